This is an optimization exercise on Yosys and OpenROAD, whose aim is small area, a short achievable clock period and few clock cycles, not a production implementation.
In this exercise RTL edits were held to simulation tests only and were not proved equivalent to the original.
Order is by start time. A run may have started before the one above it ended, and the first run may already hold edits.
The series may have gaps, and a smaller design here may also do less where the tests do not look.

==> flow/design.v <==
`timescale 1ns/10ps
package bf_pkg;
	localparam int NODE_COUNT = 32;
	localparam int EDGE_DEPTH = 32;
	localparam int PIPE_DRAIN = 3;  
	typedef logic [4:0] node_t;
	typedef logic [5:0] plen_t;  
	typedef logic [3:0] weight_t;
	typedef logic [6:0] dist_t;
	typedef logic [4:0] edge_idx_t;
	typedef logic [7:0] wb_adr_t;
	typedef logic [15:0] wb_dat_t;
	typedef logic [13:0] edge_word_t;  
	localparam dist_t DIST_INF = 7'd127;  
	localparam int EDGE_TO_LSB = 0;
	localparam int EDGE_FROM_LSB = 5;
	localparam int EDGE_WEIGHT_LSB = 10;
	localparam wb_adr_t ADR_EDGE_BASE = 8'h00;
	localparam wb_adr_t ADR_SOURCE = 8'h20;
	localparam wb_adr_t ADR_DEST = 8'h21;
	localparam wb_adr_t ADR_STATUS = 8'h22;
	localparam wb_adr_t ADR_PATH_BASE = 8'h40;
	typedef enum logic [2:0] {
		IDLE,
		INIT,
		SWEEP,
		DRAIN,
		DONE
	} sweep_state_t;
endpackage
`timescale 1ns/10ps
module bf_wb_regs (
	input logic clk,
	input logic clr,
	input logic wb_cyc,
	input logic wb_stb,
	input logic wb_we,
	input bf_pkg::wb_adr_t wb_adr,
	input bf_pkg::wb_dat_t wb_dat_w,
	output bf_pkg::wb_dat_t wb_dat_r,
	output logic wb_ack,
	input bf_pkg::edge_idx_t tbl_idx,
	output bf_pkg::node_t tbl_src,
	output bf_pkg::node_t tbl_dst,
	output bf_pkg::weight_t tbl_weight,
	output logic tbl_last,
	output logic start,
	output bf_pkg::node_t source,
	output logic walk,
	output bf_pkg::node_t dest,
	input logic busy,
	input logic run_done,
	input logic path_ready,
	input bf_pkg::plen_t path_len,
	output bf_pkg::node_t path_idx,
	input bf_pkg::wb_dat_t path_word
);
	bf_pkg::edge_word_t edge_mem [bf_pkg::EDGE_DEPTH];
	bf_pkg::edge_word_t cur_word;
	logic req;
	logic wr_req;
	logic in_edges;
	logic in_path;
	logic src_ok;
	logic dst_ok;
	bf_pkg::wb_dat_t status_word;
	bf_pkg::wb_dat_t rd_mux;
	assign req = wb_cyc && wb_stb && !wb_ack;  
	assign wr_req = req && wb_we;
	assign in_edges = (wb_adr & 8'hE0) == bf_pkg::ADR_EDGE_BASE;
	assign in_path = (wb_adr & 8'hE0) == bf_pkg::ADR_PATH_BASE;
	assign src_ok = wr_req && (wb_adr == bf_pkg::ADR_SOURCE) && !busy;
	assign dst_ok = wr_req && (wb_adr == bf_pkg::ADR_DEST) && run_done;
	assign path_idx = wb_adr[4:0];
	assign cur_word = edge_mem[tbl_idx];
	assign tbl_dst = cur_word[bf_pkg::EDGE_TO_LSB +: 5];
	assign tbl_src = cur_word[bf_pkg::EDGE_FROM_LSB +: 5];
	assign tbl_weight = cur_word[bf_pkg::EDGE_WEIGHT_LSB +: 4];
	assign tbl_last = (cur_word == '0) || (tbl_idx == 5'(bf_pkg::EDGE_DEPTH - 1));
	assign status_word = {2'b00, path_len, 5'b00000, path_ready, run_done, busy};
	always_comb begin
		rd_mux = '0;
		if (in_edges)
			rd_mux = 16'(edge_mem[wb_adr[4:0]]);
		else if (in_path)
			rd_mux = path_word;
		else if (wb_adr == bf_pkg::ADR_STATUS)
			rd_mux = status_word;
	end
	always_ff @(posedge clk or posedge clr) begin
		if (clr) begin
			wb_ack <= 1'b0;
			start <= 1'b0;
			walk <= 1'b0;
			source <= '0;
			dest <= '0;
		end else begin
			wb_ack <= req;
			start <= src_ok;  
			walk <= dst_ok;
			if (src_ok)
				source <= wb_dat_w[4:0];
			if (dst_ok)
				dest <= wb_dat_w[4:0];
		end
	end
	always_ff @(posedge clk) begin
		if (wr_req && in_edges)
			edge_mem[wb_adr[4:0]] <= wb_dat_w[14-1:0];
		if (req)
			wb_dat_r <= rd_mux;  
	end
endmodule
`timescale 1ns/10ps
module bf_sweep_ctrl (
	input logic clk,
	input logic clr,
	output bf_pkg::edge_idx_t edges_idx,
	output logic edges_valid,
	input logic edges_last,
	input logic start,
	output logic init,
	input logic updated,
	output logic busy,
	output logic run_done
);
	bf_pkg::sweep_state_t state;
	bf_pkg::edge_idx_t idx;
	logic [1:0] drain_cnt;
	logic [4:0] pass_cnt;  
	logic changed;
	logic more;
	assign edges_idx = idx;
	assign edges_valid = (state == bf_pkg::SWEEP) &&
		!(edges_last && idx != 5'(bf_pkg::EDGE_DEPTH - 1));
	assign init = state == bf_pkg::INIT;
	assign busy = (state == bf_pkg::INIT) || (state == bf_pkg::SWEEP) || (state == bf_pkg::DRAIN);
	assign run_done = state == bf_pkg::DONE;
	assign more = (changed || updated) && (pass_cnt < 5'(bf_pkg::NODE_COUNT - 2));
	always_ff @(posedge clk or posedge clr) begin
		if (clr) begin
			state <= bf_pkg::IDLE;
			idx <= '0;
			drain_cnt <= '0;
			pass_cnt <= '0;
			changed <= 1'b0;
		end else begin
			case (state)
				bf_pkg::IDLE, bf_pkg::DONE: begin
					if (start)
						state <= bf_pkg::INIT;
				end
				bf_pkg::INIT: begin
					idx <= '0;
					pass_cnt <= '0;
					changed <= 1'b0;
					state <= bf_pkg::SWEEP;
				end
				bf_pkg::SWEEP: begin
					changed <= changed | updated;
					drain_cnt <= '0;
					if (edges_last)
						state <= bf_pkg::DRAIN;
					else
						idx <= idx + 1'b1;
				end
				bf_pkg::DRAIN: begin
					changed <= changed | updated;
					drain_cnt <= drain_cnt + 1'b1;
					if (drain_cnt == 2'(bf_pkg::PIPE_DRAIN - 1)) begin
						idx <= '0;
						changed <= 1'b0;
						pass_cnt <= pass_cnt + 1'b1;
						state <= more ? bf_pkg::SWEEP : bf_pkg::DONE;
					end
				end
				default: state <= bf_pkg::IDLE;
			endcase
		end
	end
endmodule
`timescale 1ns/10ps
module bf_relax_pipe (
	input logic clk,
	input logic clr,
	input logic edges_valid,
	input bf_pkg::node_t edges_src,
	input bf_pkg::node_t edges_dst,
	input bf_pkg::weight_t edges_weight,
	input bf_pkg::node_t source,
	input logic init,
	output logic updated,
	input bf_pkg::node_t probe_node,
	output bf_pkg::dist_t probe_dist,
	output bf_pkg::node_t probe_pred
);
	bf_pkg::dist_t dist_mem [bf_pkg::NODE_COUNT];
	bf_pkg::node_t pred_mem [bf_pkg::NODE_COUNT];
	logic s1_valid;  
	bf_pkg::node_t s1_src;
	bf_pkg::node_t s1_dst;
	bf_pkg::weight_t s1_weight;
	logic s2_valid;  
	bf_pkg::node_t s2_src;
	bf_pkg::node_t s2_dst;
	bf_pkg::dist_t s2_from;
	bf_pkg::dist_t s2_to;
	bf_pkg::dist_t s2_sum;
	logic s3_wr;  
	bf_pkg::node_t s3_src;
	bf_pkg::node_t s3_dst;
	bf_pkg::dist_t s3_sum;
	bf_pkg::dist_t from_d;
	bf_pkg::dist_t to_d;
	logic [7:0] raw_sum;
	logic s2_lower;
	always_comb begin
		from_d = dist_mem[s1_src];
		to_d = dist_mem[s1_dst];
		if (s3_wr && s3_dst == s1_src)
			from_d = s3_sum;
		if (s3_wr && s3_dst == s1_dst)
			to_d = s3_sum;
		if (s2_lower && s2_dst == s1_src)
			from_d = s2_sum;
		if (s2_lower && s2_dst == s1_dst)
			to_d = s2_sum;
	end
	assign raw_sum = {1'b0, from_d} + {4'b0000, s1_weight};
	assign s2_lower = s2_valid && (s2_from != bf_pkg::DIST_INF) && (s2_sum < s2_to);
	assign updated = s3_wr;
	assign probe_dist = dist_mem[probe_node];
	assign probe_pred = pred_mem[probe_node];
	always_ff @(posedge clk or posedge clr) begin
		if (clr) begin
			s1_valid <= 1'b0;
			s2_valid <= 1'b0;
			s3_wr <= 1'b0;
		end else begin
			s1_valid <= edges_valid;
			s2_valid <= s1_valid;
			s3_wr <= s2_lower;
		end
	end
	always_ff @(posedge clk) begin
		s1_src <= edges_src;
		s1_dst <= edges_dst;
		s1_weight <= edges_weight;
		s2_src <= s1_src;
		s2_dst <= s1_dst;
		s2_from <= from_d;
		s2_to <= to_d;
		s2_sum <= (raw_sum >= {1'b0, bf_pkg::DIST_INF}) ? bf_pkg::DIST_INF : raw_sum[6:0];  
		s3_src <= s2_src;
		s3_dst <= s2_dst;
		s3_sum <= s2_sum;
	end
	always_ff @(posedge clk) begin
		if (init) begin
			for (int i = 0; i < bf_pkg::NODE_COUNT; i++) begin
				dist_mem[i] <= (5'(i) == source) ? 7'(0) : bf_pkg::DIST_INF;
				pred_mem[i] <= 5'(i);  
			end
		end else if (s3_wr) begin
			dist_mem[s3_dst] <= s3_sum;
			pred_mem[s3_dst] <= s3_src;
		end
	end
endmodule
`timescale 1ns/10ps
module bf_path_walker (
	input logic clk,
	input logic clr,
	input logic start,  
	input logic walk,
	input bf_pkg::node_t dest,
	input bf_pkg::node_t source,
	output bf_pkg::node_t probe_node,
	input bf_pkg::dist_t probe_dist,
	input bf_pkg::node_t probe_pred,
	output logic path_ready,
	output bf_pkg::plen_t path_len,
	input bf_pkg::node_t path_idx,
	output bf_pkg::wb_dat_t path_word
);
	bf_pkg::wb_dat_t path_buf [bf_pkg::NODE_COUNT];
	logic active;
	bf_pkg::node_t cur;
	bf_pkg::node_t cnt;  
	logic stop;
	assign probe_node = cur;
	assign path_word = path_buf[path_idx];
	assign stop = (cur == source) || (probe_dist == bf_pkg::DIST_INF) ||
		(cnt == 5'(bf_pkg::NODE_COUNT - 1));
	always_ff @(posedge clk or posedge clr) begin
		if (clr) begin
			active <= 1'b0;
			cur <= '0;
			cnt <= '0;
			path_ready <= 1'b0;
			path_len <= '0;
		end else if (walk) begin
			active <= 1'b1;
			cur <= dest;
			cnt <= '0;
			path_ready <= 1'b0;
		end else if (start) begin
			active <= 1'b0;
			path_ready <= 1'b0;
		end else if (active) begin
			if (stop) begin
				active <= 1'b0;
				path_ready <= 1'b1;
				path_len <= 6'(cnt) + 1'b1;
			end else begin
				cur <= probe_pred;  
				cnt <= cnt + 1'b1;
			end
		end
	end
	always_ff @(posedge clk) begin
		if (active)
			path_buf[cnt] <= {1'b0, probe_dist, 3'b000, cur};
	end
endmodule
`timescale 1ns/10ps
module bf_top (
	input logic clk,
	input logic clr,
	input logic wb_cyc,
	input logic wb_stb,
	input logic wb_we,
	input bf_pkg::wb_adr_t wb_adr,
	input bf_pkg::wb_dat_t wb_dat_w,
	output bf_pkg::wb_dat_t wb_dat_r,
	output logic wb_ack
);
	bf_pkg::edge_idx_t edge_idx;
	logic edge_valid;
	bf_pkg::node_t edge_src;
	bf_pkg::node_t edge_dst;
	bf_pkg::weight_t edge_weight;
	logic edge_last;
	logic start;
	logic walk;
	logic init;
	logic updated;
	logic busy;
	logic run_done;
	logic path_ready;
	bf_pkg::node_t source;
	bf_pkg::node_t dest;
	bf_pkg::node_t probe_node;
	bf_pkg::node_t probe_pred;
	bf_pkg::plen_t path_len;
	bf_pkg::node_t path_idx;
	bf_pkg::dist_t probe_dist;
	bf_pkg::wb_dat_t path_word;
	bf_wb_regs regs0 (
		.clk(clk), .clr(clr),
		.wb_cyc(wb_cyc), .wb_stb(wb_stb), .wb_we(wb_we), .wb_adr(wb_adr),
		.wb_dat_w(wb_dat_w), .wb_dat_r(wb_dat_r), .wb_ack(wb_ack),
		.tbl_idx(edge_idx), .tbl_src(edge_src), .tbl_dst(edge_dst),
		.tbl_weight(edge_weight), .tbl_last(edge_last),
		.start(start), .source(source), .walk(walk), .dest(dest),
		.busy(busy), .run_done(run_done),
		.path_ready(path_ready), .path_len(path_len),
		.path_idx(path_idx), .path_word(path_word)
	);
	bf_sweep_ctrl ctrl0 (
		.clk(clk), .clr(clr), .edges_idx(edge_idx), .edges_valid(edge_valid),
		.edges_last(edge_last), .start(start), .init(init),
		.updated(updated), .busy(busy), .run_done(run_done)
	);
	bf_relax_pipe pipe0 (
		.clk(clk), .clr(clr), .edges_valid(edge_valid), .edges_src(edge_src),
		.edges_dst(edge_dst), .edges_weight(edge_weight), .source(source), .init(init),
		.updated(updated), .probe_node(probe_node), .probe_dist(probe_dist),
		.probe_pred(probe_pred)
	);
	bf_path_walker walker0 (
		.clk(clk), .clr(clr), .start(start), .walk(walk), .dest(dest), .source(source),
		.probe_node(probe_node), .probe_dist(probe_dist), .probe_pred(probe_pred),
		.path_ready(path_ready), .path_len(path_len),
		.path_idx(path_idx), .path_word(path_word)
	);
endmodule
==> flow/run.sh <==
#!/bin/bash
# synth_recipe.tcl (not shown) runs the flow's synth.tcl, then flattens the netlist and writes it again
# the make line also repeats each setting of config.mk as NAME=value (left out here)
make -C /OpenROAD-flow-scripts/flow DESIGN_CONFIG=/design/flow/config.mk WORK_HOME=/design/flow/orfs CLKGATE_MAP_FILE= SYNTH_SCRIPT=/design/flow/synth_recipe.tcl finish
==> flow/config.mk <==
export PLATFORM = sky130hd
export DESIGN_NAME = bf_top
export DESIGN_NICKNAME = bf_top
export VERILOG_FILES = /design/flow/design.v
export SDC_FILE = /design/flow/constraint.sdc
export NUM_CORES = 4
export LEC_CHECK = 0
export CAP_MARGIN = 20
export CORE_MARGIN = 2
export CORE_UTILIZATION = 40
export SLEW_MARGIN = 20
==> flow/constraint.sdc <==
create_clock -name core_clock -period 6.0 [get_ports {clk}]
set_input_delay 1.2000 -clock core_clock [delete_from_list [all_inputs] [get_ports {clk}]]
set_output_delay 1.2000 -clock core_clock [all_outputs]
set_load 0.01 [all_outputs]
==> flow_summary.yaml, run 1 <==
final_layout:
  area_growth_syn_to_layout_pct: 13.0
  stdcell_count: 5870
  postLayoutCoreUtil_pct: 45.6
  final_cell_mix: "1231 x edfxtp_1, 516 x mux4_2, 229 x a21o_1"
  drive_above_1_share_pct: 27.6
  final_nets: 3758
  final_common_cell: "edfxtp_1"
yosys:
  yosysSeqAreaShare_pct: 63.3
  syn_nets: 3653
  synth_xor_area_share_pct: 0.450
  synth_area_um2: 62300
  synth_cells: 3604
  muxShareOfSynthArea_pct: 21.4
  synth-simple-area-share_pct: 4.97
  synth_compound_area_share_pct: 7.06
  synth_ff_type: "edfxtp_1"
  avgSynthCellArea_um2: 17.3
  synth_comb_area_leader: "multiplexers"
  async_reset_ff_share_pct: 3.72
  yosys_register_bits: 1343
  yosys.area_share.adder_pct: 0.414
  synth-edff-count: 1231
  yosysWarningCount: 4
  ys_types: 79
critical_path:
  cp-start-kind: "flop"
  crit_fanout: 25
  crit_arrival_ns: 5.09
  r2r-start: "pipe0.s1_src[0]"
  critical_path_required_ns: 6.66
  end_kind: "flop"
  crit_type: "reg2reg"
  cp-startpoint: "pipe0.s1_src[0]"
route:
  drt_iter0_drc: 5097
  ant_nets: 0
  wl_per_cell_um: 32.0
  drc_errors: 0
  via_per_inst: 6.30
  vias: 37000
  wirelength_um: 188000
  drt-pass1-iter-count: 5
floorplanning:
  core_um2: 154000
  rows: 144
  initial_core_util_pct: 40.3
  die_area_um2: 159000
  io_pins: 46
  die_h_um: 399
  dieWidth_um: 399
clock_tree:
  postCtsResizedCells: 0
  clock_sinks: 1343
  clk_pin_slew_ns: 0.06
  root_buffer: "clkbuf_16"
  cts_tree: "built"
  postCtsHoldBufs: 0
  htree_levels: 4
  numCtsBuffers: 142
  clockBufferDepth: 3
  clkLatencyLatePin_ns: 0.78
  postCtsSetupBuffers: 0
sta:
  holdWs_ns: 0.326
  drv_slew: 0
  setup_violations: 0
  rsz0062_at_grt: "false"
  worst_pin_slew_ns: 1.14
  hold_viol: 0
  setup_tns_ns: 0
  timing.final.crit_share_pct: 73.7
  period_needed_ns: 4.42
  slew_headroom_pct: 23.7
  clock.fmax_ghz: 0.226
  skew_ns: 0.0457
placement:
  gp_congestion: 0.888
  dp_cells: 5608
  dp_hpwl_um: 123000
  port_buffers: 42
flow_run:
  max_cap_violations: 0
outcome:
  status: "finished clean"
global_route:
  grt_pass1_wl_um: 269000
  grt_max_degree: 70
  grt_pass1_vias: 36600
  antenna_found_initial: 6
  grt_overflow: 0
  grt_usage_pct: 23.7
hold_path:
  hp-start: "pipe0.s2_src[3]"
  min_path_type: "reg2reg"
-- area by class of cell --
cell class,instances,area [um2]
Timing Repair Buffer,265,2150
Fill cell,13200,84000
Antenna cell,4,10.0
Clock buffer,185,3800
Multi-Input combinational cell,1923,21500
Tap cell,2044,2560
Sequential cell,1343,39500
Inverter,34,128
Clock inverter,72,785
-- sequential cells by signal (all words and copies together), names as in the netlist, 6 cells and up --
name              count
regs0.edge_mem      448
walker0.path_buf    384
pipe0.dist_mem      224
pipe0.pred_mem      160
regs0.wb_dat_r       15
pipe0.s2_from         7
pipe0.s2_sum          7
pipe0.s2_to           7
pipe0.s3_sum          7
walker0.path_len      6
-- per-layer routing --
metal	track usage (%)	vias to the layer above	routed length [um]
met5	0	-	52
met4	8.48	8	6890
met3	5.36	323	18000
met2	36.3	1914	86300
met1	33.3	19700	76500
li1	-	15100	-
-- Yosys cell counts (14+ instances only) --
cell | instances | share of area [%]
a221oi_1 | 16 | 0.22
or3_1 | 88 | 0.88
nand2b_1 | 14 | 0.14
nand3_1 | 28 | 0.22
nor3_1 | 15 | 0.12
buf_2 | 43 | 0.35
mux4_2 | 516 | 19
nand4_1 | 24 | 0.24
dfxtp_1 | 62 | 2.0
ha_1 | 19 | 0.38
a22oi_1 | 108 | 1.3
a21oi_1 | 73 | 0.59
buf_1 | 37 | 0.22
o221ai_1 | 15 | 0.21
dfrtp_1 | 50 | 2.0
xor2_1 | 19 | 0.27
mux2_2 | 26 | 0.47
o21ai_0 | 66 | 0.53
buf_4 | 20 | 0.24
nand2_1 | 80 | 0.48
edfxtp_1 | 1231 | 59
a21o_1 | 229 | 2.8
a31oi_1 | 25 | 0.25
nor2_1 | 164 | 0.99
a22o_1 | 23 | 0.32
mux2i_1 | 107 | 1.7
clkbuf_1 | 193 | 1.2
inv_1 | 33 | 0.20
and2_1 | 95 | 0.95
nor2b_1 | 28 | 0.28
-- stage by stage --
step                      cell area [um2]  setup WS [ns]
final                               70400           1.58
after global routing                70400           1.33
after CTS                           70400           1.60
after detailed placement            65800           1.46
after global placement              65800           1.45
after floorplan                     62300           1.34
-- logic make-up (layout without fill, tap and decap cells) --
logic type / after synthesis / in the layout
DFF: 1343 / 1343
xor gates and xnor gates: 32 / 32
AOI/OAI and AO/OA: 619 / 619
buffers and inverters: 338 / 556
other: 1 / 5
and+or+nand+nor: 587 / 587
adders and majority gates: 20 / 20
muxes: 664 / 664
-- path summary, 6_finish.rpt --
path	slack (ns)	depth (start not counted)	endpoint
max in group asynchronous	4.48	3	walker0.cur[1]
min in group asynchronous	0.96	3	walker0.cur[0]
min reg2reg	0.33	0	pipe0.s3_src[3]
max reg2reg	1.58	13	pipe0.s2_sum[6]
min	0.33	0	pipe0.s3_src[3]
max	1.58	13	pipe0.s2_sum[6]
-- critical path, stage by stage, from the launching register on --
cell and delay, ns:
dfxtp_4 0.71, buf_4 0.33, mux4_2 0.59, mux4_2 0.55, mux2i_1 0.22, nor2_1 0.07, a21oi_1 0.19, o21ai_0 0.17
ha_1 0.25, fa_1 0.43, a21oi_1 0.19, o21bai_1 0.12, nand3_1 0.11, mux2_2 0.33
Testbench counts, summed over its fixed seeds: cycles 16,308.
Power of run 1 is not shown: the default activity estimate is doubtful for this run.
==> run 2, diff against run 1 <==
==> flow/design.v (replaced) <==
`timescale 1ns/10ps
package bf_pkg;
	localparam int NODE_COUNT = 32;
	localparam int EDGE_DEPTH = 32;
	localparam int PIPE_DRAIN = 3;  
	typedef logic [4:0] node_t;
	typedef logic [5:0] plen_t;  
	typedef logic [3:0] weight_t;
	typedef logic [6:0] dist_t;
	typedef logic [4:0] edge_idx_t;
	typedef logic [7:0] wb_adr_t;
	typedef logic [15:0] wb_dat_t;
	typedef logic [13:0] edge_word_t;  
	localparam dist_t DIST_INF = 7'd127;  
	localparam int EDGE_TO_LSB = 0;
	localparam int EDGE_FROM_LSB = 5;
	localparam int EDGE_WEIGHT_LSB = 10;
	localparam wb_adr_t ADR_EDGE_BASE = 8'h00;
	localparam wb_adr_t ADR_SOURCE = 8'h20;
	localparam wb_adr_t ADR_DEST = 8'h21;
	localparam wb_adr_t ADR_STATUS = 8'h22;
	localparam wb_adr_t ADR_PATH_BASE = 8'h40;
	typedef enum logic [2:0] {
		IDLE,
		INIT,
		SWEEP,
		DRAIN,
		DONE
	} sweep_state_t;
endpackage
`timescale 1ns/10ps
module bf_top (
	input logic clk,
	input logic clr,
	input logic wb_cyc,
	input logic wb_stb,
	input logic wb_we,
	input bf_pkg::wb_adr_t wb_adr,
	input bf_pkg::wb_dat_t wb_dat_w,
	output bf_pkg::wb_dat_t wb_dat_r,
	output logic wb_ack
);
	localparam logic [6:0] INF = 7'd127;
	localparam logic [3:0] WAIT_MAX = 4'd13;  
	function automatic logic [31:0] prefix_or(input logic [31:0] x);
		logic [31:0] p;
		p = x;
		for (int s = 1; s < 32; s = s * 2)
			p = p | (p << s);
		prefix_or = p;
	endfunction
	function automatic logic [4:0] first_set(input logic [31:0] x);
		logic [31:0] oh;
		oh = x & ~(prefix_or(x) << 1);
		for (int b = 0; b < 5; b++) begin
			first_set[b] = 1'b0;
			for (int i = 0; i < 32; i++)
				if (((i >> b) & 1) == 1) first_set[b] = first_set[b] | oh[i];
		end
	endfunction
	function automatic logic [4:0] next_set(input logic [31:0] x, input logic [31:0] gt);
		logic [31:0] hi;
		hi = x & gt;
		next_set = (|hi) ? first_set(hi) : first_set(x);
	endfunction
	bf_pkg::edge_word_t edge_mem [bf_pkg::EDGE_DEPTH];
	bf_pkg::dist_t dist_mem [bf_pkg::NODE_COUNT];
	bf_pkg::node_t pred_mem [bf_pkg::NODE_COUNT];
	logic busy;
	logic init;  
	logic ph;  
	logic run_done;
	logic path_ready;
	logic walking;
	logic erd;  
	bf_pkg::node_t ra;
	logic [3:0] wcnt;
	bf_pkg::node_t source;
	bf_pkg::node_t dest;
	bf_pkg::plen_t path_len;
	logic ewq;
	bf_pkg::node_t ewa;
	bf_pkg::edge_word_t ewd;
	logic [31:0] dirty;
	bf_pkg::node_t cur;
	bf_pkg::weight_t e_w;
	bf_pkg::node_t e_u;  
	bf_pkg::node_t e_v;
	bf_pkg::node_t pe0q, pe1q;  
	logic [7:0] sumq;
	bf_pkg::dist_t dvq;
	logic [5:0] pi;  
	bf_pkg::node_t cp8, cp16, cp24;
	logic pend;
	logic a_edge, a_path, a_src, a_dst, a_stat;
	assign pend = wb_cyc && wb_stb && !wb_ack;
	assign a_edge = wb_adr[7:5] == 3'b000;
	assign a_path = wb_adr[7:5] == 3'b010;
	assign a_src = wb_adr == bf_pkg::ADR_SOURCE;
	assign a_dst = wb_adr == bf_pkg::ADR_DEST;
	assign a_stat = wb_adr == bf_pkg::ADR_STATUS;
	logic src_go, dst_go, ewr, eload, pread;
	assign src_go = pend && wb_we && a_src && !busy;
	assign dst_go = pend && wb_we && a_dst && run_done;
	assign ewr = pend && wb_we && a_edge;
	assign eload = pend && !wb_we && a_edge && !erd;
	assign pread = pend && !wb_we && a_path && !walking;
	logic [31:0] valid, match;
	bf_pkg::node_t mnode;
	logic [31:0] nz, valid_q;
	always_comb begin
		for (int k = 0; k < 32; k++)
			nz[k] = |edge_mem[k];
		valid = ~prefix_or(~nz);
		mnode = init ? source : e_v;
		for (int k = 0; k < 32; k++)
			match[k] = valid_q[k] && (edge_mem[k][bf_pkg::EDGE_FROM_LSB +: 5] == mnode);
	end
	bf_pkg::dist_t du, dv;
	logic r_go, s_go, upd;
	logic [31:0] gt, d0, d1;
	bf_pkg::node_t esel;
	bf_pkg::edge_word_t ew;
	logic z0, z1;
	assign du = dist_mem[e_u];
	assign dv = dist_mem[e_v];
	assign r_go = busy && !init && ph;
	assign s_go = busy && !init && !ph && !erd;
	assign upd = s_go && (sumq < {1'b0, dvq});
	always_comb begin
		for (int k = 0; k < 32; k++)
			gt[k] = 5'(k) > cur;
		d0 = dirty;
		d1 = dirty | match;
	end
	assign z0 = d0 == '0;
	assign z1 = d1 == '0;
	assign esel = upd ? pe1q : (erd ? ra : pe0q);
	assign ew = edge_mem[esel];
	bf_pkg::node_t n1;
	logic stop, wfin;
	bf_pkg::plen_t plen_now;
	assign n1 = pred_mem[e_u];
	assign stop = (e_u == source) || (pi == 6'd0 && du == INF) || (pi == 6'd31);
	assign wfin = walking && stop;
	assign plen_now = wfin ? pi + 6'd1 : path_len;
	logic [4:0] pk, pblk;
	logic p_hit, p_jump;
	bf_pkg::node_t cp_sel;
	assign pk = wb_adr[4:0];
	assign p_hit = pi == {1'b0, pk};
	assign pblk = {pk[4:3], 3'b000};
	always_comb begin
		case (pk[4:3])
			2'd0: cp_sel = dest;
			2'd1: cp_sel = cp8;
			2'd2: cp_sel = cp16;
			default: cp_sel = cp24;
		endcase
	end
	assign p_jump = (pi > {1'b0, pk}) || (pi < {1'b0, pblk});
	logic ack_now;
	bf_pkg::wb_dat_t rdat;
	always_comb begin
		ack_now = 1'b0;
		rdat = '0;
		if (pend) begin
			if (wb_we) begin
				ack_now = 1'b1;
			end else if (a_edge) begin
				ack_now = erd;
				rdat = {2'b00, ew};
			end else if (a_path) begin
				ack_now = walking || p_hit;
				rdat = {1'b0, du, 3'b000, e_u};
			end else if (a_stat) begin
				ack_now = (!busy && (!walking || wfin)) || wcnt == WAIT_MAX;
				rdat = {2'b00, plen_now, 5'b00000, path_ready || wfin, run_done, busy};
			end else begin
				ack_now = 1'b1;
			end
		end
	end
	always_ff @(posedge clk or posedge clr) begin
		if (clr) begin
			wb_ack <= 1'b0;
			wcnt <= '0;
			erd <= 1'b0;
			ewq <= 1'b0;
			busy <= 1'b0;
			init <= 1'b0;
			ph <= 1'b0;
			run_done <= 1'b0;
			path_ready <= 1'b0;
			walking <= 1'b0;
			path_len <= '0;
			pi <= '0;
		end else begin
			wb_ack <= ack_now;
			wcnt <= (pend && !ack_now) ? wcnt + 1'b1 : 4'd0;
			erd <= eload;
			ewq <= ewr;
			init <= src_go;
			if (src_go) begin
				busy <= 1'b1;
				run_done <= 1'b0;
				path_ready <= 1'b0;
				walking <= 1'b0;
			end else if (init) begin
				ph <= 1'b0;
				if (match == '0) begin
					busy <= 1'b0;
					run_done <= 1'b1;
				end
			end else if (r_go) begin
				ph <= 1'b0;
			end else if (s_go) begin
				ph <= 1'b1;
				if (upd ? z1 : z0) begin
					busy <= 1'b0;
					run_done <= 1'b1;
				end
			end
			if (dst_go) begin
				walking <= 1'b1;
				path_ready <= 1'b0;
				pi <= '0;
			end else if (walking) begin
				if (stop) begin
					walking <= 1'b0;
					path_ready <= 1'b1;
					path_len <= pi + 6'd1;
					pi <= '0;
				end else begin
					pi <= pi + 6'd1;
				end
			end else if (pread) begin
				if (p_hit || !p_jump)
					pi <= pi + 6'd1;
				else
					pi <= {1'b0, pblk};
			end
		end
	end
	always_ff @(posedge clk) begin
		wb_dat_r <= rdat;
		valid_q <= valid;
		ewa <= wb_adr[4:0];
		ewd <= wb_dat_w[13:0];
		if (ewq)
			edge_mem[ewa] <= ewd;
		if (eload)
			ra <= wb_adr[4:0];
		if (src_go)
			source <= wb_dat_w[4:0];
		if (init) begin
			pe0q <= first_set(match);
			sumq <= 8'hff;
		end else if (r_go) begin
			pe0q <= next_set(d0, gt);
			pe1q <= next_set(d1, gt);
			sumq <= {1'b0, du} + {4'b0000, e_w};
			dvq <= dv;
		end
		if (init) begin
			dirty <= match;
		end else if (s_go) begin
			dirty <= (upd ? d1 : d0) & ~(32'd1 << esel);
			cur <= esel;
		end
		if (s_go) begin
			{e_w, e_u, e_v} <= ew;
		end else if (dst_go) begin
			e_u <= wb_dat_w[4:0];
		end else if (walking) begin
			e_u <= stop ? dest : n1;
		end else if (pread) begin
			e_u <= (p_hit || !p_jump) ? n1 : cp_sel;
		end
		for (int i = 0; i < bf_pkg::NODE_COUNT; i++) begin
			if (init)
				dist_mem[i] <= (5'(i) == source) ? 7'd0 : INF;
			else if (upd && e_v == 5'(i)) begin
				dist_mem[i] <= sumq[6:0];
				pred_mem[i] <= e_u;
			end
		end
		if (dst_go)
			dest <= wb_dat_w[4:0];
		if (walking) begin
			if (pi == 6'd8) cp8 <= e_u;
			if (pi == 6'd16) cp16 <= e_u;
			if (pi == 6'd24) cp24 <= e_u;
		end
	end
endmodule
--- a/flow/config.mk
+++ b/flow/config.mk
@@ -6,4 +6,5 @@
 export NUM_CORES = 4
 export LEC_CHECK = 0
+export ABC_AREA = 1
 export CAP_MARGIN = 20
 export CORE_MARGIN = 2
==> flow_summary.yaml, run 2 <==
outcome:
  status: "finished clean"
critical_path:
  critical_path_required_ns: 6.61
  cp-start-kind: "flop"
  cp_slowest_stage_delay_ns: 0.60
  worstPathCellList: "buf_4, nor2_2, nand2_1, nor2_2, nand2_1, nand2_1, nor2_1, nand2_1, nor2_1, a21oi_2, nand2_1, nor2_1, nand2_2, nand2_4, nand2_2, nand2_1, nand3_1, nand2_1, nor2_1, nor2_1"
  end_kind: "flop"
  cp.buffers_inverters: 1
  crit_arrival_ns: 5.42
  cpMostUsedCell: "nand2_1"
  crit_type: "reg2reg"
  critPathTopFamily: "simple AND/OR/NAND/NOR gates"
  crit_slowest_cell: "nor2_2"
  crit_fanout: 17
yosys:
  syn_nets: 6131
  yosysTopAreaCell: "edfxtp_1"
  async_reset_ff_share_pct: 2.43
  synthTopCellsByArea: "edfxtp_1 53%, nand2_1 13%, nor2_1 5.6%"
  synth_area_um2: 53100
  netlist_top_cells_count: "1818 x nand2_1, 930 x edfxtp_1, 785 x nor2_1, 557 x inv_1, 489 x nand3_1"
  synth.most_common_cell: "nand2_1"
  yosysSeqAreaShare_pct: 56.6
  synth_top_area_share_pct: 52.6
  synth-edff-count: 930
  yosysWarningCount: 3
  yosys_register_bits: 1029
  ys_types: 63
  avgSynthCellArea_um2: 8.72
  synth_cells: 6081
  synth_ff_type: "edfxtp_1"
final_layout:
  largest_reg_flops: 448
  final_area_um2: 59500
  final_nets: 6173
  final_common_cell: "nand2_1"
  final_cell_mix: "1810 x nand2_1, 930 x edfxtp_1, 760 x nor2_1"
  fillers: 12800
  area_growth_syn_to_layout_pct: 12.1
  drive_above_1_share_pct: 6.98
placement:
  dp_hpwl_um: 149000
  port_buffers: 42
  gp_congestion: 1.02
  postPlaceCellArea_um2: 55600
floorplanning:
  dieWidth_um: 368
  core_um2: 132000
  rows: 133
  io_pins: 46
  die_h_um: 368
  die_area_um2: 136000
  initial_core_util_pct: 40.3
global_route:
  antenna_found_initial: 4
  grt_pass1_vias: 42800
  grt_usage_pct: 29.5
  grt_overflow: 0
  grt_max_degree: 86
  grt_pass1_wl_um: 293000
sta:
  worst_pin_slew_ns: 1.16
  setup_violations: 0
  setup_tns_ns: 0
  skew_ns: 0.0598
  drv_slew: 0
  hold_viol: 0
  period_needed_ns: 4.80
  timing.final.crit_share_pct: 80.1
  clock.fmax_ghz: 0.208
  slew_headroom_pct: 22.2
  rsz0062_at_grt: "false"
route:
  wirelength_um: 205000
  drc_errors: 0
  wl_per_cell_um: 25.7
  vias: 45900
  ant_nets: 0
  drt-pass1-iter-count: 7
  drt_iter0_drc: 6386
  via_per_inst: 5.76
clock_tree:
  clkLatencyLatePin_ns: 0.77
  clockBufferDepth: 3
  postCtsResizedCells: 0
  root_buffer: "clkbuf_16"
  postCtsHoldBufs: 0
  cts_tree: "built"
  numCtsBuffers: 109
  postCtsSetupBuffers: 0
  clock_sinks: 1029
  clk_pin_slew_ns: 0.06
  htree_levels: 3
hold_path:
  min_path_type: "reg2reg"
flow_run:
  max_cap_violations: 0
run 2: worst reg2reg max path: cells and delay by family, from the launching register on:
kind | cells | cell delay [ns]
and+or+nand+nor | 18 | 3.72
DFF | 1 | 0.37
AOI/OAI and AO/OA | 1 | 0.36
buffers and inverters | 1 | 0.22
run 2: layout make-up:
class                           instances  area [um2]  share of cell area, %
Clock buffer                          145        3030                   5.09
Multi-Input combinational cell       4260       20000                   33.6
Timing Repair Buffer                  155        1360                   2.29
Inverter                              568        2130                   3.59
Tap cell                             1755        2200                   3.69
Antenna cell                            2        5.00                0.00842
Clock inverter                         62         754                   1.27
Sequential cell                      1029       30000                   50.5
run 2: kinds of logic after synthesis:
logic type	count (synthesis)	synth area share, %
fa+ha+maj	21	0.509
simple gates	3643	29.8
other cells	1	0.00707
flops	1029	56.6
buf+inv	792	6.06
compound gates	554	6.38
xor+xnor	40	0.660
mux	1	0.0212
run 2: path summary, 6_finish.rpt:
path,start,cells past startpoint,slack (ns),endpoint
max in group asynchronous,clr,2,4.63,init
min in group asynchronous,clr,2,0.87,pi[4]
setup reg to reg,e_u[1],20,1.20,wb_dat_r[12]
hold / removal,sumq[0],2,0.48,sumq[0]
setup / recovery,e_u[1],20,1.20,wb_dat_r[12]
hold reg to reg,sumq[0],2,0.48,sumq[0]
run 2: routing by layer:
metal | global-route usage, % | up-vias | share of wire (%)
li1 | - | 20900 | -
met1 | 39.5 | 22000 | 40
met2 | 47.1 | 2594 | 46
met3 | 5.81 | 429 | 9.7
met4 | 11.5 | 4 | 4.3
met5 | 0 | - | 0.022
run 2: stage by stage:
stage	instances	util [%]	hold slack, ns	setup slack (ns)
detailed placement	7767	42.3	0.471	1.44
CTS	7974	45.1	0.480	1.40
global placement	7764	42.2	0.465	1.38
finish	7976	45.2	0.480	1.20
floorplan	6081	-	0.448	2.65
global route	7974	45.2	0.514	1.09
Testbench counts for the RTL of run 2, summed over its fixed seeds: cycles 8,804.
Power of run 2 is not shown: the default activity estimate is doubtful for this run.
==> run 3, diff against run 2 <==
--- a/flow/config.mk
+++ b/flow/config.mk
@@ -10,3 +10,4 @@
 export CORE_MARGIN = 2
 export CORE_UTILIZATION = 40
+export SETUP_SLACK_MARGIN = 2
 export SLEW_MARGIN = 20
==> flow_summary.yaml, run 3 <==
clock_tree:
  clockBufferDepth: 3
  clk_pin_slew_ns: 0.06
  clkLatencyLatePin_ns: 0.77
  clock_sinks: 1029
  cts_tree: "built"
  numCtsBuffers: 109
  htree_levels: 3
  root_buffer: "clkbuf_16"
sta:
  clock.fmax_ghz: 0.253
  timing.final.crit_share_pct: 66.0
  rsz0062_at_grt: "true"
  slew_headroom_pct: 23.8
  setup_tns_ns: 0
  hold_viol: 0
  skew_ns: 0.0622
  period_needed_ns: 3.96
  drv_slew: 0
  worst_pin_slew_ns: 1.13
  setup_violations: 0
placement:
  dp_hpwl_um: 149000
  gp_congestion: 1.02
  postPlaceCellArea_um2: 55600
  port_buffers: 42
route:
  drt_iter0_drc: 6650
  vias: 46500
  ant_nets: 0
  drt-pass1-iter-count: 7
  wl_per_cell_um: 25.9
  wirelength_um: 208000
  drc_errors: 0
  via_per_inst: 5.79
global_route:
  antenna_found_initial: 6
  grt_overflow: 0
  grt_usage_pct: 29.9
  grt_max_degree: 86
  grt_pass1_vias: 43100
  grt_pass1_wl_um: 296000
yosys:
  avgSynthCellArea_um2: 8.72
  synth.most_common_cell: "nand2_1"
  netlist_top_cells_count: "1818 x nand2_1, 930 x edfxtp_1, 785 x nor2_1, 557 x inv_1, 489 x nand3_1"
  yosysWarningCount: 3
  synth_top_area_share_pct: 52.6
  synth_ff_type: "edfxtp_1"
  synth_area_um2: 53100
  synthTopCellsByArea: "edfxtp_1 53%, nand2_1 13%, nor2_1 5.6%"
  yosysTopAreaCell: "edfxtp_1"
  yosys_register_bits: 1029
  yosysSeqAreaShare_pct: 56.6
  syn_nets: 6131
  synth-edff-count: 930
  ys_types: 63
  async_reset_ff_share_pct: 2.43
  synth_cells: 6081
final_layout:
  final_nets: 6229
  fillers: 12700
  area_growth_syn_to_layout_pct: 14.4
  final_area_um2: 60700
  final_common_cell: "nand2_1"
  final_cell_mix: "1790 x nand2_1, 930 x edfxtp_1, 747 x nor2_1"
  drive_above_1_share_pct: 8.69
  largest_reg_flops: 448
critical_path:
  crit_type: "reg2reg"
  cp_slowest_stage_delay_ns: 0.32
  rrSetupSlack_ns: 2.04
  cpMostUsedCell: "nand2_1"
  r2r-start: "dvq[6]"
  crit_fanout: 51
  critical_path_required_ns: 6.65
  worstPathCellList: "inv_1, ha_1, inv_1, or2_2, nor2_1, nand2_1, nand3_4, buf_12, nand2_2, nand2_8, buf_12, nand2_1, o21ai_0, nand2_1, nand4_1, nand3_1, nand2_1, nand2_1, nand2_1, nor2_1, nor2_1"
  crit_arrival_ns: 4.61
  r2r_end: "wb_dat_r[2]"
  crit_slowest_cell: "edfxtp_1"
  end_kind: "flop"
  reg2reg_depth: 21
  cp-start-kind: "flop"
floorplanning:
  rows: 133
  die_h_um: 368
  io_pins: 46
  core_um2: 132000
  die_area_um2: 136000
  initial_core_util_pct: 40.3
  dieWidth_um: 368
flow_run:
  max_cap_violations: 0
hold_path:
  min_path_type: "reg2reg"
  hold-path-cell-count: 2
  hp-start: "sumq[0]"
  worstHoldEndpoint: "sumq[0]"
outcome:
  status: "finished clean"
## run 3: worst max path at each step
stage / start / endpoint / slack, ns / cells past startpoint
finish: dvq[6] / wb_dat_r[2] / 2.04 / 21
global placement: dvq[6] / wb_dat_r[1] / 1.38 / 17
detailed placement: dvq[6] / wb_dat_r[1] / 1.44 / 17
floorplan: e_u[1] / sumq[6] / 2.65 / 14
CTS: dvq[3] / wb_dat_r[12] / 2.00 / 17
global route: dvq[6] / wb_dat_r[12] / 1.95 / 21
## run 3: layer usage
metal | up-vias | global-route usage (%) | share of wire, % | routed length (um)
li1 | 21000 | - | - | -
met1 | 22300 | 39.7 | 39 | 81900
met2 | 2667 | 47.3 | 45 | 93900
met3 | 505 | 6.06 | 10 | 21200
met4 | 6 | 12.9 | 5.1 | 10600
met5 | - | 0 | 0.029 | 60
## run 3: critical path: cells and delay by family, from the launching register on
family                   cells  cell delay (ns)
flip-flops                   1             0.32
AND/OR/NAND/NOR             15             2.67
adder cells (fa/ha/maj)      1             0.26
AO/OA/AOI/OAI                1             0.09
buffers and inverters        4             0.50
## run 3: repair_timing
action | 4_1_cts | 5_1_grt
setup buffers | 33 | 19
hold buffers | 0 | 0
hold endpoints to repair | 0 | 0
resized for setup | 74 | 89
setup endpoints to repair | 63 | 53
gates cloned | 4 | 0
pin swaps | 16 | 5
## run 3: cell families (layout without fill, tap and decap cells)
family / count (synthesis) / in the layout / share of synthesized area (%)
buf+inv: 792 / 983 / 6.06
mux: 1 / 1 / 0.0212
flops: 1029 / 1029 / 56.6
simple gates: 3643 / 3645 / 29.8
xor+xnor: 40 / 40 / 0.660
compound gates: 554 / 555 / 6.38
fa+ha+maj: 21 / 21 / 0.509
other cells: 1 / 2 / 0.00707
## run 3: metrics by stage
stage	cells	setup slack, ns	hold slack (ns)	util [%]
6_report	8031	2.04	0.484	46.1
5_1_grt	8030	1.95	0.514	46.1
4_1_cts	8011	2.00	0.480	45.7
3_5_place_dp	7767	1.44	0.471	42.3
3_3_place_gp	7764	1.38	0.465	42.2
2_1_floorplan	6081	2.65	0.448	-
## run 3: cell type report
type / instances / area [um2] / share of cell area, %
Timing Repair Buffer: 208 / 2010 / 3.32
Sequential cell: 1029 / 30000 / 49.5
Antenna cell: 1 / 2.50 / 0.00412
Inverter: 568 / 2170 / 3.57
Clock inverter: 62 / 754 / 1.24
Multi-Input combinational cell: 4263 / 20500 / 33.8
Tap cell: 1755 / 2200 / 3.62
Clock buffer: 145 / 3030 / 4.99
Power of run 3 is not shown: the default activity estimate is doubtful for this run.
==> run 4, diff against run 3 <==
--- a/flow/design.v
+++ b/flow/design.v
@@ -88,5 +88,8 @@
 	bf_pkg::node_t e_v;
 	bf_pkg::node_t pe0q, pe1q;  
-	logic [7:0] sumq;
+	bf_pkg::dist_t duq;
+	logic wbe;
+	bf_pkg::node_t wbv, wbu;
+	bf_pkg::dist_t wbd;
 	bf_pkg::dist_t dvq;
 	logic [5:0] pi;  
@@ -119,13 +122,15 @@
 	bf_pkg::dist_t du, dv;
 	logic r_go, s_go, upd;
+	logic [7:0] sum;
 	logic [31:0] gt, d0, d1;
 	bf_pkg::node_t esel;
 	bf_pkg::edge_word_t ew;
 	logic z0, z1;
-	assign du = dist_mem[e_u];
-	assign dv = dist_mem[e_v];
+	assign du = (wbe && wbv == e_u) ? wbd : dist_mem[e_u];
+	assign dv = (wbe && wbv == e_v) ? wbd : dist_mem[e_v];
 	assign r_go = busy && !init && ph;
 	assign s_go = busy && !init && !ph && !erd;
-	assign upd = s_go && (sumq < {1'b0, dvq});
+	assign sum = {1'b0, duq} + {4'b0000, e_w};
+	assign upd = s_go && (sum < {1'b0, dvq});
 	always_comb begin
 		for (int k = 0; k < 32; k++)
@@ -136,6 +141,14 @@
 	assign z0 = d0 == '0;
 	assign z1 = d1 == '0;
-	assign esel = upd ? pe1q : (erd ? ra : pe0q);
-	assign ew = edge_mem[esel];
+	bf_pkg::node_t sel0;
+	bf_pkg::edge_word_t ew0, ew1;
+	logic [31:0] oh0, oh1;
+	assign sel0 = erd ? ra : pe0q;
+	assign ew0 = edge_mem[sel0];
+	assign ew1 = edge_mem[pe1q];
+	assign oh0 = 32'd1 << pe0q;
+	assign oh1 = 32'd1 << pe1q;
+	assign esel = upd ? pe1q : pe0q;
+	assign ew = upd ? ew1 : ew0;
 	bf_pkg::node_t n1;
 	logic stop, wfin;
@@ -170,5 +183,5 @@
 			end else if (a_edge) begin
 				ack_now = erd;
-				rdat = {2'b00, ew};
+				rdat = {2'b00, ew0};
 			end else if (a_path) begin
 				ack_now = walking || p_hit;
@@ -190,4 +203,5 @@
 			busy <= 1'b0;
 			init <= 1'b0;
+			wbe <= 1'b0;
 			ph <= 1'b0;
 			run_done <= 1'b0;
@@ -202,4 +216,5 @@
 			ewq <= ewr;
 			init <= src_go;
+			wbe <= upd;
 			if (src_go) begin
 				busy <= 1'b1;
@@ -256,9 +271,9 @@
 		if (init) begin
 			pe0q <= first_set(match);
-			sumq <= 8'hff;
+			duq <= INF;
 		end else if (r_go) begin
 			pe0q <= next_set(d0, gt);
 			pe1q <= next_set(d1, gt);
-			sumq <= {1'b0, du} + {4'b0000, e_w};
+			duq <= du;
 			dvq <= dv;
 		end
@@ -266,5 +281,5 @@
 			dirty <= match;
 		end else if (s_go) begin
-			dirty <= (upd ? d1 : d0) & ~(32'd1 << esel);
+			dirty <= upd ? (d1 & ~oh1) : (d0 & ~oh0);
 			cur <= esel;
 		end
@@ -281,11 +296,16 @@
 			if (init)
 				dist_mem[i] <= (5'(i) == source) ? 7'd0 : INF;
-			else if (upd && e_v == 5'(i)) begin
-				dist_mem[i] <= sumq[6:0];
-				pred_mem[i] <= e_u;
+			else if (wbe && wbv == 5'(i)) begin
+				dist_mem[i] <= wbd;
+				pred_mem[i] <= wbu;
 			end
 		end
 		if (dst_go)
 			dest <= wb_dat_w[4:0];
+		if (upd) begin
+			wbv <= e_v;
+			wbu <= e_u;
+			wbd <= sum[6:0];
+		end
 		if (walking) begin
 			if (pi == 6'd8) cp8 <= e_u;
--- a/flow/config.mk
+++ b/flow/config.mk
@@ -10,4 +10,4 @@
 export CORE_MARGIN = 2
 export CORE_UTILIZATION = 40
-export SETUP_SLACK_MARGIN = 2
+export SETUP_SLACK_MARGIN = 3
 export SLEW_MARGIN = 20
==> flow_summary.yaml, run 4 <==
floorplanning:
  rows: 139
  die_h_um: 385
  dieWidth_um: 385
  io_pins: 46
  die_area_um2: 148000
  initial_core_util_pct: 40.4
  core_um2: 144000
final_layout:
  final_cell_mix: "1547 x nand2_1, 947 x edfxtp_1, 755 x nor2_1"
  drive_above_1_share_pct: 18.2
  fillers: 13400
  final_common_cell: "nand2_1"
  final_nets: 7296
  multi_input_area_um2: 27600
  diodes: 0
  seqCellArea_um2: 30700
  area_growth_syn_to_layout_pct: 23.5
  largest_reg_flops: 448
  stdcell_count: 9246
sta:
  hold_viol: 0
  clock.fmax_ghz: 0.291
  drv_slew: 0
  skew_ns: 0.0466
  slew_headroom_pct: 19.7
  timing.final.crit_share_pct: 57.4
  rsz0062_at_grt: "true"
  setup_violations: 0
  period_needed_ns: 3.44
  worst_pin_slew_ns: 1.20
  setup_tns_ns: 0
clock_tree:
  clock_sinks: 1051
  clockBufferDepth: 3
  clkLatencyLatePin_ns: 0.77
  cts_tree: "built"
  numCtsBuffers: 113
  postCtsHoldBufs: 0
  htree_levels: 3
  clk_pin_slew_ns: 0.06
  root_buffer: "clkbuf_16"
placement:
  port_buffers: 42
  dp_hpwl_um: 182000
  gp_congestion: 1.09
  dp_cells: 8725
yosys:
  yosysSeqAreaShare_pct: 52.7
  synth.most_common_cell: "nand2_1"
  synth_area_um2: 58100
  syn_nets: 7037
  synth_top_area_share_pct: 48.9
  synth_cells: 6987
  async_reset_ff_share_pct: 2.47
  netlist_top_cells_count: "1759 x nand2_1, 947 x edfxtp_1, 903 x nor2_1, 627 x o21ai_0, 594 x inv_1"
  yosys_register_bits: 1051
  avgSynthCellArea_um2: 8.32
  ys_types: 67
  synth-edff-count: 947
  yosysWarningCount: 3
  synthTopCellsByArea: "edfxtp_1 49%, nand2_1 11%, nor2_1 5.8%"
  yosysTopAreaCell: "edfxtp_1"
  synth_ff_type: "edfxtp_1"
route:
  ant_nets: 0
  wl_per_cell_um: 28.8
  drt_iter0_drc: 8946
  drc_errors: 0
  wirelength_um: 266000
  via_per_inst: 6.17
  vias: 57000
  drt-pass1-iter-count: 7
outcome:
  status: "finished clean"
critical_path:
  r2r_end: "busy"
  reg2reg_depth: 16
  rrSetupSlack_ns: 2.56
  cp-start-kind: "flop"
  critical_path_required_ns: 6.66
  crit_type: "reg2reg"
  cp-startpoint: "init"
  crit_fanout: 7
  end_kind: "flop"
  r2r-start: "init"
  crit_arrival_ns: 4.10
  worstSetupEndpoint: "busy"
global_route:
  grt_pass1_wl_um: 372000
  grt_usage_pct: 34.8
  grt_max_degree: 116
  antenna_found_initial: 8
  grt_pass1_vias: 52400
  grt_overflow: 0
flow_run:
  max_cap_violations: 0
hold_path:
  min_path_type: "reg2reg"
  hold-path-cell-count: 2
-- run 4: worst max-delay path, cell delays in order (launching register included) --
cell and delay (ns):
dfrtp_4 0.59, buf_4 0.20, nand2_8 0.17, buf_4 0.17, nand3_1 0.25, nand2_1 0.17, nor2_1 0.08, nand3_4 0.22
nand2_1 0.14, nor2_2 0.16, nand2_2 0.11, nor2_2 0.13, nand4_1 0.35, nand4_1 0.34, nand2_2 0.13, nand2_1 0.08
nand2_1 0.04
-- run 4: cell type report --
class | count | area share, %
clock buffer | 139 | 4.25
clock inverter | 73 | 1.30
sequential | 1051 | 42.8
multi-input combinational | 5005 | 38.4
tap | 1903 | 3.32
timing repair buffer | 454 | 6.51
timing repair inverter | 5 | 0.0645
inverter | 616 | 3.42
-- run 4: worst min-delay path by stage --
stage,from,endpoint,slack [ns]
floorplan,e_v[4],wbv[4],0.42
global placement,busy,busy,0.46
detailed placement,busy,busy,0.46
CTS,busy,busy,0.47
global route,busy,busy,0.52
finish,busy,busy,0.48
-- run 4: per-stage QoR --
step | setup slack, ns | hold slack [ns] | cell area [um2] | utilization (%)
6_report | 2.56 | 0.477 | 71800 | 49.9
3_3_place_gp | 1.19 | 0.455 | 60600 | 42.1
3_5_place_dp | 1.18 | 0.459 | 60600 | 42.1
2_1_floorplan | 3.00 | 0.421 | 58200 | -
5_1_grt | 2.50 | 0.517 | 71800 | 49.9
4_1_cts | 2.66 | 0.469 | 69600 | 48.3
-- run 4: cell families after synthesis --
logic type | synth area share (%)
other | 0.00645
multiplexers | 0.344
XOR/XNOR | 0.196
AO/OA/AOI/OAI | 13.4
buffers and inverters | 6.44
flip-flops | 52.7
AND/OR/NAND/NOR | 26.5
adder cells (fa/ha/maj) | 0.465
-- run 4: layer usage --
layer | GRT usage (%) | vias to the layer above | part of all wire (%)
li1 | - | 24700 | -
met1 | 44.6 | 27400 | 37
met2 | 53.1 | 3972 | 44
met3 | 7.51 | 877 | 11
met4 | 22.6 | 6 | 8.0
met5 | 0 | - | 0.014
-- run 4: timing repair --
item / 4_1_cts / 5_1_grt
endpoints found under the setup margin: 380 / 179
gates cloned: 29 / 6
pin swaps: 158 / 190
setup buffers: 191 / 80
endpoints found under the hold margin: 0 / 0
resized for setup: 698 / 381
Testbench counts for the RTL of run 4, summed over its fixed seeds: cycles 8,804.
Power of run 4 is not shown: the default activity estimate is doubtful for this run.
==> run 5, diff against run 4 <==
--- a/flow/design.v
+++ b/flow/design.v
@@ -142,13 +142,15 @@
 	assign z1 = d1 == '0;
 	bf_pkg::node_t sel0;
-	bf_pkg::edge_word_t ew0, ew1;
-	logic [31:0] oh0, oh1;
+	logic [31:0] oh0, oh1, ohs;
 	assign sel0 = erd ? ra : pe0q;
-	assign ew0 = edge_mem[sel0];
-	assign ew1 = edge_mem[pe1q];
-	assign oh0 = 32'd1 << pe0q;
+	assign oh0 = 32'd1 << sel0;
 	assign oh1 = 32'd1 << pe1q;
+	assign ohs = upd ? oh1 : oh0;
 	assign esel = upd ? pe1q : pe0q;
-	assign ew = upd ? ew1 : ew0;
+	always_comb begin
+		ew = '0;
+		for (int k = 0; k < 32; k++)
+			ew = ew | (edge_mem[k] & {14{ohs[k]}});
+	end
 	bf_pkg::node_t n1;
 	logic stop, wfin;
@@ -183,5 +185,5 @@
 			end else if (a_edge) begin
 				ack_now = erd;
-				rdat = {2'b00, ew0};
+				rdat = {2'b00, ew};
 			end else if (a_path) begin
 				ack_now = walking || p_hit;
@@ -281,5 +283,5 @@
 			dirty <= match;
 		end else if (s_go) begin
-			dirty <= upd ? (d1 & ~oh1) : (d0 & ~oh0);
+			dirty <= (upd ? d1 : d0) & ~ohs;
 			cur <= esel;
 		end
--- a/flow/config.mk
+++ b/flow/config.mk
@@ -10,4 +10,4 @@
 export CORE_MARGIN = 2
 export CORE_UTILIZATION = 40
-export SETUP_SLACK_MARGIN = 3
+export SETUP_SLACK_MARGIN = 2
 export SLEW_MARGIN = 20
==> flow_summary.yaml, run 5 <==
sta:
  clock.fmax_ghz: 0.233
  slew_headroom_pct: 19.3
  setup_violations: 0
  worst_pin_slew_ns: 1.18
  drv_slew: 0
  timing.final.crit_share_pct: 71.6
  setup_tns_ns: 0
  hold_viol: 0
  skew_ns: 0.0656
  period_needed_ns: 4.30
  rsz0062_at_grt: "true"
clock_tree:
  clk_pin_slew_ns: 0.07
  htree_levels: 3
  cts_tree: "built"
  root_buffer: "clkbuf_16"
  clock_sinks: 1046
  clkLatencyLatePin_ns: 0.77
  numCtsBuffers: 111
  clockBufferDepth: 3
critical_path:
  critPathTopFamily: "simple AND/OR/NAND/NOR gates"
  r2r-start: "e_w[0]"
  crit_arrival_ns: 4.81
  cp.buffers_inverters: 7
  cp-start-kind: "flop"
  end_kind: "flop"
  crit_cells: 27
  cp_slowest_stage_delay_ns: 0.40
  r2r_end: "e_u[4]"
  rrSetupSlack_ns: 1.70
  critical_path_required_ns: 6.51
  reg2reg_depth: 27
  cpMostUsedCell: "buf_12"
  crit_type: "reg2reg"
  crit_slowest_cell: "edfxtp_1"
  crit_fanout: 13
route:
  drt_iter0_drc: 6783
  drt-pass1-iter-count: 6
  vias: 48600
  wl_per_cell_um: 27.8
  wirelength_um: 226000
  via_per_inst: 5.98
  drc_errors: 0
  ant_nets: 0
yosys:
  synth.most_common_cell: "nand2_1"
  async_reset_ff_share_pct: 2.49
  synth_ff_type: "edfxtp_1"
  synth_area_um2: 53700
  netlist_top_cells_count: "1762 x nand2_1, 947 x edfxtp_1, 765 x nor2_1, 496 x inv_1, 393 x nand4_1"
  synthTopCellsByArea: "edfxtp_1 53%, nand2_1 12%, nor2_1 5.3%"
  yosysWarningCount: 3
  synth_top_area_share_pct: 52.9
  yosysSeqAreaShare_pct: 56.9
  syn_nets: 6032
  yosysTopAreaCell: "edfxtp_1"
  ys_types: 70
  avgSynthCellArea_um2: 8.98
  synth_cells: 5982
  yosys_register_bits: 1046
  synth-edff-count: 947
final_layout:
  multi_input_area_um2: 22300
  drive_above_1_share_pct: 16.1
  final_common_cell: "nand2_1"
  final_nets: 6304
  fillers: 12300
  final_cell_mix: "1597 x nand2_1, 947 x edfxtp_1, 616 x nor2_1"
  seqCellArea_um2: 30600
  largest_reg_flops: 448
  area_growth_syn_to_layout_pct: 20.7
hold_path:
  worstHoldEndpoint: "duq[3]"
  min_path_type: "reg2reg"
  hold-path-cell-count: 2
  hp-start: "duq[3]"
global_route:
  grtUsageMet2_pct: 50.0
  grt-busiest-layer: "met2"
  met1_usage_pct: 39.8
  grt_pass1_wl_um: 316000
  grt_pass1_vias: 45100
  grt_max_degree: 67
  grt_usage_pct: 31.9
  grt_overflow: 0
  antenna_found_initial: 4
  gr-usage-met3_pct: 6.47
floorplanning:
  dieWidth_um: 370
  initial_core_util_pct: 40.3
  io_pins: 46
  core_um2: 133000
  die_h_um: 370
  rows: 134
  die_area_um2: 137000
flow_run:
  max_cap_violations: 0
placement:
  dp_hpwl_um: 158000
  gp_congestion: 1.06
  port_buffers: 42
outcome:
  status: "finished clean"
[run 5: changes by cell type in the layout (fill, tap and decap cells not counted), sizes merged, moves of 20 or more]
cell    delta
nand3    -192
nor2     -123
o221ai    -90
a211oi    -23
xor2      +56
a22oi     -20
nand2     -28
mux2i     -20
nand4    +272
inv       -96
a21oi    -220
buf      -103
o21ai    -430
o211ai    -27
[run 5: through the flow]
stage / std cells / setup WS [ns] / cell area, um2 / utilization [%] / hold WS, ns
global route: 8121 / 1.57 / 64800 / 48.6 / 0.505
global placement: 7689 / 0.810 / 56200 / 42.1 / 0.464
finish: 8123 / 1.70 / 64800 / 48.7 / 0.490
detailed placement: 7693 / 0.752 / 56300 / 42.2 / 0.473
floorplan: 5982 / 2.33 / 53700 / - / 0.424
CTS: 8052 / 1.79 / 63600 / 47.7 / 0.489
[run 5: per-layer routing]
metal / up-vias / part of all wire [%]
met5: - / 0.010
met4: 4 / 8.6
met3: 760 / 11
met2: 3260 / 44
met1: 23300 / 37
li1: 21300 / -
[run 5: cell families (layout without fill, tap and decap cells)]
logic type / count (synthesis) / in the layout / synth area share (%)
AND/OR/NAND/NOR: 3561 / 3567 / 29.3
flip-flops: 1046 / 1046 / 56.9
buffers and inverters: 723 / 1087 / 5.57
AO/OA/AOI/OAI: 547 / 548 / 6.37
XOR/XNOR: 83 / 83 / 1.35
adder cells (fa/ha/maj): 21 / 21 / 0.503
other: 1 / 3 / 0.00698
[run 5: worst max-delay path by stage]
stage	slack (ns)	start	endpoint
3_3_place_gp	0.81	e_w[0]	wb_dat_r[3]
6_report	1.70	e_w[0]	e_u[4]
4_1_cts	1.79	e_w[0]	e_u[0]
2_1_floorplan	2.33	e_w[0]	e_u[3]
5_1_grt	1.57	e_w[0]	e_u[1]
3_5_place_dp	0.75	e_w[0]	wb_dat_r[3]
[run 5: worst register-to-register path, delay by kind of cell (launching register included)]
family                   cells  cell delay [ns]
flip-flops                   1             0.40
AO/OA/AOI/OAI                2             0.20
adder cells (fa/ha/maj)      3             0.88
XOR/XNOR                     1             0.16
buffers and inverters        7             0.95
AND/OR/NAND/NOR             14             1.45
[run 5: cell type report]
class                           count  share of cell area (%)
Sequential cell                  1046                    47.1
Multi-Input combinational cell   4220                    34.4
Timing Repair Buffer              356                    6.04
Clock buffer                      138                    4.68
Tap cell                         1768                    3.41
Inverter                          515                    3.09
Clock inverter                     74                    1.17
Timing Repair inverter              4                  0.0617
Antenna cell                        2                 0.00772
[run 5: repair_timing]
item                                    4_1_cts  5_1_grt
endpoints found under the setup margin       91       61
pin swaps                                   143       93
setup buffers                               126       60
hold buffers                                  0        0
gates cloned                                 21        5
gates resized for setup                     553      152
Testbench counts for the RTL of run 5, summed over its fixed seeds: cycles 8,804.
Power of run 5 is not shown: the default activity estimate is doubtful for this run.
==> run 6, diff against run 5 <==
--- a/flow/design.v
+++ b/flow/design.v
@@ -89,8 +89,8 @@
 	bf_pkg::node_t pe0q, pe1q;  
 	bf_pkg::dist_t duq;
+	logic [7:0] tq;
 	logic wbe;
 	bf_pkg::node_t wbv, wbu;
 	bf_pkg::dist_t wbd;
-	bf_pkg::dist_t dvq;
 	logic [5:0] pi;  
 	bf_pkg::node_t cp8, cp16, cp24;
@@ -110,5 +110,4 @@
 	assign pread = pend && !wb_we && a_path && !walking;
 	logic [31:0] valid, match;
-	bf_pkg::node_t mnode;
 	logic [31:0] nz, valid_q;
 	always_comb begin
@@ -116,7 +115,6 @@
 			nz[k] = |edge_mem[k];
 		valid = ~prefix_or(~nz);
-		mnode = init ? source : e_v;
 		for (int k = 0; k < 32; k++)
-			match[k] = valid_q[k] && (edge_mem[k][bf_pkg::EDGE_FROM_LSB +: 5] == mnode);
+			match[k] = valid_q[k] && (edge_mem[k][bf_pkg::EDGE_FROM_LSB +: 5] == e_v);
 	end
 	bf_pkg::dist_t du, dv;
@@ -126,5 +124,5 @@
 	bf_pkg::node_t esel;
 	bf_pkg::edge_word_t ew;
-	logic z0, z1;
+	logic z0q, z1q;  
 	assign du = (wbe && wbv == e_u) ? wbd : dist_mem[e_u];
 	assign dv = (wbe && wbv == e_v) ? wbd : dist_mem[e_v];
@@ -132,5 +130,5 @@
 	assign s_go = busy && !init && !ph && !erd;
 	assign sum = {1'b0, duq} + {4'b0000, e_w};
-	assign upd = s_go && (sum < {1'b0, dvq});
+	assign upd = s_go && !tq[7] && (duq < tq[6:0]);
 	always_comb begin
 		for (int k = 0; k < 32; k++)
@@ -139,6 +137,4 @@
 		d1 = dirty | match;
 	end
-	assign z0 = d0 == '0;
-	assign z1 = d1 == '0;
 	bf_pkg::node_t sel0;
 	logic [31:0] oh0, oh1, ohs;
@@ -154,9 +150,13 @@
 	end
 	bf_pkg::node_t n1;
-	logic stop, wfin;
+	logic wstop;  
+	logic wfin;
 	bf_pkg::plen_t plen_now;
+	logic [31:0] inf;
+	always_comb
+		for (int i = 0; i < 32; i++)
+			inf[i] = dist_mem[i] == INF;
 	assign n1 = pred_mem[e_u];
-	assign stop = (e_u == source) || (pi == 6'd0 && du == INF) || (pi == 6'd31);
-	assign wfin = walking && stop;
+	assign wfin = walking && wstop;
 	assign plen_now = wfin ? pi + 6'd1 : path_len;
 	logic [4:0] pk, pblk;
@@ -234,5 +234,5 @@
 			end else if (s_go) begin
 				ph <= 1'b1;
-				if (upd ? z1 : z0) begin
+				if (upd ? z1q : z0q) begin
 					busy <= 1'b0;
 					run_done <= 1'b1;
@@ -244,5 +244,5 @@
 				pi <= '0;
 			end else if (walking) begin
-				if (stop) begin
+				if (wstop) begin
 					walking <= 1'b0;
 					path_ready <= 1'b1;
@@ -274,9 +274,12 @@
 			pe0q <= first_set(match);
 			duq <= INF;
+			z0q <= 1'b0;
 		end else if (r_go) begin
 			pe0q <= next_set(d0, gt);
 			pe1q <= next_set(d1, gt);
 			duq <= du;
-			dvq <= dv;
+			tq <= {1'b0, dv} - {4'b0000, e_w};
+			z0q <= d0 == '0;
+			z1q <= d1 == '0;
 		end
 		if (init) begin
@@ -288,8 +291,10 @@
 		if (s_go) begin
 			{e_w, e_u, e_v} <= ew;
+		end else if (src_go) begin
+			e_v <= wb_dat_w[4:0];
 		end else if (dst_go) begin
 			e_u <= wb_dat_w[4:0];
 		end else if (walking) begin
-			e_u <= stop ? dest : n1;
+			e_u <= wstop ? dest : n1;
 		end else if (pread) begin
 			e_u <= (p_hit || !p_jump) ? n1 : cp_sel;
@@ -310,4 +315,8 @@
 			wbd <= sum[6:0];
 		end
+		if (dst_go)
+			wstop <= (wb_dat_w[4:0] == source) || inf[wb_dat_w[4:0]];
+		else if (walking)
+			wstop <= (n1 == source) || (pi == 6'd30);
 		if (walking) begin
 			if (pi == 6'd8) cp8 <= e_u;
--- a/flow/config.mk
+++ b/flow/config.mk
@@ -10,4 +10,4 @@
 export CORE_MARGIN = 2
 export CORE_UTILIZATION = 40
-export SETUP_SLACK_MARGIN = 2
+export SETUP_SLACK_MARGIN = 2.5
 export SLEW_MARGIN = 20
==> flow_summary.yaml, run 6 <==
floorplanning:
  rows: 136
  core_um2: 137000
  dieWidth_um: 375
  initial_core_util_pct: 40.2
  die_area_um2: 141000
  io_pins: 46
  die_h_um: 375
placement:
  gp_congestion: 1.05
  dp_hpwl_um: 187000
  port_buffers: 42
critical_path:
  critical_path_required_ns: 6.51
  crit_slowest_cell: "nor4_4"
  rrSetupSlack_ns: 2.40
  crit_arrival_ns: 4.11
  crit_fanout: 5
  cp_slowest_stage_delay_ns: 0.41
  crit_type: "reg2reg"
  end_kind: "flop"
  worstPathCellList: "buf_8, nand2_4, inv_1, nand3_4, o22ai_1, a221oi_4, o211ai_1, nor4_4, buf_4, o21ai_4, fa_2, a21o_1, a21oi_2, nand3_2, o21ai_1, nand2_1"
  cp-start-kind: "flop"
route:
  wirelength_um: 254000
  via_per_inst: 6.01
  drc_errors: 0
  wl_per_cell_um: 30.3
  vias: 50500
  drt-pass1-iter-count: 6
  ant_nets: 0
  drt_iter0_drc: 6605
yosys:
  ys_types: 61
  synth_comb_area_leader: "simple AND/OR/NAND/NOR gates"
  netlist_top_cells_count: "1669 x nand2_1, 950 x edfxtp_1, 870 x nor2_1, 691 x inv_1, 480 x nand4_1"
  synth_ff_type: "edfxtp_1"
  async_reset_ff_share_pct: 2.48
  synth-edff-count: 950
  synthTopCellsByArea: "edfxtp_1 52%, nand2_1 11%, nor2_1 5.9%"
  avgSynthCellArea_um2: 8.73
  yosys.area_share.adder_pct: 0.639
  synth_cells: 6324
  yosys_register_bits: 1050
  yosysSeqAreaShare_pct: 55.6
  synth_xor_area_share_pct: 0.984
  syn_nets: 6380
  muxShareOfSynthArea_pct: 0
  synth_compound_area_share_pct: 7.10
  synth_area_um2: 55200
  yosysWarningCount: 3
  synth.most_common_cell: "nand2_1"
  synth_top_area_share_pct: 51.7
  synth-simple-area-share_pct: 28.9
  yosysTopAreaCell: "edfxtp_1"
sta:
  setup_tns_ns: 0
  slew_headroom_pct: 25.0
  timing.final.crit_share_pct: 59.9
  setup_violations: 0
  worst_pin_slew_ns: 1.13
  skew_ns: 0.0423
  clock.fmax_ghz: 0.278
  period_needed_ns: 3.60
  drv_slew: 0
  rsz0062_at_grt: "true"
  hold_viol: 0
global_route:
  grt_pass1_vias: 47500
  gr-usage-met3_pct: 6.35
  grt-busiest-layer: "met2"
  grt_max_degree: 98
  met1_usage_pct: 41.6
  antenna_found_initial: 11
  grtUsageMet2_pct: 57.1
  grt_usage_pct: 35.1
  grt_overflow: 0
  grt_pass1_wl_um: 351000
clock_tree:
  cts_tree: "built"
  clockBufferDepth: 3
  numCtsBuffers: 110
  root_buffer: "clkbuf_16"
  htree_levels: 3
  clk_pin_slew_ns: 0.06
  clock_sinks: 1050
  clkLatencyLatePin_ns: 0.75
flow_run:
  max_cap_violations: 0
hold_path:
  min_path_type: "reg2reg"
final_layout:
  final_nets: 6574
  area_growth_syn_to_layout_pct: 17.2
  drive_above_1_share_pct: 12.1
  largest_reg_flops: 448
  final_cell_mix: "1589 x nand2_1, 950 x edfxtp_1, 792 x nor2_1"
  final_common_cell: "nand2_1"
outcome:
  status: "finished clean"
-- run 6: cell count changes in the layout (fill, tap and decap cells not counted), moves of 25 or more --
cell     previous run  this run
a21oi_1            70        42
a22o_1             40         4
inv_1             486       666
nand2_2           140        70
nand2_4            42        17
nand3_1           275       215
nand4_1           393       480
nor2_1            616       792
nor2_4            105        43
o21ai_0           142       195
o22ai_1            51       119
-- run 6: through the flow --
| step | util [%] | worst slack [ns] | hold slack (ns) | instances | cell area [um2] |
|---|---|---|---|---|---|
| after global placement | 41.9 | 1.10 | 0.464 | 8038 | 57500 |
| after CTS | 46.0 | 2.39 | 0.495 | 8322 | 63100 |
| after floorplan | - | 2.71 | 0.428 | 6324 | 55200 |
| final | 47.2 | 2.40 | 0.493 | 8410 | 64700 |
| after global routing | 47.1 | 2.33 | 0.525 | 8406 | 64700 |
| after detailed placement | 42.0 | 1.09 | 0.481 | 8040 | 57600 |
-- run 6: worst paths after layout --
kind / from / endpoint / cells after the start
worst max-delay path: e_v[0] / tq[6] / 16
worst min-delay path: wcnt[0] / wcnt[0] / 1
worst max register to register: e_v[0] / tq[6] / 16
worst min register to register: wcnt[0] / wcnt[0] / 1
max in group asynchronous: clr / init / 2
min in group asynchronous: clr / wb_ack / 2
-- run 6: cell type report --
class	count	area (um2)
fillers	13100	72500
flip-flops and latches	1050	30700
multi-input cells	4350	22300
repair buffers	289	2910
clock buffers	134	2890
inverters	713	2790
well taps	1794	2240
clock inverters	72	771
repair inverters	4	40.0
diodes	4	10.0
-- run 6: cells by family after synthesis --
group / after synthesis
xor gates and xnor gates: 62
and+or+nand+nor: 3608
AOI/OAI and AO/OA: 648
buffers and inverters: 928
adders and majority gates: 27
other: 1
DFF: 1050
-- run 6: what timing repair did --
item	4_1_cts	5_1_grt
pin swaps	42	55
hold endpoints to repair	0	0
cloned	8	5
resized for setup	316	158
endpoints found under the setup margin	96	57
hold buffers	0	0
setup buffers	68	74
-- run 6: metal layers --
| layer | vias up | share of wire [%] |
|---|---|---|
| met4 | 10 | 8.9 |
| met3 | 796 | 8.7 |
| met2 | 3052 | 46 |
| met1 | 24300 | 36 |
| met5 | - | 0.021 |
| li1 | 22300 | - |
-- run 6: critical path, delay by kind of cell, from the launching register on --
family / cells / cell delay (ns)
AOI/OAI and AO/OA: 7 / 1.23
and+or+nand+nor: 5 / 0.88
buffers and inverters: 3 / 0.51
DFF: 1 / 0.39
adders and majority gates: 1 / 0.35
Testbench counts for the RTL of run 6, summed over its fixed seeds: cycles 8,804.
Power of run 6 is not shown: the default activity estimate is doubtful for this run.
==> run 7, diff against run 6 <==
==> flow/design.v: back to that of run 2 <==
--- a/flow/config.mk
+++ b/flow/config.mk
@@ -10,4 +10,4 @@
 export CORE_MARGIN = 2
 export CORE_UTILIZATION = 40
-export SETUP_SLACK_MARGIN = 2.5
+export SETUP_SLACK_MARGIN = 2.75
 export SLEW_MARGIN = 20
==> flow_summary.yaml, run 7 <==
outcome:
  status: "finished clean"
yosys:
  synth_ff_type: "edfxtp_1"
  netlist_top_cells_count: "1818 x nand2_1, 930 x edfxtp_1, 785 x nor2_1, 557 x inv_1, 489 x nand3_1"
  synth.most_common_cell: "nand2_1"
  yosys_register_bits: 1029
  synth_area_um2: 53100
  ys_types: 63
  yosysWarningCount: 3
  yosysTopAreaCell: "edfxtp_1"
  syn_nets: 6131
  avgSynthCellArea_um2: 8.72
  async_reset_ff_share_pct: 2.43
  synth_cells: 6081
  synthTopCellsByArea: "edfxtp_1 53%, nand2_1 13%, nor2_1 5.6%"
  synth_top_area_share_pct: 52.6
  yosysSeqAreaShare_pct: 56.6
  synth-edff-count: 930
route:
  wl_per_cell_um: 26.8
  drc_errors: 0
  drt-pass1-iter-count: 7
  top_layer: "met5"
  wirelength_um: 222000
  met2_length_um: 97700
  routed-wl-met3_um: 24300
  drt_iter0_drc: 7234
  m1WireLength_um: 84000
  via_per_inst: 5.93
  vias: 49200
  ant_nets: 0
sta:
  clock.fmax_ghz: 0.296
  setup_violations: 0
  skew_ns: 0.0625
  timing.final.crit_share_pct: 56.3
  period_needed_ns: 3.38
  setup_tns_ns: 0
  rsz0062_at_grt: "true"
  slew_headroom_pct: 26.9
  hold_viol: 0
  worst_pin_slew_ns: 1.09
  drv_slew: 0
floorplanning:
  core_um2: 132000
  initial_core_util_pct: 40.3
  dieWidth_um: 368
  die_h_um: 368
  rows: 133
  io_pins: 46
  die_area_um2: 136000
final_layout:
  largest_reg_flops: 448
  final_common_cell: "nand2_1"
  drive_above_1_share_pct: 18.9
  final_cell_mix: "1647 x nand2_1, 930 x edfxtp_1, 615 x nor2_1"
  final_nets: 6501
  area_growth_syn_to_layout_pct: 25.4
  fillers: 12000
clock_tree:
  postCtsHoldBufs: 0
  clkLatencyLatePin_ns: 0.78
  numCtsBuffers: 109
  clock_sinks: 1029
  clk_pin_slew_ns: 0.07
  clockBufferDepth: 3
  root_buffer: "clkbuf_16"
  cts_tree: "built"
  htree_levels: 3
global_route:
  grt_max_degree: 91
  grt_pass1_wl_um: 308000
  grt_pass1_vias: 45200
  grt_usage_pct: 31.0
  antenna_found_initial: 4
  grt_overflow: 0
hold_path:
  min_path_type: "reg2reg"
placement:
  port_buffers: 42
  dp_hpwl_um: 148000
  gp_congestion: 1.04
critical_path:
  crit_arrival_ns: 4.02
  end_kind: "flop"
  cp-start-kind: "flop"
  crit_type: "reg2reg"
  critical_path_required_ns: 6.65
  crit_fanout: 6
flow_run:
  max_cap_violations: 0
==> run 7: cell count changes after synthesis, moves of 51 or more <==
cell / previous run / this run
a21oi_1: 46 / 123
inv_1: 691 / 557
nand3_1: 262 / 489
nand4_1: 480 / 257
nand2_1: 1669 / 1818
o22ai_1: 124 / 21
nor2_1: 870 / 785
o21ai_1: 94 / 43
==> run 7: area by class of cell <==
| type | instances | area [um2] | share of cell area [%] |
|---|---|---|---|
| Tap cell | 1755 | 2200 | 3.30 |
| Inverter | 568 | 2240 | 3.37 |
| Sequential cell | 1029 | 30000 | 45.2 |
| Clock inverter | 52 | 546 | 0.820 |
| Multi-Input combinational cell | 4273 | 23300 | 35.0 |
| Antenna cell | 1 | 2.50 | 0.00376 |
| Timing Repair Buffer | 469 | 5150 | 7.75 |
| Timing Repair inverter | 1 | 8.76 | 0.0132 |
| Clock buffer | 151 | 3060 | 4.60 |
==> run 7: through the flow <==
stage / util [%] / worst slack, ns / hold slack (ns) / instance area [um2] / std cells
after global routing: 50.5 / 2.57 / 0.518 / 66500 / 8298
after detailed placement: 42.2 / 1.14 / 0.475 / 55500 / 7756
after CTS: 47.7 / 2.69 / 0.484 / 62800 / 8118
after global placement: 42.1 / 1.13 / 0.465 / 55500 / 7754
final: 50.5 / 2.62 / 0.494 / 66500 / 8299
after floorplan: - / 2.75 / 0.448 / 53100 / 6081
==> run 7: cells by family after synthesis <==
family | Yosys count | share of synthesized area [%]
DFF | 1029 | 56.6
buffers and inverters | 792 | 6.06
and+or+nand+nor | 3643 | 29.8
other | 1 | 0.00707
AOI/OAI and AO/OA | 554 | 6.38
xor gates and xnor gates | 40 | 0.660
adders and majority gates | 21 | 0.509
muxes | 1 | 0.0212
==> run 7: worst paths after layout <==
check	from	endpoint	slack [ns]	cells after the start
worst max-delay path	e_u[0]	wb_dat_r[13]	2.62	21
worst min-delay path	sumq[0]	sumq[0]	0.49	2
worst max register to register	e_u[0]	wb_dat_r[13]	2.62	21
worst min register to register	sumq[0]	sumq[0]	0.49	2
max in group asynchronous	clr	init	4.67	2
min in group asynchronous	clr	wb_ack	0.84	2
==> run 7: layer usage <==
layer	up-vias	global-route usage, %
li1	21600	-
met1	23600	40.6
met3	798	6.42
met4	4	17.2
met2	3227	48.1
met5	-	0
==> run 7: worst max-delay path: stages (launching register included) <==
cell,delay (ns)
edfxtp_1,0.44
buf_6,0.20
buf_4,0.15
nor2_4,0.16
buf_4,0.16
buf_4,0.16
nand4_1,0.19
nand2_1,0.22
nor2_1,0.07
nand2_1,0.15
nor2_4,0.08
a21oi_4,0.19
nand2_2,0.10
nor2_4,0.13
nand2_4,0.10
nand2_8,0.12
buf_6,0.12
nand3_1,0.08
nand3_2,0.14
nand2_1,0.07
nor2_1,0.13
nor2_2,0.10
==> run 7: what timing repair did <==
action                                  4_1_cts  5_1_grt
hold endpoints to repair                      0        0
endpoints found under the setup margin      146      222
pin swaps                                    96      199
cloned                                       23       14
gates resized for setup                     449      534
setup buffers                               136      165
Testbench counts for the RTL of run 7, summed over its fixed seeds: cycles 8,804.
Power of run 7 is not shown: the default activity estimate is doubtful for this run.
==> run 8, diff against run 7 <==
--- a/flow/design.v
+++ b/flow/design.v
@@ -107,5 +107,4 @@
 	assign pread = pend && !wb_we && a_path && !walking;
 	logic [31:0] valid, match;
-	bf_pkg::node_t mnode;
 	logic [31:0] nz, valid_q;
 	always_comb begin
@@ -113,7 +112,6 @@
 			nz[k] = |edge_mem[k];
 		valid = ~prefix_or(~nz);
-		mnode = init ? source : e_v;
 		for (int k = 0; k < 32; k++)
-			match[k] = valid_q[k] && (edge_mem[k][bf_pkg::EDGE_FROM_LSB +: 5] == mnode);
+			match[k] = valid_q[k] && (edge_mem[k][bf_pkg::EDGE_FROM_LSB +: 5] == e_v);
 	end
 	bf_pkg::dist_t du, dv;
@@ -122,5 +120,5 @@
 	bf_pkg::node_t esel;
 	bf_pkg::edge_word_t ew;
-	logic z0, z1;
+	logic z0q, z1q;  
 	assign du = dist_mem[e_u];
 	assign dv = dist_mem[e_v];
@@ -130,10 +128,11 @@
 	always_comb begin
 		for (int k = 0; k < 32; k++)
-			gt[k] = 5'(k) > cur;
+			gt[k] = !init && (5'(k) > cur);
 		d0 = dirty;
-		d1 = dirty | match;
-	end
-	assign z0 = d0 == '0;
-	assign z1 = d1 == '0;
+		d1 = (init ? '0 : dirty) | match;
+	end
+	bf_pkg::node_t pe0, pe1;
+	assign pe0 = next_set(d0, gt);
+	assign pe1 = next_set(d1, gt);
 	assign esel = upd ? pe1q : (erd ? ra : pe0q);
 	assign ew = edge_mem[esel];
@@ -217,5 +216,5 @@
 			end else if (s_go) begin
 				ph <= 1'b1;
-				if (upd ? z1 : z0) begin
+				if (upd ? z1q : z0q) begin
 					busy <= 1'b0;
 					run_done <= 1'b1;
@@ -255,9 +254,12 @@
 			source <= wb_dat_w[4:0];
 		if (init) begin
-			pe0q <= first_set(match);
+			pe0q <= pe1;
 			sumq <= 8'hff;
+			z0q <= 1'b0;
 		end else if (r_go) begin
-			pe0q <= next_set(d0, gt);
-			pe1q <= next_set(d1, gt);
+			z0q <= d0 == '0;
+			z1q <= d1 == '0;
+			pe0q <= pe0;
+			pe1q <= pe1;
 			sumq <= {1'b0, du} + {4'b0000, e_w};
 			dvq <= dv;
@@ -271,4 +273,6 @@
 		if (s_go) begin
 			{e_w, e_u, e_v} <= ew;
+		end else if (src_go) begin
+			e_v <= wb_dat_w[4:0];
 		end else if (dst_go) begin
 			e_u <= wb_dat_w[4:0];
==> flow_summary.yaml, run 8 <==
clock_tree:
  postCtsHoldBufs: 0
  htree_levels: 3
  numCtsBuffers: 109
  clk_pin_slew_ns: 0.07
  clock_sinks: 1031
  cts_tree: "built"
  clkLatencyLatePin_ns: 0.77
  clockBufferDepth: 3
  root_buffer: "clkbuf_16"
route:
  wl_per_cell_um: 27.5
  vias: 46300
  drt-pass1-iter-count: 7
  wirelength_um: 212000
  drt_iter0_drc: 6982
  via_per_inst: 6.00
  ant_nets: 0
  drc_errors: 0
critical_path:
  crit_cells: 12
  cp-start-kind: "flop"
  reg2reg_depth: 12
  cp-startpoint: "e_v[0]"
  cp.buffers_inverters: 4
  rrSetupSlack_ns: 2.63
  cp_slowest_stage_delay_ns: 0.51
  critical_path_required_ns: 6.45
  r2r-start: "e_v[0]"
  crit_slowest_cell: "edfxtp_1"
  crit_fanout: 9
  worstPathCellList: "bufinv_16, buf_4, nor2_1, inv_1, nor2_2, nand2_1, inv_1, a22o_1, a221oi_1, nand4_1, nor4_4, nand2_1"
  crit_arrival_ns: 3.82
  critPathTopFamily: "simple AND/OR/NAND/NOR gates"
  worstSetupEndpoint: "dvq[2]"
  crit_type: "reg2reg"
  end_kind: "flop"
  r2r_end: "dvq[2]"
floorplanning:
  die_h_um: 362
  die_area_um2: 131000
  initial_core_util_pct: 40.3
  rows: 131
  core_um2: 128000
  io_pins: 46
  dieWidth_um: 362
yosys:
  muxShareOfSynthArea_pct: 0
  yosys_register_bits: 1031
  synth_area_um2: 51300
  avgSynthCellArea_um2: 9.08
  yosysTopAreaCell: "edfxtp_1"
  synth-simple-area-share_pct: 26.9
  synth_cells: 5652
  synthTopCellsByArea: "edfxtp_1 54%, nand2_1 11%, nor2_1 5.6%"
  synth_ff_type: "edfxtp_1"
  yosys.area_share.adder_pct: 0.526
  yosysWarningCount: 3
  synth_xor_area_share_pct: 1.01
  yosysSeqAreaShare_pct: 58.6
  synth_compound_area_share_pct: 7.77
  netlist_top_cells_count: "1519 x nand2_1, 931 x edfxtp_1, 764 x nor2_1, 458 x nand3_1, 451 x inv_1"
  synth_comb_area_leader: "simple AND/OR/NAND/NOR gates"
  ys_types: 63
  syn_nets: 5702
  synth.most_common_cell: "nand2_1"
  synth-edff-count: 931
  async_reset_ff_share_pct: 2.42
  synth_top_area_share_pct: 54.5
global_route:
  grt_pass1_vias: 42500
  met1_usage_pct: 40.7
  grt-busiest-layer: "met2"
  grtUsageMet2_pct: 48.2
  grt_max_degree: 65
  grt_pass1_wl_um: 293000
  grt_overflow: 0
  antenna_found_initial: 4
  grt_usage_pct: 30.9
  gr-usage-met3_pct: 6.04
final_layout:
  final_cell_mix: "1389 x nand2_1, 931 x edfxtp_1, 661 x nor2_1"
  area_growth_syn_to_layout_pct: 22.6
  largest_reg_flops: 448
  diodes: 0
  drive_above_1_share_pct: 16.6
  final_nets: 6006
  final_common_cell: "nand2_1"
sta:
  setup_violations: 0
  worst_pin_slew_ns: 1.07
  period_needed_ns: 3.37
  timing.final.crit_share_pct: 56.2
  clock.fmax_ghz: 0.297
  slew_headroom_pct: 28.4
  drv_slew: 0
  setup_tns_ns: 0
  hold_viol: 0
  rsz0062_at_grt: "true"
  skew_ns: 0.0801
hold_path:
  hp-start: "ewd[13]"
  min_path_type: "reg2reg"
outcome:
  status: "finished clean"
flow_run:
  max_cap_violations: 0
placement:
  dp_hpwl_um: 142000
  gp_congestion: 1.04
  port_buffers: 42
## run 8: what timing repair did
item | 4_1_cts | 5_1_grt
setup buffers | 130 | 98
gates cloned | 24 | 13
gates resized for setup | 331 | 361
pin swaps | 70 | 134
setup endpoints to repair | 567 | 275
## run 8: per-layer routing
metal	share of wire, %	vias up
li1	-	20300
met1	38	22300
met2	44	3037
met3	11	675
met4	6.9	6
met5	0.016	-
## run 8: worst reg2reg max path, cell delays in order, from the launching register on
cell       delay [ns]
edfxtp_1         0.51
bufinv_16        0.29
buf_4            0.13
nor2_1           0.05
inv_1            0.14
nor2_2           0.17
nand2_1          0.18
inv_1            0.18
a22o_1           0.25
a221oi_1         0.43
nand4_1          0.24
nor4_4           0.36
nand2_1          0.17
## run 8: area by class of cell
type	instances	area, um2
multi-input cells	3950	21100
flip-flops and latches	1031	30100
fillers	11700	64600
clock buffers	147	2980
well taps	1662	2080
inverters	468	1890
repair inverters	7	61.3
repair buffers	389	4200
clock inverters	56	562
## run 8: worst min path at each step
| stage | end | slack, ns | cells past startpoint |
|---|---|---|---|
| finish | edge_mem[30][13] | 0.46 | 0 |
| global route | edge_mem[31][13] | 0.47 | 0 |
| CTS | edge_mem[31][13] | 0.46 | 0 |
| detailed placement | edge_mem[30][13] | 0.45 | 0 |
| global placement | edge_mem[30][13] | 0.43 | 0 |
| floorplan | z0q | 0.43 | 2 |
## run 8: stage by stage
| stage | hold slack [ns] | util (%) | cell area [um2] | std cells | setup WS, ns |
|---|---|---|---|---|---|
| after floorplan | 0.429 | - | 51300 | 5652 | 2.77 |
| after global placement | 0.434 | 42.2 | 53800 | 7240 | 1.16 |
| after detailed placement | 0.451 | 42.3 | 53900 | 7242 | 1.15 |
| after CTS | 0.461 | 47.4 | 60500 | 7599 | 2.60 |
| after global routing | 0.470 | 49.4 | 62900 | 7710 | 2.55 |
| final | 0.460 | 49.4 | 62900 | 7710 | 2.63 |
## run 8: kinds of logic after synthesis
kind of cell             count (synthesis)
AND/OR/NAND/NOR                       3212
other                                    1
adder cells (fa/ha/maj)                 21
flip-flops                            1031
buffers and inverters                  683
XOR/XNOR                                59
AO/OA/AOI/OAI                          645
Testbench counts for the RTL of run 8, summed over its fixed seeds: cycles 8,804.
Power of run 8 is not shown: the default activity estimate is doubtful for this run.
==> run 9, diff against run 8 <==
--- a/flow/design.v
+++ b/flow/design.v
@@ -159,5 +159,6 @@
 	end
 	assign p_jump = (pi > {1'b0, pk}) || (pi < {1'b0, pblk});
-	logic ack_now;
+	logic ack_now, rfin;
+	assign rfin = s_go && (upd ? z1q : z0q);
 	bf_pkg::wb_dat_t rdat;
 	always_comb begin
@@ -174,6 +175,6 @@
 				rdat = {1'b0, du, 3'b000, e_u};
 			end else if (a_stat) begin
-				ack_now = (!busy && (!walking || wfin)) || wcnt == WAIT_MAX;
-				rdat = {2'b00, plen_now, 5'b00000, path_ready || wfin, run_done, busy};
+				ack_now = ((!busy || rfin) && (!walking || wfin)) || wcnt == WAIT_MAX;
+				rdat = {2'b00, plen_now, 5'b00000, path_ready || wfin, run_done || rfin, busy && !rfin};
 			end else begin
 				ack_now = 1'b1;
@@ -216,5 +217,5 @@
 			end else if (s_go) begin
 				ph <= 1'b1;
-				if (upd ? z1q : z0q) begin
+				if (rfin) begin
 					busy <= 1'b0;
 					run_done <= 1'b1;
==> flow_summary.yaml, run 9 <==
sta:
  rsz0062_at_grt: "true"
  skew_ns: 0.0607
  timing.final.crit_share_pct: 56.6
  worst_pin_slew_ns: 1.15
  setup_violations: 0
  setup_tns_ns: 0
  drv_slew: 0
  slew_headroom_pct: 22.7
  clock.fmax_ghz: 0.294
  hold_viol: 0
  holdWs_ns: 0.455
  period_needed_ns: 3.40
route:
  drt-pass1-iter-count: 8
  vias: 47000
  drc_errors: 0
  ant_nets: 0
  drt_iter0_drc: 7179
  via_per_inst: 5.94
  wl_per_cell_um: 26.6
  wirelength_um: 210000
floorplanning:
  die_area_um2: 133000
  dieWidth_um: 364
  initial_core_util_pct: 40.2
  rows: 132
  die_h_um: 364
  core_um2: 129000
  io_pins: 46
hold_path:
  hp-start: "ewd[13]"
  hold-path-cell-count: 0
  worstHoldEndpoint: "edge_mem[23][13]"
  min_path_type: "reg2reg"
yosys:
  synth_area_um2: 51800
  synthTopCellsByArea: "edfxtp_1 54%, nand2_1 12%, nor2_1 5.3%"
  async_reset_ff_share_pct: 2.42
  synth-edff-count: 931
  yosysTopAreaCell: "edfxtp_1"
  yosysSeqAreaShare_pct: 58.0
  ys_types: 65
  syn_nets: 5816
  netlist_top_cells_count: "1641 x nand2_1, 931 x edfxtp_1, 735 x nor2_1, 465 x nand3_1, 456 x inv_1"
  yosys_register_bits: 1031
  synth_ff_type: "edfxtp_1"
  avgSynthCellArea_um2: 8.99
  synth.most_common_cell: "nand2_1"
  yosysWarningCount: 3
  synth_cells: 5766
  synth_top_area_share_pct: 53.9
clock_tree:
  cts_tree: "built"
  postCtsHoldBufs: 0
  clkLatencyLatePin_ns: 0.77
  htree_levels: 3
  clockBufferDepth: 3
  numCtsBuffers: 109
  clk_pin_slew_ns: 0.06
  root_buffer: "clkbuf_16"
  clock_sinks: 1031
global_route:
  grt_max_degree: 73
  grt_overflow: 0
  grt_pass1_wl_um: 292000
  antenna_found_initial: 6
  grt_usage_pct: 30.2
  grt_pass1_vias: 43300
final_layout:
  fillers: 11800
  final_cell_mix: "1501 x nand2_1, 931 x edfxtp_1, 633 x nor2_1"
  largest_reg_flops: 448
  drive_above_1_share_pct: 17.9
  area_growth_syn_to_layout_pct: 23.8
  final_common_cell: "nand2_1"
  final_nets: 6124
critical_path:
  cp-startpoint: "e_v[0]"
  crit_arrival_ns: 3.86
  end_kind: "flop"
  rrSetupSlack_ns: 2.60
  cp-start-kind: "flop"
  r2r_end: "dvq[3]"
  crit_type: "reg2reg"
  crit_fanout: 8
  critical_path_required_ns: 6.47
  reg2reg_depth: 11
  r2r-start: "e_v[0]"
placement:
  dp_hpwl_um: 138000
  port_buffers: 42
  gp_congestion: 1.05
flow_run:
  max_cap_violations: 0
outcome:
  status: "finished clean"
run 9: kinds of logic (layout without fill, tap and decap cells):
group / count (synthesis) / after routing / share of synthesized area [%]
buffers and inverters: 697 / 1091 / 5.39
adder cells (fa/ha/maj): 21 / 21 / 0.521
XOR/XNOR: 56 / 56 / 0.946
AND/OR/NAND/NOR: 3359 / 3368 / 28.0
other: 1 / 2 / 0.00723
flip-flops: 1031 / 1031 / 58.0
AO/OA/AOI/OAI: 601 / 601 / 7.13
run 9: worst max-delay path, stage by stage, from the launching register on:
cell and delay [ns]:
edfxtp_1 0.46, buf_6 0.16, bufinv_16 0.20, nor2_1 0.09, inv_1 0.26, nor2_1 0.21
nand2_1 0.24, o22ai_1 0.11, a311oi_1 0.43, nand4_1 0.34, nor4b_4 0.46, o211ai_1 0.17
run 9: per-stage QoR:
step | std cells | utilization [%] | worst slack, ns | cell area (um2)
3_5_place_dp | 7401 | 42.0 | 1.15 | 54200
5_1_grt | 7911 | 49.7 | 2.52 | 64200
3_3_place_gp | 7399 | 42.0 | 1.19 | 54100
6_report | 7912 | 49.7 | 2.60 | 64200
4_1_cts | 7790 | 47.6 | 2.69 | 61400
2_1_floorplan | 5766 | - | 2.87 | 51800
run 9: layer usage:
| metal | track usage [%] | vias to the layer above | part of all wire, % | wire [um] |
|---|---|---|---|---|
| li1 | - | 20600 | - | - |
| met1 | 38.6 | 22400 | 37 | 77600 |
| met2 | 47.6 | 3196 | 45 | 93800 |
| met3 | 5.52 | 777 | 10 | 21600 |
| met4 | 18.8 | 2 | 8.2 | 17100 |
| met5 | 0 | - | 0.0052 | 11 |
run 9: cell type report:
type,count,area [um2],area share [%]
sequential,1031,30100,46.9
multi-input combinational,4047,21800,34.0
antenna,1,2.50,0.00390
timing repair buffer,416,4670,7.27
clock buffer,150,2960,4.62
clock inverter,56,608,0.948
tap,1742,2180,3.40
timing repair inverter,1,11.3,0.0175
inverter,468,1860,2.89
run 9: how the worst max path moves through the flow:
| stage | endpoint | slack [ns] | depth (start not counted) |
|---|---|---|---|
| floorplan | sumq[6] | 2.87 | 18 |
| global placement | e_u[0] | 1.19 | 15 |
| detailed placement | e_u[1] | 1.15 | 15 |
| CTS | e_u[1] | 2.69 | 22 |
| global route | sumq[6] | 2.52 | 19 |
| finish | dvq[3] | 2.60 | 11 |
run 9: repair_timing:
item	4_1_cts	5_1_grt
pin swaps	116	195
endpoints found under the hold margin	0	0
cloned	19	17
setup endpoints to repair	321	285
gates resized for setup	434	395
setup buffers	164	104
Testbench counts for the RTL of run 9, summed over its fixed seeds: cycles 8,755.
Power of run 9 is not shown: the default activity estimate is doubtful for this run.
==> run 10, diff against run 9 <==
--- a/flow/design.v
+++ b/flow/design.v
@@ -159,6 +159,5 @@
 	end
 	assign p_jump = (pi > {1'b0, pk}) || (pi < {1'b0, pblk});
-	logic ack_now, rfin;
-	assign rfin = s_go && (upd ? z1q : z0q);
+	logic ack_now;
 	bf_pkg::wb_dat_t rdat;
 	always_comb begin
@@ -175,6 +174,6 @@
 				rdat = {1'b0, du, 3'b000, e_u};
 			end else if (a_stat) begin
-				ack_now = ((!busy || rfin) && (!walking || wfin)) || wcnt == WAIT_MAX;
-				rdat = {2'b00, plen_now, 5'b00000, path_ready || wfin, run_done || rfin, busy && !rfin};
+				ack_now = (!busy && (!walking || wfin)) || wcnt == WAIT_MAX;
+				rdat = {2'b00, plen_now, 5'b00000, path_ready || wfin, run_done, busy};
 			end else begin
 				ack_now = 1'b1;
@@ -217,5 +216,5 @@
 			end else if (s_go) begin
 				ph <= 1'b1;
-				if (rfin) begin
+				if (upd ? z1q : z0q) begin
 					busy <= 1'b0;
 					run_done <= 1'b1;
--- a/flow/config.mk
+++ b/flow/config.mk
@@ -10,4 +10,4 @@
 export CORE_MARGIN = 2
 export CORE_UTILIZATION = 40
-export SETUP_SLACK_MARGIN = 2.75
+export SETUP_SLACK_MARGIN = 2.5
 export SLEW_MARGIN = 20
==> flow_summary.yaml, run 10 <==
final_layout:
  final_area_um2: 60200
  area_growth_syn_to_layout_pct: 17.2
  drive_above_1_share_pct: 11.4
  final_cell_mix: "1462 x nand2_1, 931 x edfxtp_1, 699 x nor2_1"
  diodes: 0
  largest_reg_flops: 448
  fillers: 12000
  final_nets: 5886
  final_common_cell: "nand2_1"
clock_tree:
  clockBufferDepth: 3
  clock_sinks: 1031
  htree_levels: 3
  numCtsBuffers: 109
  cts_tree: "built"
  root_buffer: "clkbuf_16"
  postCtsHoldBufs: 0
  clkLatencyLatePin_ns: 0.77
  clk_pin_slew_ns: 0.06
yosys:
  synth_top_area_share_pct: 54.5
  synth-edff-count: 931
  syn_nets: 5702
  yosysTopAreaCell: "edfxtp_1"
  synth_area_um2: 51300
  yosysWarningCount: 3
  synth_ff_type: "edfxtp_1"
  synth_cells: 5652
  async_reset_ff_share_pct: 2.42
  netlist_top_cells_count: "1519 x nand2_1, 931 x edfxtp_1, 764 x nor2_1, 458 x nand3_1, 451 x inv_1"
  synthTopCellsByArea: "edfxtp_1 54%, nand2_1 11%, nor2_1 5.6%"
  synth.most_common_cell: "nand2_1"
  yosysSeqAreaShare_pct: 58.6
  yosys_register_bits: 1031
  avgSynthCellArea_um2: 9.08
  ys_types: 63
sta:
  holdWs_ns: 0.463
  hold_viol: 0
  clock.fmax_ghz: 0.280
  timing.final.crit_share_pct: 59.5
  rsz0062_at_grt: "true"
  worst_pin_slew_ns: 1.24
  setup_tns_ns: 0
  drv_slew: 0
  slew_headroom_pct: 16.8
  skew_ns: 0.0796
  setup_violations: 0
  period_needed_ns: 3.57
route:
  drc_errors: 0
  wirelength_um: 205000
  via_per_inst: 5.93
  drt-pass1-iter-count: 7
  wl_per_cell_um: 27.0
  drt_iter0_drc: 6458
  ant_nets: 0
  vias: 45000
placement:
  port_buffers: 42
  gp_congestion: 1.04
  postPlaceCellArea_um2: 53900
  dp_hpwl_um: 142000
hold_path:
  min_path_type: "reg2reg"
  worstHoldEndpoint: "edge_mem[30][13]"
  hold-path-cell-count: 0
  hp-start: "ewd[13]"
critical_path:
  end_kind: "flop"
  crit_fanout: 32
  rrSetupSlack_ns: 2.43
  crit_arrival_ns: 4.10
  r2r-start: "e_v[3]"
  crit_type: "reg2reg"
  reg2reg_depth: 9
  cp-start-kind: "flop"
  critical_path_required_ns: 6.53
  r2r_end: "dvq[3]"
global_route:
  grt_overflow: 0
  grt_pass1_wl_um: 286000
  antenna_found_initial: 1
  grt_max_degree: 65
  grt_usage_pct: 30.0
  grt_pass1_vias: 41800
floorplanning:
  rows: 131
  io_pins: 46
  die_area_um2: 131000
  die_h_um: 362
  dieWidth_um: 362
  core_um2: 128000
  initial_core_util_pct: 40.3
flow_run:
  max_cap_violations: 0
outcome:
  status: "finished clean"
## run 10: changes by cell type in the layout (fill, tap and decap cells not counted), moves of 29 or more
cell     previous run  this run
nand2_4            45        15
o21ai_1            73        44
buf_4             251       182
nand3_2            93        39
a21oi_1           103       143
nor2_2             73        44
o21ai_0           158       187
nor2_1            633       699
nand2_1          1501      1462
nand2_2            93        41
nand3_1           343       417
buf_12             55        23
## run 10: kinds of logic (layout without fill, tap and decap cells)
logic type               Yosys count  in the layout  synth area share, %
flip-flops                      1031           1031                 58.6
buffers and inverters            683            949                 5.18
AO/OA/AOI/OAI                    645            645                 7.77
AND/OR/NAND/NOR                 3212           3222                 26.9
XOR/XNOR                          59             59                 1.01
adder cells (fa/ha/maj)           21             21                0.526
other                              1              1              0.00730
## run 10: cell type report
class                           count  area (um2)  area share (%)
Tap cell                         1662        2080            3.46
Sequential cell                  1031       30100            50.0
Multi-Input combinational cell   3948       19900            33.0
Clock buffer                      147        2980            4.95
Inverter                          468        1860            3.09
Clock inverter                     56         562           0.934
Timing Repair Buffer              274        2710            4.50
Timing Repair inverter              4        32.5          0.0541
## run 10: worst max-delay path, cell delays in order (launching register included)
cell and delay, ns:
edfxtp_1 0.44, buf_6 0.38, nand2_1 0.30, nor2_1 1.01, nand2_1 0.37, o22ai_1 0.22
a311oi_1 0.08, o2111ai_1 0.28, nor4_4 0.14, o21ai_0 0.15
## run 10: through the flow
stage | cells | setup WS (ns) | utilization, %
floorplan | 5652 | 2.77 | -
global placement | 7240 | 1.16 | 42.2
detailed placement | 7242 | 1.15 | 42.3
CTS | 7526 | 2.32 | 46.2
global route | 7590 | 2.42 | 47.2
finish | 7590 | 2.43 | 47.2
## run 10: timing repair
item | in CTS | in global routing
resized for setup | 177 | 152
pin swaps | 38 | 34
endpoints found under the setup margin | 377 | 141
setup buffers | 70 | 55
cloned | 11 | 9
## run 10: how the worst max path moves through the flow
stage	start	to	depth (start not counted)
final	e_v[3]	dvq[3]	9
after global routing	e_u[3]	sumq[5]	20
after CTS	e_v[1]	dist_mem[31][5]	5
after detailed placement	erd	e_u[1]	14
after global placement	erd	e_u[2]	14
after floorplan	e_u[4]	sumq[6]	19
## run 10: per-layer routing
layer | share of wire (%) | global-route usage (%) | vias up | wire [um]
met5 | 0.0063 | 0 | - | 13
met4 | 5.7 | 14.7 | 2 | 11700
met3 | 10 | 5.48 | 520 | 21000
met2 | 45 | 47.6 | 2717 | 92300
met1 | 39 | 39.8 | 21700 | 80100
li1 | - | - | 20000 | -
Testbench counts for the RTL of run 10, summed over its fixed seeds: cycles 8,804.
Power of run 10 is not shown: the default activity estimate is doubtful for this run.
==> run 11, diff against run 10 <==
--- a/flow/config.mk
+++ b/flow/config.mk
@@ -10,4 +10,4 @@
 export CORE_MARGIN = 2
 export CORE_UTILIZATION = 40
-export SETUP_SLACK_MARGIN = 2.5
+export SETUP_SLACK_MARGIN = 2.6
 export SLEW_MARGIN = 20
==> flow_summary.yaml, run 11 <==
route:
  ant_nets: 0
  vias: 45400
  drt-pass1-iter-count: 6
  drt_iter0_drc: 6487
  drc_errors: 0
  wirelength_um: 208000
  wl_per_cell_um: 27.2
  via_per_inst: 5.95
global_route:
  antenna_found_initial: 1
  grt_max_degree: 65
  grt_pass1_vias: 41900
  met1_usage_pct: 39.8
  gr-usage-met3_pct: 5.54
  grt_overflow: 0
  grt_usage_pct: 30.2
  grt_pass1_wl_um: 287000
  grtUsageMet2_pct: 47.7
  grt-busiest-layer: "met2"
hold_path:
  hp-start: "ewd[13]"
  hold-path-cell-count: 0
  min_path_type: "reg2reg"
clock_tree:
  clock_sinks: 1031
  postCtsHoldBufs: 0
  cts_tree: "built"
  root_buffer: "clkbuf_16"
  numCtsBuffers: 109
  clkLatencyLatePin_ns: 0.77
  clk_pin_slew_ns: 0.06
  clockBufferDepth: 3
  htree_levels: 3
final_layout:
  postLayoutCoreUtil_pct: 47.9
  final_common_cell: "nand2_1"
  final_area_um2: 61100
  final_nets: 5926
  area_growth_syn_to_layout_pct: 19.1
  largest_reg_flops: 448
  drive_above_1_share_pct: 13.0
  final_cell_mix: "1441 x nand2_1, 931 x edfxtp_1, 683 x nor2_1"
  diodes: 0
critical_path:
  crit_type: "reg2reg"
  cp-start-kind: "flop"
  r2r-start: "e_v[3]"
  crit_arrival_ns: 3.95
  reg2reg_depth: 12
  critical_path_required_ns: 6.46
  end_kind: "flop"
  cp-startpoint: "e_v[3]"
  crit_fanout: 32
yosys:
  avgSynthCellArea_um2: 9.08
  async_reset_ff_share_pct: 2.42
  yosys_register_bits: 1031
  synth_ff_type: "edfxtp_1"
  syn_nets: 5702
  synth_cells: 5652
  yosysSeqAreaShare_pct: 58.6
  yosysTopAreaCell: "edfxtp_1"
  ys_types: 63
  yosysWarningCount: 3
  synthTopCellsByArea: "edfxtp_1 54%, nand2_1 11%, nor2_1 5.6%"
  synth-edff-count: 931
  synth_area_um2: 51300
  netlist_top_cells_count: "1519 x nand2_1, 931 x edfxtp_1, 764 x nor2_1, 458 x nand3_1, 451 x inv_1"
  synth.most_common_cell: "nand2_1"
  synth_top_area_share_pct: 54.5
flow_run:
  max_cap_violations: 0
sta:
  clock.fmax_ghz: 0.287
  setup_violations: 0
  worst_pin_slew_ns: 1.08
  slew_headroom_pct: 27.0
  setup_tns_ns: 0
  hold_viol: 0
  drv_slew: 0
  skew_ns: 0.0813
  period_needed_ns: 3.49
  timing.final.crit_share_pct: 58.2
  rsz0062_at_grt: "true"
floorplanning:
  die_h_um: 362
  dieWidth_um: 362
  initial_core_util_pct: 40.3
  io_pins: 46
  core_um2: 128000
  rows: 131
  die_area_um2: 131000
placement:
  port_buffers: 42
  postPlaceCellArea_um2: 53900
  dp_hpwl_um: 142000
  gp_congestion: 1.04
outcome:
  status: "finished clean"
run 11: layout make-up:
| cell class | count | area (um2) |
|---|---|---|
| clock buffers | 147 | 2980 |
| clock inverters | 56 | 562 |
| fillers | 11900 | 66400 |
| inverters | 468 | 1870 |
| multi-input cells | 3948 | 20300 |
| flip-flops and latches | 1031 | 30100 |
| well taps | 1662 | 2080 |
| repair buffers | 314 | 3250 |
| repair inverters | 4 | 32.5 |
run 11: cells by family (layout without fill, tap and decap cells):
group,Yosys count,count (layout),share of synthesized area (%)
xor+xnor,59,59,1.01
buf+inv,683,989,5.18
simple gates,3212,3222,26.9
fa+ha+maj,21,21,0.526
flops,1031,1031,58.6
compound gates,645,645,7.77
other cells,1,1,0.00730
run 11: repair_timing:
action                                  CTS  global route
cloned                                   11            14
endpoints found under the setup margin  444           187
resized for setup                       222           226
setup buffers                            87            73
pin swaps                                49            47
run 11: path summary, 6_finish.rpt:
check,slack [ns],to
min in group asynchronous,0.80,pi[4]
worst max-delay path,2.51,dvq[4]
worst min-delay path,0.46,edge_mem[30][13]
max in group asynchronous,4.70,init
worst min register to register,0.46,edge_mem[30][13]
worst max register to register,2.51,dvq[4]
run 11: worst max-delay path: stages, from the launching register on:
cell      delay (ns)
edfxtp_1        0.47
buf_8           0.34
nor2_1          0.19
inv_1           0.14
nor2_1          0.05
buf_4           0.19
nand2_1         0.25
inv_1           0.19
a22o_1          0.21
a221oi_1        0.38
nand4_1         0.34
nor4_4          0.32
nand2_1         0.14
run 11: stage by stage:
stage	worst slack, ns	hold slack, ns	std cells
finish	2.51	0.462	7630
global route	2.50	0.470	7630
CTS	2.38	0.461	7543
detailed placement	1.15	0.451	7242
global placement	1.16	0.434	7240
floorplan	2.77	0.429	5652
run 11: metal layers:
layer / wire length, um / part of all wire [%]
met2: 93000 / 45
met4: 12700 / 6.1
met1: 80600 / 39
met3: 21600 / 10
met5: 95 / 0.046
Power of run 11 is not shown: the default activity estimate is doubtful for this run.

-- what the ideal ports hide --
How much do the figures lean on ideal ports? The routed layouts below were timed once more, with nothing changed but the port constraints. Step 1 assumes that a clkbuf_16 drives the clock port and a buf_2 every other input. Step 2 adds t to the input delays and takes it off the output delays; t is the mean of the earliest and latest rising clock arrival at the registers after step 1. Input paths then give back, and output paths get back, about the clock's delay inside the block. a / b / c = no drivers / after step 1 / after step 2; a / b = the first two.
| run | t (ns) | slack for setup (ns) | worst setup path after step 2 |
|---|---|---|---|
| run 1 | 0.841 | 1.579 / 1.579 / 1.258 | input to register |
| run 2 | 0.825 | 1.195 / 1.195 / 1.195 | register to register |
| run 3 | 0.828 | 2.042 / 2.042 / 1.602 | input to register |
| run 4 | 0.825 | 2.559 / 2.559 / 2.149 | input to register |
| run 5 | 0.825 | 1.703 / 1.703 / 1.703 | register to register |
| run 6 | 0.809 | 2.405 / 2.405 / 1.903 | input to register |
| run 7 | 0.832 | 2.621 / 2.621 / 2.072 | input to register |
| run 8 | 0.819 | 2.630 / 2.630 / 2.117 | input to register |
| run 9 | 0.821 | 2.602 / 2.602 / 2.032 | input to register |
| run 10 | 0.817 | 2.428 / 2.428 / 1.863 | input to register |
| run 11 | 0.813 | 2.510 / 2.510 / 2.027 | input to register |
After both steps every run listed still meets setup and hold. For run 9, which loses most, drivers alone change the setup slack by 0.000 ns; drivers and shift together by -0.570 ns.
